Source: an optimization exercise on an open RTL-to-GDS flow (aim: small area). Production flows keep margins and buffers that such runs may drop.
Where RTL was checked, it was by simulation tests only, not by an equivalence proof against the original.
Order is by start time. A run may have started before the one above it ended, and the first run may already hold edits.
Some runs may be left out. An edit can pass the tests and still lose a function that they never use.
Only the layout flow was run in run 4; the RTL was not checked for function there.

File: run.sh
#!/bin/bash
# synth_recipe.tcl (not shown) runs the flow's synth.tcl, then flattens the netlist and writes it again
# the make line also repeats each setting of config.mk as NAME=value (left out here)
make -C /OpenROAD-flow-scripts/flow DESIGN_CONFIG=/design/flow/config.mk WORK_HOME=/design/flow/orfs CLKGATE_MAP_FILE= SYNTH_SCRIPT=/design/flow/synth_recipe.tcl finish
File: config.mk
export PLATFORM = sky130hd
export DESIGN_NAME = apb_accum_array
export DESIGN_NICKNAME = apb_accum_array
export VERILOG_FILES = /design/flow/design.v
export SDC_FILE = /design/flow/constraint.sdc
export NUM_CORES = 4
export LEC_CHECK = 0
export CAP_MARGIN = 20
export CORE_MARGIN = 2
export CORE_UTILIZATION = 30
export PLACE_DENSITY = 0.45
export SLEW_MARGIN = 20
File: constraint.sdc
create_clock -name core_clock -period 10.0 [get_ports {PCLK}]
set_input_delay 2.0000 -clock core_clock [delete_from_list [all_inputs] [get_ports {PCLK}]]
set_output_delay 2.0000 -clock core_clock [all_outputs]
set_load 0.01 [all_outputs]
File: design.v
package apb_accum_pkg;
  typedef enum logic [1:0] {
    OP_OR  = 2'b00,
    OP_AND = 2'b01,
    OP_XOR = 2'b10,
    OP_ADD = 2'b11
  } op_e;
  typedef enum logic {
    IDLE = 1'b0,
    ACK  = 1'b1
  } bus_state_e;
  localparam logic [3:0] OFS_DATA   = 4'h0;
  localparam logic [3:0] OFS_CTRL   = 4'h4;
  localparam logic [3:0] OFS_RESULT = 4'h8;
  localparam logic [3:0] OFS_STATUS = 4'hC;
  localparam int CTRL_START  = 0;
  localparam int CTRL_CLR    = 1;
  localparam int CTRL_OP_LSB = 2;
  localparam int CTRL_SAT    = 4;
  localparam int CTRL_IE     = 5;
  localparam int ST_BUSY = 0;
  localparam int ST_DONE = 1;
  localparam int ST_OVF  = 2;
endpackage
module apb_accum_channel
#(
  parameter int DATA_W = 32,
  parameter int OP_LAT = 2
) (
  input  logic              clk,
  input  logic              rst,
  input  logic              wr_data,
  input  logic              wr_ctrl,
  input  logic              wr_status,
  input  logic [DATA_W-1:0] wdata,
  output logic [DATA_W-1:0] data,
  output logic [DATA_W-1:0] ctrl,
  output logic [DATA_W-1:0] result,
  output logic [DATA_W-1:0] status,
  output logic              busy,
  output logic              irq_req
);
  localparam int CNT_W = (OP_LAT > 1) ? $clog2(OP_LAT) : 1;
  localparam logic [CNT_W-1:0] CNT_LOAD = CNT_W'(OP_LAT - 1);
  logic [DATA_W-1:0] data_q, result_q, operand_q, alu_res;
  logic [DATA_W:0]   sum;
  logic [CNT_W-1:0]  cnt_q;
  apb_accum_pkg::op_e               op_q, run_op_q;
  logic              sat_q, ie_q, run_sat_q, busy_q, done_q, ovf_q, alu_carry;
  always_comb begin
    sum       = {1'b0, result_q} + {1'b0, operand_q};
    alu_res   = '0;
    alu_carry = 1'b0;
    case (run_op_q)
      apb_accum_pkg::OP_OR:  alu_res = result_q | operand_q;
      apb_accum_pkg::OP_AND: alu_res = result_q & operand_q;
      apb_accum_pkg::OP_XOR: alu_res = result_q ^ operand_q;
      apb_accum_pkg::OP_ADD: begin
        alu_carry = sum[DATA_W];
        alu_res   = (sum[DATA_W] && run_sat_q) ? '1 : sum[DATA_W-1:0];
      end
      default: alu_res = '0;
    endcase
  end
  always_ff @(posedge clk) begin
    if (rst) begin
      data_q    <= '0;
      result_q  <= '0;
      operand_q <= '0;
      cnt_q     <= '0;
      op_q      <= apb_accum_pkg::OP_OR;
      run_op_q  <= apb_accum_pkg::OP_OR;
      sat_q     <= 1'b0;
      ie_q      <= 1'b0;
      run_sat_q <= 1'b0;
      busy_q    <= 1'b0;
      done_q    <= 1'b0;
      ovf_q     <= 1'b0;
    end else begin
      if (wr_data) data_q <= wdata;
      if (wr_ctrl) begin
        op_q  <= apb_accum_pkg::op_e'(wdata[apb_accum_pkg::CTRL_OP_LSB +: 2]);
        sat_q <= wdata[apb_accum_pkg::CTRL_SAT];
        ie_q  <= wdata[apb_accum_pkg::CTRL_IE];
        if (wdata[apb_accum_pkg::CTRL_CLR]) result_q <= '0;
        if (wdata[apb_accum_pkg::CTRL_START]) begin
          operand_q <= data_q;
          run_op_q  <= apb_accum_pkg::op_e'(wdata[apb_accum_pkg::CTRL_OP_LSB +: 2]);
          run_sat_q <= wdata[apb_accum_pkg::CTRL_SAT];
          busy_q    <= 1'b1;
          cnt_q     <= CNT_LOAD;
        end
      end
      if (wr_status) begin
        if (wdata[apb_accum_pkg::ST_DONE]) done_q <= 1'b0;
        if (wdata[apb_accum_pkg::ST_OVF])  ovf_q  <= 1'b0;
      end
      if (busy_q) begin
        if (cnt_q == '0) begin
          result_q <= alu_res;
          busy_q   <= 1'b0;
          done_q   <= 1'b1;
          if (alu_carry) ovf_q <= 1'b1;
        end else begin
          cnt_q <= cnt_q - 1'b1;
        end
      end
    end
  end
  always_comb begin
    ctrl                      = '0;
    ctrl[apb_accum_pkg::CTRL_OP_LSB +: 2]    = op_q;
    ctrl[apb_accum_pkg::CTRL_SAT]            = sat_q;
    ctrl[apb_accum_pkg::CTRL_IE]             = ie_q;
    status                    = '0;
    status[apb_accum_pkg::ST_BUSY]           = busy_q;
    status[apb_accum_pkg::ST_DONE]           = done_q;
    status[apb_accum_pkg::ST_OVF]            = ovf_q;
  end
  assign data    = data_q;
  assign result  = result_q;
  assign busy    = busy_q;
  assign irq_req = done_q & ie_q;
endmodule
module apb_accum_array
#(
  parameter int DATA_W = 32,
  parameter int NUM_CH = 8,
  parameter int ADDR_W = 8,
  parameter int OP_LAT = 2
) (
  input  logic              PCLK,
  input  logic              PRESET,
  input  logic              PSEL,
  input  logic              PENABLE,
  input  logic              PWRITE,
  input  logic [ADDR_W-1:0] PADDR,
  input  logic [DATA_W-1:0] PWDATA,
  output logic [DATA_W-1:0] PRDATA,
  output logic              PREADY,
  output logic              PSLVERR,
  output logic              irq
);
  localparam int CH_W = ADDR_W - 4;
  localparam logic [CH_W:0] NUM_CH_W = (CH_W+1)'(NUM_CH);
  apb_accum_pkg::bus_state_e        state_q;
  logic [CH_W-1:0]   ch_idx;
  logic [3:0]        ofs;
  logic              access, ch_ok, sel_busy, err, commit;
  logic [DATA_W-1:0] rd_mux;
  logic [DATA_W-1:0] ch_data [NUM_CH];
  logic [DATA_W-1:0] ch_ctrl [NUM_CH];
  logic [DATA_W-1:0] ch_res  [NUM_CH];
  logic [DATA_W-1:0] ch_stat [NUM_CH];
  logic [NUM_CH-1:0] ch_busy, ch_irq;
  assign ch_idx = PADDR[ADDR_W-1:4];
  assign ofs    = PADDR[3:0];
  assign ch_ok  = {1'b0, ch_idx} < NUM_CH_W;
  assign access = (state_q == apb_accum_pkg::IDLE) && PSEL && PENABLE;
  always_comb begin
    sel_busy = 1'b0;
    rd_mux   = '0;
    for (int i = 0; i < NUM_CH; i++) begin
      if (ch_ok && ch_idx == CH_W'(i)) begin
        sel_busy = ch_busy[i];
        case (ofs)
          apb_accum_pkg::OFS_DATA:   rd_mux = ch_data[i];
          apb_accum_pkg::OFS_CTRL:   rd_mux = ch_ctrl[i];
          apb_accum_pkg::OFS_RESULT: rd_mux = ch_res[i];
          apb_accum_pkg::OFS_STATUS: rd_mux = ch_stat[i];
          default:    rd_mux = '0;
        endcase
      end
    end
  end
  assign err = (ofs[1:0] != 2'b00) || !ch_ok
            || (PWRITE && ofs == apb_accum_pkg::OFS_RESULT)
            || (PWRITE && ofs == apb_accum_pkg::OFS_CTRL && sel_busy
                && (PWDATA[apb_accum_pkg::CTRL_START] || PWDATA[apb_accum_pkg::CTRL_CLR]));
  assign commit = access && PWRITE && !err;
  for (genvar g = 0; g < NUM_CH; g++) begin : g_ch
    logic hit;
    assign hit = commit && (ch_idx == CH_W'(g));
    apb_accum_channel #(
      .DATA_W(DATA_W),
      .OP_LAT(OP_LAT)
    ) u_ch (
      .clk      (PCLK),
      .rst      (PRESET),
      .wr_data  (hit && ofs == apb_accum_pkg::OFS_DATA),
      .wr_ctrl  (hit && ofs == apb_accum_pkg::OFS_CTRL),
      .wr_status(hit && ofs == apb_accum_pkg::OFS_STATUS),
      .wdata    (PWDATA),
      .data     (ch_data[g]),
      .ctrl     (ch_ctrl[g]),
      .result   (ch_res[g]),
      .status   (ch_stat[g]),
      .busy     (ch_busy[g]),
      .irq_req  (ch_irq[g])
    );
  end
  always_ff @(posedge PCLK) begin
    if (PRESET) begin
      state_q <= apb_accum_pkg::IDLE;
      PREADY  <= 1'b0;
      PSLVERR <= 1'b0;
      PRDATA  <= '0;
    end else begin
      case (state_q)
        apb_accum_pkg::IDLE: begin
          if (access) begin
            state_q <= apb_accum_pkg::ACK;
            PREADY  <= 1'b1;
            PSLVERR <= err;
            PRDATA  <= (PWRITE || err) ? '0 : rd_mux;
          end
        end
        apb_accum_pkg::ACK: begin
          state_q <= apb_accum_pkg::IDLE;
          PREADY  <= 1'b0;
          PSLVERR <= 1'b0;
          PRDATA  <= '0;
        end
        default: state_q <= apb_accum_pkg::IDLE;
      endcase
    end
  end
  assign irq = |ch_irq;
endmodule
==> out/metrics.cfg, run 1 <==
[sta]
relSlewSlack=0.192
min_period_over_period=0.585
tns_ns=0
final.min_clock_period_ns=5.85
final-hold-violation-count=0
setup_violations=0
worstMarginPinSlew_ns=1.21
slew_viol_final=0
rsz0062_at_grt=no
fmax_ghz=0.171
fin_skew_ns=0.0520
finalHoldWorstSlack_ns=0.455

[cts]
htreeDepth=3
clk_latency_ns=0.77
cts_resized=0
clock-sinks=891
cts-root-buf=clkbuf_16
cts_tree=done
clk_pin_slew_ns=0.06
cts_hold_buf=0
cts_max_path_buffers=3
cts_made_buffers=111
cts_setup_buffers=0

[finish]
drive_above_1_share=0.0598
final_common_cell=nand2_1
final_cell_mix=nand2_1, a21oi_1, dfxtp_1
fin_util=0.336
area_growth_syn_to_layout_pct=11.2
fin_area_um2=65600
nets=8448

[floorplan]
die-width_um=447
start_util=0.302
die_h_um=447
row_count=162
io_pins=80
die-area_um2=200000
core_area_um2=195000

[run_status]
status=timing/DRC/antenna clean

[drt]
drt_iter0_markers=5903
post_drt_wl_per_cell_um=25.2
drcViolationCount=0
final_antenna_net_count=0
firstDrtPassIters=7
num_vias=59300
routed_via_density=5.60
routed_wirelength_mm=267

[synthesis]
yosysTopAreaCellShare=0.302
synth_top_area_cell=dfxtp_1
syn_area_per_cell_um2=7.27
yosysUniqueCellTypes=101
ys_seq_area_frac=0.302
synth-edff-count=0
yosys_most_used_dff=dfxtp_1
synth_fp_nets=8683
yosys-top-cells-area=dfxtp_1, ha_1, nand2_1
ys_seq_elements=891
netlist_area_um2=59000
async_reset_ff_frac=0
netlist_instances=8118
ys_warn_count=6

[worst_hold_path]
hp-class=reg -> reg

[worst_setup_path]
crit_family=simple AND/OR/NAND/NOR gates
cp_max_fo=59
crit_top_cell=buf_4
crit_path_start_kind=primary input
cp.arrival_ns=6.53
critical_path_buf_inv_count=4
crit_slowest_cell=clkdlybuf4s50_1
end_kind=flip-flop
crit_chain=clkdlybuf4s50_1, nor2b_1, nand3_2, buf_4, nor2_1, o211ai_2, nor2_2, and2_2, buf_4, nand2_2, nor2_2, buf_4, nand2_1, a21oi_1
path_class=in -> reg
cp_slowest_stage_delay_ns=0.70
crit_required_ns=10.68

[placement]
postPlaceCellArea_um2=61900
place.port_buffers=79
finalWeightedCongestion=0.929
post-dp-hpwl_mm=181

[global_routing]
antenna_found_initial=17
gr-total-overflow=0
grt_pass1_wl_mm=386
grt_usage=0.258
grt_pass1_vias=53900
grt_start_max_net_pins=118

[run]
drv_cap=0

[Yosys cell counts (56+ instances only)]
library cell / n
a211o_1: 56
inv_1: 609
nor2_1: 377
a21oi_1: 1098
o21ai_0: 410
buf_2: 85
nand3_1: 163
o22ai_1: 109
ha_1: 512
clkbuf_1: 400
a221oi_1: 132
nor3_1: 113
a21o_1: 194
a211oi_1: 118
nand2_1: 1639
dfxtp_1: 891
buf_1: 60
nand2b_1: 70
a22oi_1: 196
[cell families after synthesis]
family	after synthesis	synth area share
compound gates	2861	0.308
simple gates	2589	0.185
buf+inv	1166	0.0764
flops	891	0.302
fa+ha+maj	520	0.111
mux	76	0.0154
xor+xnor	15	0.00223
[path summary, 6_finish.rpt]
path,startpoint,to,slack [ns],depth (start not counted)
worst max-delay path,PADDR[6],g_ch[5].u_ch.run_op_q[1],4.15,14
worst min-delay path,g_ch[6].u_ch.data_q[2],g_ch[6].u_ch.operand_q[2],0.45,2
worst max register to register,g_ch[4].u_ch.result_q[2],g_ch[4].u_ch.result_q[31],5.55,12
worst min register to register,g_ch[6].u_ch.data_q[2],g_ch[6].u_ch.operand_q[2],0.45,2
[metal layers]
| metal | GRT usage | wire length (um) | vias to the layer above |
|---|---|---|---|
| met2 | 0.403 | 119000 | 2000 |
| li1 | - | - | 28100 |
| met5 | 0 | 40 | - |
| met1 | 0.355 | 120000 | 28900 |
| met3 | 0.0361 | 17200 | 412 |
| met4 | 0.103 | 11600 | 6 |
[flip-flops by register name (all words and copies together) (netlist names)]
register / count
PRDATA: 32
PREADY: 1
PSLVERR: 1
g_ch.u_ch.busy_q: 8
g_ch.u_ch.cnt_q: 8
g_ch.u_ch.data_q: 256
g_ch.u_ch.done_q: 8
g_ch.u_ch.ie_q: 8
g_ch.u_ch.op_q: 16
g_ch.u_ch.operand_q: 256
g_ch.u_ch.ovf_q: 8
g_ch.u_ch.result_q: 256
g_ch.u_ch.run_op_q: 16
g_ch.u_ch.run_sat_q: 8
g_ch.u_ch.sat_q: 8
state_q: 1
[through the flow]
step / worst slack, ns / cells
after floorplan: 5.64 / 8118
after global placement: 3.56 / 10400
after detailed placement: 3.48 / 10400
after CTS: 4.27 / 10600
after global routing: 3.94 / 10600
final: 4.15 / 10600
[cell type report]
type,count,area [um^2]
fillers,20700,130000
multi-input cells,6061,36800
flip-flops and latches,891,17800
well taps,2624,3280
clock buffers,150,3170
inverters,615,2310
repair buffers,203,1670
clock inverters,41,488
diodes,5,12.5
[worst register-to-register path, cell delays in order (launching register included)]
cell and delay, ns:
dfxtp_1 0.55, inv_1 0.09, ha_1 0.39, a211oi_1 0.12
o21ai_0 0.43, nand2_1 0.12, a21oi_2 0.36, a21bo_2 0.27
a31oi_1 0.20, o41ai_1 0.68, nand3_1 0.56, and3_1 0.33
a221oi_1 0.25
Power of run 1 is not shown: the default activity estimate is doubtful for this run.
==> run 2: changes to the inputs <==
==> design.v (replaced) <==
package apb_accum_pkg;
  typedef enum logic [1:0] {
    OP_OR  = 2'b00,
    OP_AND = 2'b01,
    OP_XOR = 2'b10,
    OP_ADD = 2'b11
  } op_e;
  typedef enum logic {
    IDLE = 1'b0,
    ACK  = 1'b1
  } bus_state_e;
  localparam logic [3:0] OFS_DATA   = 4'h0;
  localparam logic [3:0] OFS_CTRL   = 4'h4;
  localparam logic [3:0] OFS_RESULT = 4'h8;
  localparam logic [3:0] OFS_STATUS = 4'hC;
  localparam int CTRL_START  = 0;
  localparam int CTRL_CLR    = 1;
  localparam int CTRL_OP_LSB = 2;
  localparam int CTRL_SAT    = 4;
  localparam int CTRL_IE     = 5;
  localparam int ST_BUSY = 0;
  localparam int ST_DONE = 1;
  localparam int ST_OVF  = 2;
endpackage
module apb_accum_channel
#(
  parameter int DATA_W = 32
) (
  input  logic              clk,
  input  logic              rst,
  input  logic              data_en,     
  input  logic [DATA_W-1:0] data_d,      
  input  logic              ctrl_en,     
  input  logic [3:0]        ctrl_d,      
  input  logic              res_en,      
  input  logic [DATA_W-1:0] res_d,       
  input  logic              ovf_set,
  input  logic              done_set,
  input  logic              wr_status,
  input  logic [2:1]        st_w1c,
  output logic [DATA_W-1:0] data,
  output logic [DATA_W-1:0] result,
  output logic [3:0]        ctrl,        
  output logic              done,
  output logic              ovf,
  output logic              irq_req
);
  always_ff @(posedge clk) begin
    if (data_en) data   <= data_d;
    if (ctrl_en) ctrl   <= ctrl_d;
    if (res_en)  result <= res_d;
  end
  always_ff @(posedge clk) begin
    if (rst) begin
      done <= 1'b0;
      ovf  <= 1'b0;
    end else begin
      if (done_set)                    done <= 1'b1;
      else if (wr_status && st_w1c[1]) done <= 1'b0;
      if (ovf_set)                     ovf  <= 1'b1;
      else if (wr_status && st_w1c[2]) ovf  <= 1'b0;
    end
  end
  assign irq_req = done & ctrl[3];
endmodule
module apb_accum_array
#(
  parameter int DATA_W = 32,
  parameter int NUM_CH = 8,
  parameter int ADDR_W = 8,
  parameter int OP_LAT = 2
) (
  input  logic              PCLK,
  input  logic              PRESET,
  input  logic              PSEL,
  input  logic              PENABLE,
  input  logic              PWRITE,
  input  logic [ADDR_W-1:0] PADDR,
  input  logic [DATA_W-1:0] PWDATA,
  output logic [DATA_W-1:0] PRDATA,
  output logic              PREADY,
  output logic              PSLVERR,
  output logic              irq
);
  logic [2:0]        ch_idx, chan_q;
  logic [1:0]        ofs;
  logic              bad_addr, err, commit, start_q;
  logic              wr_data, wr_ctrl, wr_status, res_wr;
  logic [DATA_W-1:0] ch_data [NUM_CH];
  logic [DATA_W-1:0] ch_res  [NUM_CH];
  logic [3:0]        ch_ctrl [NUM_CH];
  logic [NUM_CH-1:0] ch_done, ch_ovf, ch_irq;
  logic [DATA_W-1:0] dmux, rmux, base, alu_res, res_d, data_d, rd;
  logic [3:0]        cmux;
  logic              smux_done, smux_ovf, carry;
  logic [DATA_W:0]   sum;
  assign ch_idx   = PADDR[6:4];
  assign ofs      = PADDR[3:2];
  assign bad_addr = PADDR[7] | PADDR[1] | PADDR[0];
  assign err      = bad_addr | (PWRITE && ofs == 2'd2);
  assign commit   = PSEL & PENABLE & ~PREADY & PWRITE & ~err;
  assign wr_data   = commit && ofs == 2'd0;
  assign wr_ctrl   = commit && ofs == 2'd1;
  assign wr_status = commit && ofs == 2'd3;
  assign res_wr    = wr_ctrl & (PWDATA[apb_accum_pkg::CTRL_START] | PWDATA[apb_accum_pkg::CTRL_CLR]);
  always_comb begin
    dmux      = ch_data[ch_idx];
    rmux      = ch_res[ch_idx];
    cmux      = ch_ctrl[ch_idx];
    smux_done = ch_done[ch_idx];
    smux_ovf  = ch_ovf[ch_idx];
  end
  assign base = PWDATA[apb_accum_pkg::CTRL_CLR] ? '0 : rmux;
  assign sum  = {1'b0, base} + {1'b0, dmux};
  assign carry = sum[DATA_W];
  always_comb begin
    case (PWDATA[apb_accum_pkg::CTRL_OP_LSB +: 2])
      2'd0:    alu_res = base | dmux;
      2'd1:    alu_res = base & dmux;
      2'd2:    alu_res = base ^ dmux;
      default: alu_res = (carry && PWDATA[apb_accum_pkg::CTRL_SAT]) ? '1 : sum[DATA_W-1:0];
    endcase
  end
  assign res_d  = (PRESET || !PWDATA[apb_accum_pkg::CTRL_START]) ? '0 : alu_res;
  assign data_d = PRESET ? '0 : PWDATA;
  for (genvar g = 0; g < NUM_CH; g++) begin : g_ch
    logic hit;
    assign hit = ch_idx == 3'(g);
    apb_accum_channel #(.DATA_W(DATA_W)) u_ch (
      .clk      (PCLK),
      .rst      (PRESET),
      .data_en  (PRESET | (hit & wr_data)),
      .data_d   (data_d),
      .ctrl_en  (PRESET | (hit & wr_ctrl)),
      .ctrl_d   (PRESET ? 4'd0 : PWDATA[5:2]),
      .res_en   (PRESET | (hit & res_wr)),
      .res_d    (res_d),
      .ovf_set  (hit & wr_ctrl & PWDATA[apb_accum_pkg::CTRL_START]
                 & (PWDATA[3:2] == 2'd3) & carry),
      .done_set (start_q && chan_q == 3'(g)),
      .wr_status(hit & wr_status),
      .st_w1c   (PWDATA[2:1]),
      .data     (ch_data[g]),
      .result   (ch_res[g]),
      .ctrl     (ch_ctrl[g]),
      .done     (ch_done[g]),
      .ovf      (ch_ovf[g]),
      .irq_req  (ch_irq[g])
    );
  end
  always_ff @(posedge PCLK) begin
    if (PRESET) begin
      PREADY  <= 1'b0;
      start_q <= 1'b0;
    end else begin
      PREADY  <= PSEL & PENABLE & ~PREADY;
      start_q <= PREADY & PWRITE & ~err & (ofs == 2'd1) & PWDATA[apb_accum_pkg::CTRL_START];
    end
  end
  always_ff @(posedge PCLK) chan_q <= ch_idx;
  always_comb begin
    case (ofs)
      2'd0:    rd = dmux;
      2'd1:    rd = DATA_W'({cmux, 2'b00});
      2'd2:    rd = rmux;
      default: rd = DATA_W'({smux_ovf, smux_done, 1'b0});
    endcase
  end
  assign PRDATA  = bad_addr ? '0 : rd;
  assign PSLVERR = err;
  assign irq     = |ch_irq;
endmodule
==> out/metrics.cfg, run 2 <==
[cts]
clock-sinks=565
htreeDepth=3
cts_max_path_buffers=3
cts-root-buf=clkbuf_16
cts_setup_buffers=0
cts_tree=done
clk_latency_ns=0.63
cts_resized=0
cts_made_buffers=67
cts_hold_buf=0
clk_pin_slew_ns=0.05

[sta]
rsz0062_at_grt=no
relSlewSlack=0.253
min_period_over_period=0.803
final-hold-violation-count=0
fmax_ghz=0.125
setup_violations=0
slew_viol_final=0
worstMarginPinSlew_ns=1.12
tns_ns=0
fin_skew_ns=0.0362
final.min_clock_period_ns=8.03

[synthesis]
netlist_instances=2037
ys_warn_count=5
syn_area_per_cell_um2=12.7
yosys-top-cells-count=edfxtp_1, a21oi_1, nor2_1
yosysUniqueCellTypes=61
async_reset_ff_frac=0
synth-edff-count=544
netlist_area_um2=25800
ys_seq_elements=565
ys_seq_area_frac=0.648
synth_fp_nets=2147
yosys-top-cells-area=edfxtp_1, a21oi_1, mux2i_1
yosys_most_used_dff=edfxtp_1
synth.most_common_cell=edfxtp_1
synth_top_area_cell=edfxtp_1
yosysTopAreaCellShare=0.632

[global_routing]
gr-total-overflow=0
grt_pass1_vias=17800
grt_usage=0.197
grt_start_max_net_pins=66
grt_pass1_wl_mm=127
antenna_found_initial=2

[worst_setup_path]
r2r-end=g_ch[3].u_ch.result[11]
crit_family=buffers and inverters
cp_slowest_stage_delay_ns=0.77
crit_required_ns=8.00
crit_chain=buf_4, inv_2, nor2_2, buf_4, a22o_1, a221oi_1, nor2_1, inv_1, nor2_1, a211oi_1, a211oi_1, clkdlybuf4s50_1
crit_slowest_cell=nor2_2
ff2ff_path_depth=19
path_class=in -> out
end_kind=primary output
crit_path_start_kind=primary input
r2r_setup_slack_ns=5.12
critical_path_buf_inv_count=5
cp.arrival_ns=6.03
cp_max_fo=28
reg2reg_from=g_ch[7].u_ch.result[0]

[drt]
drt_iter0_markers=1556
drcViolationCount=0
met3_length_mm=4.27
post_drt_wl_per_cell_um=26.6
met1_length_mm=40.2
firstDrtPassIters=6
final_antenna_net_count=0
num_vias=17500
maxUsedRoutingLayer=met4
dr_wl_met2_mm=42.2
routed_via_density=5.27
routed_wirelength_mm=88.2

[floorplan]
die-area_um2=88500
start_util=0.303
die_h_um=298
die-width_um=298
row_count=107
core_area_um2=85300
io_pins=80

[worst_hold_path]
hold_depth=2
min_from=PREADY
hold_end=start_q
hp-class=reg -> reg

[run_status]
status=timing/DRC/antenna clean

[finish]
reg_top3=g_ch.u_ch.data (256), g_ch.u_ch.result (256), g_ch.u_ch.ctrl (32)
area_growth_syn_to_layout_pct=17.2
nets=2232
final_common_cell=edfxtp_1
diodes=0
drive_above_1_share=0.112
final_cell_mix=edfxtp_1, a21oi_1, nor2_1

[placement]
place.port_buffers=79
finalWeightedCongestion=0.914
post-dp-hpwl_mm=55.0

[run]
drv_cap=0

[run 2: cell types whose count changed in the layout (fill, tap and decap cells not counted), moves of 95 or more]
cell and change:
a21o_1 -192, nand3_1 -142, a22oi_1 -153, edfxtp_1 +544, inv_1 -479, ha_1 -448, nand2_1 -1517, o22ai_1 -95
o21ai_0 -298, dfxtp_1 -862, nor2_1 -204, nor3_1 -99, a21oi_1 -920
[run 2: per-layer routing]
metal	vias to the layer above	global-route usage
li1	7850	-
met1	9026	0.272
met2	522	0.326
met3	81	0.0282
met4	0	0.0468
met5	-	0
[run 2: worst reg2reg max path, delay by kind of cell (launching register included)]
family | cells | cell delay, ns
buffers and inverters | 3 | 0.63
adder cells (fa/ha/maj) | 2 | 0.44
flip-flops | 1 | 0.35
AO/OA/AOI/OAI | 10 | 2.45
multiplexers | 1 | 0.26
AND/OR/NAND/NOR | 3 | 0.40
[run 2: area by class of cell]
type                       count  area, um^2
multi-input combinational   1209        8220
timing repair buffer         147        1290
clock buffer                  78        1720
tap                         1144        1430
clock inverter                42         380
fill                        8386       55000
inverter                     132         495
sequential                   565       16800
[run 2: worst max path at each step]
stage | from | slack, ns | cells after the start | endpoint
after floorplan | PADDR[6] | 3.98 | 22 | g_ch[0].u_ch.result[1]
after global placement | PADDR[6] | 1.95 | 18 | g_ch[1].u_ch.result[22]
after detailed placement | PADDR[6] | 1.89 | 18 | g_ch[6].u_ch.result[20]
after CTS | PADDR[6] | 2.05 | 10 | PRDATA[20]
after global routing | PADDR[6] | 1.86 | 12 | PRDATA[3]
final | PADDR[6] | 1.97 | 12 | PRDATA[3]
[run 2: per-stage QoR]
| stage | cells | worst slack (ns) | hold slack, ns | utilization | cell area, um^2 |
|---|---|---|---|---|---|
| floorplan | 2037 | 3.98 | 0.463 | - | 25800 |
| global placement | 3196 | 1.95 | 0.457 | 0.330 | 28200 |
| detailed placement | 3197 | 1.89 | 0.458 | 0.331 | 28200 |
| CTS | 3317 | 2.05 | 0.476 | 0.355 | 30300 |
| global route | 3317 | 1.86 | 0.519 | 0.355 | 30300 |
| finish | 3317 | 1.97 | 0.475 | 0.355 | 30300 |
[run 2: logic make-up (layout without fill, tap and decap cells)]
group | after synthesis | after routing | synth area share
fa+ha+maj | 65 | 65 | 0.0318
flops | 565 | 565 | 0.648
compound gates | 572 | 572 | 0.145
buf+inv | 263 | 399 | 0.0406
mux | 112 | 112 | 0.0491
simple gates | 431 | 431 | 0.0753
xor+xnor | 29 | 29 | 0.00983
Power of run 2 is not shown: the default activity estimate is doubtful for this run.
==> run 3: changes to the inputs <==
--- a/config.mk
+++ b/config.mk
@@ -9,4 +9,6 @@
 export CORE_MARGIN = 2
 export CORE_UTILIZATION = 30
+export CTS_BUF_LIST = sky130_fd_sc_hd__clkbuf_4
+export CTS_CLUSTER_SIZE = 24
 export PLACE_DENSITY = 0.45
 export SLEW_MARGIN = 20
==> out/metrics.cfg, run 3 <==
[drt]
post_drt_wl_per_cell_um=25.6
num_vias=18100
final_antenna_net_count=0
routed_via_density=5.20
drt_iter0_markers=1460
firstDrtPassIters=7
routed_wirelength_mm=88.9
drcViolationCount=0

[placement]
preCtsSetupSlack_ns=1.89
place.port_buffers=79
post-dp-hpwl_mm=55.0
finalWeightedCongestion=0.914
postPlaceCellArea_um2=28200

[cts]
cts_tree=done
cts-root-buf=clkbuf_4
htreeDepth=4
clk_pin_slew_ns=0.06
clock-sinks=565
cts_resized=0
cts_max_path_buffers=3
cts_made_buffers=155
cts_setup_buffers=0
cts_hold_buf=0
clk_latency_ns=0.98

[finish]
fin_area_um2=30200
final_cell_mix=edfxtp_1, clkbuf_4, a21oi_1
drive_above_1_share=0.173
fin_util=0.354
reg_top3=g_ch.u_ch.data (256), g_ch.u_ch.result (256), g_ch.u_ch.ctrl (32)
fill_cells=8477
final_common_cell=edfxtp_1
nets=2320
area_growth_syn_to_layout_pct=16.9

[synthesis]
yosys-top-cells-area=edfxtp_1, a21oi_1, mux2i_1
syn_area_per_cell_um2=12.7
synth.most_common_cell=edfxtp_1
yosysTopAreaCellShare=0.632
async_reset_ff_frac=0
synth_fp_nets=2147
netlist_instances=2037
yosys_most_used_dff=edfxtp_1
ys_seq_elements=565
synth-edff-count=544
synth_top_area_cell=edfxtp_1
yosysUniqueCellTypes=61
ys_seq_area_frac=0.648
yosys-top-cells-count=edfxtp_1, a21oi_1, nor2_1
netlist_area_um2=25800
ys_warn_count=5

[sta]
setup_violations=0
min_period_over_period=0.796
fmax_ghz=0.126
fin_skew_ns=0.0663
worstMarginPinSlew_ns=1.14
rsz0062_at_grt=no
layout_setup_ws_ns=2.04
slew_viol_final=0
final-hold-violation-count=0
final.min_clock_period_ns=7.96
tns_ns=0
relSlewSlack=0.236

[floorplan]
row_count=107
die-area_um2=88500
die-width_um=298
start_util=0.303
core_area_um2=85300
io_pins=80
die_h_um=298

[worst_setup_path]
crit_required_ns=8.00
r2r_setup_slack_ns=5.10
ff2ff_path_depth=19
critical_path_buf_inv_count=5
path_class=in -> out
crit_family=buffers and inverters
cp_max_fo=28
crit_slowest_cell=nor2_2
cp.arrival_ns=5.96
crit_path_end=PRDATA[3]
reg2reg_from=g_ch[7].u_ch.result[0]
startpoint=PADDR[6]
r2r-end=g_ch[2].u_ch.result[11]
cp_slowest_stage_delay_ns=0.80
end_kind=primary output
crit_path_start_kind=primary input
crit_chain=buf_4, inv_2, nor2_2, buf_4, a22o_1, a221oi_1, nor2_1, inv_1, nor2_1, a211oi_1, a211oi_1, clkdlybuf4s50_1
worst-path-stages=12

[worst_hold_path]
min_from=PREADY
hp-class=reg -> reg

[run_status]
status=timing/DRC/antenna clean

[global_routing]
grt_pass1_wl_mm=129
antenna_found_initial=3
gr-total-overflow=0
grt_start_max_net_pins=66
grt_usage=0.200
grt_pass1_vias=18600

[run]
drv_cap=0

==> run 3: cell type report <==
class / instances / area [um^2] / area share
Antenna cell: 1 / 2.50 / 0.0000828
Clock buffer: 233 / 1750 / 0.0579
Clock inverter: 41 / 274 / 0.00907
Inverter: 132 / 495 / 0.0164
Multi-Input combinational cell: 1209 / 8220 / 0.272
Sequential cell: 565 / 16800 / 0.554
Tap cell: 1144 / 1430 / 0.0474
Timing Repair Buffer: 147 / 1290 / 0.0428
==> run 3: per-stage QoR <==
stage / std cells / hold WS (ns)
CTS: 3471 / 0.477
detailed placement: 3197 / 0.458
global placement: 3196 / 0.457
global route: 3472 / 0.522
floorplan: 2037 / 0.463
finish: 3472 / 0.474
==> run 3: worst min path at each step <==
stage                   endpoint  slack [ns]  depth (start not counted)
6_report                 start_q        0.47                          2
5_1_grt                  start_q        0.52                          2
4_1_cts                  start_q        0.48                          2
3_5_place_dp             start_q        0.46                          2
3_3_place_gp             start_q        0.46                          2
2_1_floorplan  g_ch[2].u_ch.done        0.46                          2
==> run 3: kinds of logic (layout without fill, tap and decap cells) <==
family          Yosys count  count (layout)  share of synthesized area
compound gates          572             572                      0.145
flops                   565             565                      0.648
simple gates            431             431                     0.0753
buf+inv                 263             553                     0.0406
mux                     112             112                     0.0491
fa+ha+maj                65              65                     0.0318
xor+xnor                 29              29                    0.00983
other cells               0               1                          0
==> run 3: worst register-to-register path, delay by kind of cell (launching register included) <==
| kind | cells | cell delay [ns] |
|---|---|---|
| mux | 1 | 0.26 |
| flops | 1 | 0.35 |
| compound gates | 10 | 2.52 |
| fa+ha+maj | 2 | 0.44 |
| buf+inv | 3 | 0.63 |
| simple gates | 3 | 0.40 |
==> run 3: metal layers <==
metal	global-route usage	wire length (um)
met4	0.0587	1710
met3	0.0340	4510
met2	0.328	42600
met1	0.271	40100
met5	0	0
Power of run 3 is not shown: the default activity estimate is doubtful for this run.
==> run 4: changes to the inputs <==
--- a/design.v
+++ b/design.v
@@ -33,5 +33,6 @@
   input  logic              ctrl_en,     
   input  logic [3:0]        ctrl_d,      
-  input  logic              res_en,      
+  input  logic              res_lo_en,   
+  input  logic              res_hi_en,   
   input  logic [DATA_W-1:0] res_d,       
   input  logic              ovf_set,
@@ -46,8 +47,10 @@
   output logic              irq_req
 );
+  localparam int LO_W = DATA_W / 2;
   always_ff @(posedge clk) begin
-    if (data_en) data   <= data_d;
-    if (ctrl_en) ctrl   <= ctrl_d;
-    if (res_en)  result <= res_d;
+    if (data_en)   data                   <= data_d;
+    if (ctrl_en)   ctrl                   <= ctrl_d;
+    if (res_lo_en) result[LO_W-1:0]       <= res_d[LO_W-1:0];
+    if (res_hi_en) result[DATA_W-1:LO_W]  <= res_d[DATA_W-1:LO_W];
   end
   always_ff @(posedge clk) begin
@@ -83,16 +86,17 @@
   output logic              irq
 );
+  localparam int LO_W = DATA_W / 2;
   logic [2:0]        ch_idx, chan_q;
   logic [1:0]        ofs;
-  logic              bad_addr, err, commit, start_q;
-  logic              wr_data, wr_ctrl, wr_status, res_wr;
+  logic              bad_addr, err, commit, wr_data, wr_ctrl, wr_status, ctrl_wr;
+  logic              start, clr, sat, is_add, hi_phase, done_q, fix_q, c_lo_q;
   logic [DATA_W-1:0] ch_data [NUM_CH];
   logic [DATA_W-1:0] ch_res  [NUM_CH];
   logic [3:0]        ch_ctrl [NUM_CH];
-  logic [NUM_CH-1:0] ch_done, ch_ovf, ch_irq;
-  logic [DATA_W-1:0] dmux, rmux, base, alu_res, res_d, data_d, rd;
+  logic [NUM_CH-1:0] ch_done, ch_ovf, ch_irq, ch_sel, ch_fin;
+  logic [DATA_W-1:0] dmux, rmux, base, p, g, bitop, sum, res_d, data_d, rd;
+  logic [DATA_W:0]   c;
   logic [3:0]        cmux;
-  logic              smux_done, smux_ovf, carry;
-  logic [DATA_W:0]   sum;
+  logic              smux_done, smux_ovf, c_out;
   assign ch_idx   = PADDR[6:4];
   assign ofs      = PADDR[3:2];
@@ -103,41 +107,63 @@
   assign wr_ctrl   = commit && ofs == 2'd1;
   assign wr_status = commit && ofs == 2'd3;
-  assign res_wr    = wr_ctrl & (PWDATA[apb_accum_pkg::CTRL_START] | PWDATA[apb_accum_pkg::CTRL_CLR]);
-  always_comb begin
-    dmux      = ch_data[ch_idx];
-    rmux      = ch_res[ch_idx];
-    cmux      = ch_ctrl[ch_idx];
-    smux_done = ch_done[ch_idx];
-    smux_ovf  = ch_ovf[ch_idx];
-  end
-  assign base = PWDATA[apb_accum_pkg::CTRL_CLR] ? '0 : rmux;
-  assign sum  = {1'b0, base} + {1'b0, dmux};
-  assign carry = sum[DATA_W];
+  assign start     = PWDATA[apb_accum_pkg::CTRL_START];
+  assign clr       = PWDATA[apb_accum_pkg::CTRL_CLR];
+  assign sat       = PWDATA[apb_accum_pkg::CTRL_SAT];
+  assign is_add    = PWDATA[apb_accum_pkg::CTRL_OP_LSB +: 2] == 2'd3;
+  assign hi_phase  = PREADY & PWRITE & ~err & (ofs == 2'd1) & start;
+  always_comb begin
+    dmux      = '0;
+    rmux      = '0;
+    cmux      = '0;
+    smux_done = 1'b0;
+    smux_ovf  = 1'b0;
+    for (int i = 0; i < NUM_CH; i++) begin
+      dmux      = dmux | (ch_data[i] & {DATA_W{ch_sel[i]}});
+      rmux      = rmux | (ch_res[i]  & {DATA_W{ch_sel[i]}});
+      cmux      = cmux | (ch_ctrl[i] & {4{ch_sel[i]}});
+      smux_done = smux_done | (ch_done[i] & ch_sel[i]);
+      smux_ovf  = smux_ovf  | (ch_ovf[i]  & ch_sel[i]);
+    end
+  end
+  assign base = clr ? '0 : rmux;
+  assign p    = base ^ dmux;
+  assign g    = base & dmux;
+  always_comb begin
+    c[0] = 1'b0;
+    for (int i = 0; i < DATA_W; i++) begin
+      c[i+1] = g[i] | (p[i] & ((i == LO_W) ? c_lo_q : c[i]));
+    end
+  end
+  assign sum   = p ^ {c[DATA_W-1:LO_W+1], c_lo_q, c[LO_W-1:0]};
+  assign c_out = c[DATA_W];
   always_comb begin
     case (PWDATA[apb_accum_pkg::CTRL_OP_LSB +: 2])
-      2'd0:    alu_res = base | dmux;
-      2'd1:    alu_res = base & dmux;
-      2'd2:    alu_res = base ^ dmux;
-      default: alu_res = (carry && PWDATA[apb_accum_pkg::CTRL_SAT]) ? '1 : sum[DATA_W-1:0];
+      2'd0:    bitop = p | g;
+      2'd1:    bitop = g;
+      2'd2:    bitop = p;
+      default: bitop = sum;
     endcase
   end
-  assign res_d  = (PRESET || !PWDATA[apb_accum_pkg::CTRL_START]) ? '0 : alu_res;
-  assign data_d = PRESET ? '0 : PWDATA;
+  assign res_d[LO_W-1:0] = PRESET ? '0 : fix_q ? '1 : start ? bitop[LO_W-1:0] : '0;
+  assign res_d[DATA_W-1:LO_W] = (PRESET || !hi_phase) ? '0
+                              : (is_add && sat && c_out) ? '1 : bitop[DATA_W-1:LO_W];
+  assign data_d  = PRESET ? '0 : PWDATA;
+  assign ctrl_wr = wr_ctrl & (start | clr);
   for (genvar g = 0; g < NUM_CH; g++) begin : g_ch
-    logic hit;
-    assign hit = ch_idx == 3'(g);
+    assign ch_sel[g] = ch_idx == 3'(g);
+    assign ch_fin[g] = chan_q == 3'(g);
     apb_accum_channel #(.DATA_W(DATA_W)) u_ch (
       .clk      (PCLK),
       .rst      (PRESET),
-      .data_en  (PRESET | (hit & wr_data)),
+      .data_en  (PRESET | (ch_sel[g] & wr_data)),
       .data_d   (data_d),
-      .ctrl_en  (PRESET | (hit & wr_ctrl)),
+      .ctrl_en  (PRESET | (ch_sel[g] & wr_ctrl)),
       .ctrl_d   (PRESET ? 4'd0 : PWDATA[5:2]),
-      .res_en   (PRESET | (hit & res_wr)),
+      .res_lo_en(PRESET | (ch_sel[g] & ctrl_wr) | (fix_q & ch_fin[g])),
+      .res_hi_en(PRESET | (ch_sel[g] & ((wr_ctrl & clr) | hi_phase))),
       .res_d    (res_d),
-      .ovf_set  (hit & wr_ctrl & PWDATA[apb_accum_pkg::CTRL_START]
-                 & (PWDATA[3:2] == 2'd3) & carry),
-      .done_set (start_q && chan_q == 3'(g)),
-      .wr_status(hit & wr_status),
+      .ovf_set  (ch_sel[g] & hi_phase & is_add & c_out),
+      .done_set (done_q & ch_fin[g]),
+      .wr_status(ch_sel[g] & wr_status),
       .st_w1c   (PWDATA[2:1]),
       .data     (ch_data[g]),
@@ -151,12 +177,17 @@
   always_ff @(posedge PCLK) begin
     if (PRESET) begin
-      PREADY  <= 1'b0;
-      start_q <= 1'b0;
+      PREADY <= 1'b0;
+      done_q <= 1'b0;
+      fix_q  <= 1'b0;
     end else begin
-      PREADY  <= PSEL & PENABLE & ~PREADY;
-      start_q <= PREADY & PWRITE & ~err & (ofs == 2'd1) & PWDATA[apb_accum_pkg::CTRL_START];
-    end
-  end
-  always_ff @(posedge PCLK) chan_q <= ch_idx;
+      PREADY <= PSEL & PENABLE & ~PREADY;
+      done_q <= hi_phase;
+      fix_q  <= hi_phase & is_add & sat & c_out;
+    end
+  end
+  always_ff @(posedge PCLK) begin
+    chan_q <= ch_idx;
+    c_lo_q <= c[LO_W];
+  end
   always_comb begin
     case (ofs)
--- a/config.mk
+++ b/config.mk
@@ -9,6 +9,4 @@
 export CORE_MARGIN = 2
 export CORE_UTILIZATION = 30
-export CTS_BUF_LIST = sky130_fd_sc_hd__clkbuf_4
-export CTS_CLUSTER_SIZE = 24
 export PLACE_DENSITY = 0.45
 export SLEW_MARGIN = 20
==> out/metrics.cfg, run 4 <==
[run_status]
status=timing/DRC/antenna clean

[synthesis]
yosys-top-cells-area=edfxtp_1, mux4_2, ha_1
netlist_instances=1668
yosys_most_used_dff=edfxtp_1
netlist_area_um2=25800
synth_fp_nets=1808
synth_top_area_cell=edfxtp_1
ys_seq_area_frac=0.652
synth-edff-count=544
yosys-top-cells-count=edfxtp_1, nand2_1, inv_1
yosysTopAreaCellShare=0.634
yosysUniqueCellTypes=65
syn_area_per_cell_um2=15.5
async_reset_ff_frac=0
ys_warn_count=5
synth.most_common_cell=edfxtp_1
ys_seq_elements=567

[finish]
drive_above_1_share=0.244
diodes=0
final_cell_mix=edfxtp_1, buf_4, nand2_1
reg_top3=g_ch.u_ch.data (256), g_ch.u_ch.result (256), g_ch.u_ch.ctrl (32)
nets=1981
seq_area_um2=16800
multiInputGateArea_um2=8390
final_common_cell=edfxtp_1
fin_util=0.362
area_growth_syn_to_layout_pct=19.7
fill_cells=8171

[floorplan]
io_pins=80
die-width_um=297
row_count=107
core_area_um2=85100
die_h_um=297
die-area_um2=88300
start_util=0.303

[sta]
setup_violations=0
min_period_over_period=0.964
fmax_ghz=0.104
finalHoldWorstSlack_ns=0.502
tns_ns=0
final.min_clock_period_ns=9.64
worstMarginPinSlew_ns=1.12
fin_skew_ns=0.0622
final-hold-violation-count=0
relSlewSlack=0.253
rsz0062_at_grt=no
slew_viol_final=0
layout_setup_ws_ns=0.361

[drt]
post_drt_wl_per_cell_um=27.7
routed_via_density=5.18
drt_iter0_markers=1475
num_vias=15700
drcViolationCount=0
firstDrtPassIters=7
final_antenna_net_count=0
routed_wirelength_mm=84.1

[cts]
cts_resized=0
cts_tree=done
clk_pin_slew_ns=0.06
clk_latency_ns=0.67
cts_setup_buffers=0
clock-sinks=567
cts-root-buf=clkbuf_16
cts_hold_buf=0
htreeDepth=2
cts_max_path_buffers=3
cts_made_buffers=60

[worst_setup_path]
cp_max_fo=16
path_class=in -> reg
crit_required_ns=10.46
cp.arrival_ns=10.10
end_kind=flip-flop
crit_path_start_kind=primary input

[global_routing]
grt_usage=0.188
antenna_found_initial=1
grt_start_max_net_pins=57
gr-total-overflow=0
grt_pass1_wl_mm=119
grt_pass1_vias=15700

[run]
drv_cap=0

[placement]
preCtsSetupSlack_ns=-0.285
finalWeightedCongestion=0.845
place.port_buffers=79
post-dp-hpwl_mm=55.3

[worst_hold_path]
hp-class=reg -> reg

==> run 4: changes by cell type after synthesis, sizes merged, moves of 33 or more <==
cell | before | now
inv | 131 | 98
a21oi | 178 | 55
o21ai | 113 | 68
mux4 | 10 | 75
clkbuf | 77 | 40
nor2 | 173 | 61
==> run 4: path summary, 6_finish.rpt <==
check,slack [ns],to,start,depth (start not counted)
min,0.50,g_ch[1].u_ch.done,g_ch[1].u_ch.done,2
min reg2reg,0.50,g_ch[1].u_ch.done,g_ch[1].u_ch.done,2
max,0.36,g_ch[6].u_ch.result[31],PADDR[6],25
max reg2reg,1.48,g_ch[4].u_ch.result[15],g_ch[6].u_ch.data[0],23
==> run 4: metrics by stage <==
step	cell area, um^2	instances
2_1_floorplan	26000	1668
3_3_place_gp	28900	2923
3_5_place_dp	28900	2923
4_1_cts	30800	3036
5_1_grt	30900	3036
6_report	30900	3036
==> run 4: cell type report <==
class | instances | share of cell area
sequential | 567 | 0.544
multi-input combinational | 899 | 0.272
timing repair buffer | 215 | 0.0612
clock buffer | 65 | 0.0493
tap | 1144 | 0.0464
clock inverter | 48 | 0.0149
inverter | 98 | 0.0119
==> run 4: cell families after synthesis <==
| kind of cell | synth area share |
|---|---|
| adders and majority gates | 0.0551 |
| AOI/OAI and AO/OA | 0.0928 |
| DFF | 0.652 |
| muxes | 0.106 |
| buffers and inverters | 0.0381 |
| and+or+nand+nor | 0.0561 |
==> run 4: layer usage <==
layer  track usage  up-vias  wire length [um]
li1              -     6800                 -
met3        0.0324      115              5140
met5             0        -                 0
met4        0.0566        0              2510
met2         0.299      543             39000
met1         0.263     8266             37400
==> run 4: critical path: stages <==
cell	delay, ns
buf_6	0.12
buf_12	0.15
buf_4	0.16
mux4_2	0.21
a221oi_1	0.09
nor2_1	0.24
fa_2	0.24
inv_1	0.06
fa_2	0.42
fa_2	0.44
fa_2	0.41
fa_2	0.41
fa_2	0.41
fa_2	0.41
fa_2	0.41
fa_2	0.40
fa_2	0.39
fa_2	0.40
fa_2	0.35
fa_2	0.39
fa_2	0.36
fa_2	0.41
fa_1	0.47
mux4_2	0.50
a21oi_4	0.23
Power of run 4 is not shown: the default activity estimate is doubtful for this run.
==> run 5: changes to the inputs <==
==> design.v (replaced) <==
package apb_accum_pkg;
  typedef enum logic [1:0] {
    OP_OR  = 2'b00,
    OP_AND = 2'b01,
    OP_XOR = 2'b10,
    OP_ADD = 2'b11
  } op_e;
  typedef enum logic {
    IDLE = 1'b0,
    ACK  = 1'b1
  } bus_state_e;
  localparam logic [3:0] OFS_DATA   = 4'h0;
  localparam logic [3:0] OFS_CTRL   = 4'h4;
  localparam logic [3:0] OFS_RESULT = 4'h8;
  localparam logic [3:0] OFS_STATUS = 4'hC;
  localparam int CTRL_START  = 0;
  localparam int CTRL_CLR    = 1;
  localparam int CTRL_OP_LSB = 2;
  localparam int CTRL_SAT    = 4;
  localparam int CTRL_IE     = 5;
  localparam int ST_BUSY = 0;
  localparam int ST_DONE = 1;
  localparam int ST_OVF  = 2;
endpackage
module apb_accum_channel
#(
  parameter int DATA_W = 32
) (
  input  logic              clk,
  input  logic              rst,
  input  logic              data_en,     
  input  logic [DATA_W-1:0] data_d,      
  input  logic              ctrl_en,     
  input  logic [3:0]        ctrl_d,      
  input  logic              res_en,      
  input  logic [DATA_W-1:0] res_d,       
  input  logic              ovf_set,
  input  logic              done_set,
  input  logic              wr_status,
  input  logic [2:1]        st_w1c,
  output logic [DATA_W-1:0] data,
  output logic [DATA_W-1:0] result,
  output logic [3:0]        ctrl,        
  output logic              done,
  output logic              ovf,
  output logic              irq_req
);
  always_ff @(posedge clk) begin
    if (data_en) data   <= data_d;
    if (ctrl_en) ctrl   <= ctrl_d;
    if (res_en)  result <= res_d;
  end
  always_ff @(posedge clk) begin
    if (rst) begin
      done <= 1'b0;
      ovf  <= 1'b0;
    end else begin
      if (done_set)                    done <= 1'b1;
      else if (wr_status && st_w1c[1]) done <= 1'b0;
      if (ovf_set)                     ovf  <= 1'b1;
      else if (wr_status && st_w1c[2]) ovf  <= 1'b0;
    end
  end
  assign irq_req = done & ctrl[3];
endmodule
module apb_accum_array
#(
  parameter int DATA_W = 32,
  parameter int NUM_CH = 8,
  parameter int ADDR_W = 8,
  parameter int OP_LAT = 2
) (
  input  logic              PCLK,
  input  logic              PRESET,
  input  logic              PSEL,
  input  logic              PENABLE,
  input  logic              PWRITE,
  input  logic [ADDR_W-1:0] PADDR,
  input  logic [DATA_W-1:0] PWDATA,
  output logic [DATA_W-1:0] PRDATA,
  output logic              PREADY,
  output logic              PSLVERR,
  output logic              irq
);
  logic [2:0]        ch_idx, chan_q;
  logic [1:0]        ofs;
  logic              start, bad_addr, err, commit, start_q, ctrl_wr_any;
  logic              wr_data, wr_ctrl, wr_status, res_wr, sel_d, sel_r, sel_c, sel_s;
  logic [DATA_W-1:0] ch_data [NUM_CH];
  logic [DATA_W-1:0] ch_res  [NUM_CH];
  logic [3:0]        ch_ctrl [NUM_CH];
  logic [NUM_CH-1:0] ch_done, ch_ovf, ch_irq, ch_hit, ch_d, ch_r, ch_c, ch_s;
  logic [DATA_W-1:0] dmux, rmux, alu_res, res_d, data_d;
  logic [3:0]        cmux;
  logic [1:0]        smux;
  logic              carry;
  logic [DATA_W:0]   sum;
  assign ch_idx   = PADDR[6:4];
  assign ofs      = PADDR[3:2];
  assign bad_addr = PADDR[7] | PADDR[1] | PADDR[0];
  assign err      = bad_addr | (PWRITE && ofs == 2'd2);
  assign commit   = PSEL & PENABLE & ~PREADY & PWRITE & ~err;
  assign wr_data   = commit && ofs == 2'd0;
  assign wr_ctrl   = commit && ofs == 2'd1;
  assign wr_status = commit && ofs == 2'd3;
  assign res_wr    = wr_ctrl & (PWDATA[apb_accum_pkg::CTRL_START] | PWDATA[apb_accum_pkg::CTRL_CLR]);
  assign start = PWDATA[apb_accum_pkg::CTRL_START];
  assign ctrl_wr_any = PWRITE && ofs == 2'd1;
  assign sel_d = ~PRESET & ~bad_addr & (ofs == 2'd0 | (ctrl_wr_any & start));
  assign sel_r = ~PRESET & ~bad_addr & (ofs == 2'd2 | (ctrl_wr_any & start & ~PWDATA[apb_accum_pkg::CTRL_CLR]));
  assign sel_c = ~bad_addr & ofs == 2'd1 & ~PWRITE;
  assign sel_s = ~bad_addr & ofs == 2'd3;
  always_comb begin
    dmux = '0;
    rmux = '0;
    cmux = '0;
    smux = '0;
    for (int i = 0; i < NUM_CH; i++) begin
      dmux = dmux | (ch_data[i] & {DATA_W{ch_d[i]}});
      rmux = rmux | (ch_res[i]  & {DATA_W{ch_r[i]}});
      cmux = cmux | (ch_ctrl[i] & {4{ch_c[i]}});
      smux = smux | ({ch_ovf[i], ch_done[i]} & {2{ch_s[i]}});
    end
  end
  assign sum   = {1'b0, rmux} + {1'b0, dmux};
  assign carry = sum[DATA_W];
  always_comb begin
    case (PWDATA[apb_accum_pkg::CTRL_OP_LSB +: 2])
      2'd0:    alu_res = rmux | dmux;
      2'd1:    alu_res = rmux & dmux;
      2'd2:    alu_res = rmux ^ dmux;
      default: alu_res = (carry && PWDATA[apb_accum_pkg::CTRL_SAT]) ? '1 : sum[DATA_W-1:0];
    endcase
  end
  assign res_d  = alu_res;
  assign data_d = PRESET ? '0 : PWDATA;
  for (genvar g = 0; g < NUM_CH; g++) begin : g_ch
    assign ch_hit[g] = ch_idx == 3'(g);
    assign ch_d[g]   = ch_hit[g] & sel_d;
    assign ch_r[g]   = ch_hit[g] & sel_r;
    assign ch_c[g]   = ch_hit[g] & sel_c;
    assign ch_s[g]   = ch_hit[g] & sel_s;
    apb_accum_channel #(.DATA_W(DATA_W)) u_ch (
      .clk      (PCLK),
      .rst      (PRESET),
      .data_en  (PRESET | (ch_hit[g] & wr_data)),
      .data_d   (data_d),
      .ctrl_en  (PRESET | (ch_hit[g] & wr_ctrl)),
      .ctrl_d   (PRESET ? 4'd0 : PWDATA[5:2]),
      .res_en   (PRESET | (ch_hit[g] & res_wr)),
      .res_d    (res_d),
      .ovf_set  (ch_hit[g] & wr_ctrl & PWDATA[apb_accum_pkg::CTRL_START]
                 & (PWDATA[3:2] == 2'd3) & carry),
      .done_set (start_q && chan_q == 3'(g)),
      .wr_status(ch_hit[g] & wr_status),
      .st_w1c   (PWDATA[2:1]),
      .data     (ch_data[g]),
      .result   (ch_res[g]),
      .ctrl     (ch_ctrl[g]),
      .done     (ch_done[g]),
      .ovf      (ch_ovf[g]),
      .irq_req  (ch_irq[g])
    );
  end
  always_ff @(posedge PCLK) begin
    if (PRESET) begin
      PREADY  <= 1'b0;
      start_q <= 1'b0;
    end else begin
      PREADY  <= PSEL & PENABLE & ~PREADY;
      start_q <= PREADY & PWRITE & ~err & (ofs == 2'd1) & PWDATA[apb_accum_pkg::CTRL_START];
    end
  end
  always_ff @(posedge PCLK) chan_q <= ch_idx;
  assign PRDATA  = dmux | rmux | DATA_W'({cmux, 2'b00}) | DATA_W'({smux, 1'b0});
  assign PSLVERR = err;
  assign irq     = |ch_irq;
endmodule
--- a/config.mk
+++ b/config.mk
@@ -8,5 +8,7 @@
 export CAP_MARGIN = 20
 export CORE_MARGIN = 2
-export CORE_UTILIZATION = 30
-export PLACE_DENSITY = 0.45
+export CORE_UTILIZATION = 50
+export CTS_CLUSTER_DIAMETER = 120
+export CTS_CLUSTER_SIZE = 30
+export PLACE_DENSITY = 0.6
 export SLEW_MARGIN = 20
==> out/metrics.cfg, run 5 <==
[run_status]
status=timing/DRC/antenna clean

[synthesis]
ys_seq_elements=565
synth_fp_nets=1824
syn_area_per_cell_um2=14.2
yosys-top-cells-count=edfxtp_1, a22o_1, inv_1
ys_warn_count=5
synth.most_common_cell=edfxtp_1
yosysUniqueCellTypes=76
yosys-top-cells-area=edfxtp_1, a22o_1, ha_1
netlist_instances=1714
synth_top_area_cell=edfxtp_1
yosys_most_used_dff=edfxtp_1
async_reset_ff_frac=0
netlist_area_um2=24400
synth-edff-count=544
yosysTopAreaCellShare=0.671
ys_seq_area_frac=0.688

[floorplan]
die-width_um=225
io_pins=80
row_count=80
core_area_um2=47900
die_h_um=225
die-area_um2=50500
start_util=0.508

[worst_hold_path]
min_from=g_ch[5].u_ch.ovf
hold_end=g_ch[5].u_ch.ovf
hold_depth=2
hp-class=reg -> reg

[cts]
cts_resized=0
clk_pin_slew_ns=0.11
cts_made_buffers=22
clk_latency_ns=0.59
cts_tree=done
htreeDepth=1
cts-root-buf=clkbuf_16
cts_max_path_buffers=3
cts_hold_buf=0
clock-sinks=565
cts_setup_buffers=0

[finish]
diodes=0
reg_top3=g_ch.u_ch.data (256), g_ch.u_ch.result (256), g_ch.u_ch.ctrl (32)
fill_cells=3853
nets=1886
fin_util=0.557
drive_above_1_share=0.0737
final_common_cell=edfxtp_1
area_growth_syn_to_layout_pct=9.60
final_cell_mix=edfxtp_1, a22o_1, inv_1

[global_routing]
gr-total-overflow=0
grt_pass1_wl_mm=95.9
grt_pass1_vias=14600
grt_usage=0.257
antenna_found_initial=1
grt_start_max_net_pins=69

[worst_setup_path]
reg2reg_from=g_ch[2].u_ch.data[29]
end_kind=flip-flop
cp.arrival_ns=8.53
cp_max_fo=22
r2r-end=g_ch[4].u_ch.result[8]
r2r_setup_slack_ns=4.54
crit_required_ns=10.20
path_class=in -> reg
ff2ff_path_depth=13
crit_path_start_kind=primary input

[drt]
final_antenna_net_count=0
num_vias=15200
drcViolationCount=0
routed_wirelength_mm=65.0
post_drt_wl_per_cell_um=27.0
firstDrtPassIters=7
routed_via_density=6.32
drt_iter0_markers=1532

[sta]
fin_skew_ns=0.0228
tns_ns=0
rsz0062_at_grt=no
setup_violations=0
slew_viol_final=0
final-hold-violation-count=0
relSlewSlack=0.166
fmax_ghz=0.120
min_period_over_period=0.833
final.min_clock_period_ns=8.33
worstMarginPinSlew_ns=1.24

[placement]
post-dp-hpwl_mm=40.3
place.port_buffers=79
finalWeightedCongestion=0.909

[run]
drv_cap=0

## run 5: cell count changes after synthesis, moves of 30 or more
| cell | before | now |
|---|---|---|
| a221oi_1 | 56 | 21 |
| a22o_1 | 14 | 182 |
| mux2i_1 | 51 | 17 |
| nand2_1 | 106 | 67 |
| nand3_1 | 7 | 41 |
| fa_1 | 31 | 1 |
| mux2_2 | 44 | 4 |
| mux4_2 | 75 | 2 |
## run 5: cells by family (layout without fill, tap and decap cells)
kind of cell	count (synthesis)	after routing	share of synthesized area
DFF	565	565	0.688
AOI/OAI and AO/OA	531	531	0.165
and+or+nand+nor	331	331	0.0698
buffers and inverters	198	276	0.0331
adders and majority gates	65	65	0.0337
muxes	23	23	0.0107
xor gates and xnor gates	1	1	0.000360
## run 5: how the worst max path moves through the flow
stage	from	to	slack [ns]	depth (start not counted)
floorplan	PADDR[1]	g_ch[0].u_ch.result[30]	3.59	21
global placement	PADDR[4]	g_ch[2].u_ch.result[14]	1.38	19
detailed placement	PADDR[4]	g_ch[7].u_ch.result[5]	1.24	19
CTS	PADDR[4]	g_ch[7].u_ch.result[5]	1.83	19
global route	PADDR[4]	g_ch[5].u_ch.result[21]	1.25	19
finish	PADDR[4]	g_ch[4].u_ch.result[8]	1.67	18
## run 5: worst max-delay path: stages
cell,delay (ns)
clkdlybuf4s50_1,0.99
nor2_1,0.20
nand2_1,0.27
nor2_2,0.20
buf_4,0.31
a22o_1,0.26
nor4_1,0.81
inv_1,0.11
ha_1,0.38
a21oi_1,0.30
o211ai_1,0.12
a21boi_0,0.24
nand3b_2,0.17
o211ai_4,0.27
a21bo_4,0.39
nand2_1,0.67
o221ai_1,0.41
o21ai_0,0.39
## run 5: final cells by class
type	instances	area, um^2	area share
sequential	565	16800	0.627
multi-input combinational	951	6960	0.261
timing repair buffer	131	1190	0.0446
tap	615	769	0.0288
clock buffer	38	611	0.0229
inverter	105	394	0.0148
clock inverter	2	23.8	0.000890
## run 5: metrics by stage
step / setup WS, ns / instance area [um^2] / std cells / hold slack, ns
floorplan: 3.59 / 24400 / 1714 / 0.449
global placement: 1.38 / 26100 / 2367 / 0.458
detailed placement: 1.24 / 26100 / 2367 / 0.468
CTS: 1.83 / 26700 / 2407 / 0.490
global route: 1.25 / 26700 / 2407 / 0.496
finish: 1.67 / 26700 / 2407 / 0.493
## run 5: per-layer routing
layer	up-vias	wire, um	GRT usage
met5	-	11	0
met4	2	1520	0.0562
met3	75	5350	0.0550
met2	592	30000	0.408
met1	7700	28100	0.366
li1	6850	-	-
Power of run 5 is not shown: the default activity estimate is doubtful for this run.
==> run 6: changes to the inputs <==
--- a/design.v
+++ b/design.v
@@ -123,14 +123,16 @@
     end
   end
-  assign sum   = {1'b0, rmux} + {1'b0, dmux};
-  assign carry = sum[DATA_W];
-  always_comb begin
-    case (PWDATA[apb_accum_pkg::CTRL_OP_LSB +: 2])
-      2'd0:    alu_res = rmux | dmux;
-      2'd1:    alu_res = rmux & dmux;
-      2'd2:    alu_res = rmux ^ dmux;
-      default: alu_res = (carry && PWDATA[apb_accum_pkg::CTRL_SAT]) ? '1 : sum[DATA_W-1:0];
-    endcase
-  end
+  logic [DATA_W-1:0] g, ra, s;
+  logic              is_add, ms, mg, sat_all;
+  assign is_add = PWDATA[apb_accum_pkg::CTRL_OP_LSB +: 2] == 2'd3;
+  assign ms     = PWDATA[apb_accum_pkg::CTRL_OP_LSB +: 2] != 2'd1;
+  assign mg     = ~PWDATA[apb_accum_pkg::CTRL_OP_LSB + 1];
+  assign ra     = rmux & {DATA_W{is_add}};
+  assign sum    = {1'b0, ra} + {1'b0, dmux};
+  assign s      = sum[DATA_W-1:0] ^ (rmux & {DATA_W{~is_add}});
+  assign g      = rmux & dmux;
+  assign carry   = sum[DATA_W];
+  assign sat_all = carry & PWDATA[apb_accum_pkg::CTRL_SAT];
+  assign alu_res = (s & {DATA_W{ms}}) | (g & {DATA_W{mg}}) | {DATA_W{sat_all}};
   assign res_d  = alu_res;
   assign data_d = PRESET ? '0 : PWDATA;
==> flow/run.sh (new file) <==
#!/bin/bash
# Layout flow: the standard ORFS flow (standard.sh) with these changes:
#  - synthesis is the standard one except that ABC maps the logic with an area-oriented
#    script (flow/abc_area.script) instead of abc_speed.script; the flip-flops, their names
#    and cell types are untouched (ABC maps only combinational logic);
#  - ports are buffered with the smallest buffer instead of clkdlybuf4s50_1;
#  - CTS clusters up to 24 flip-flops per leaf buffer and inserts no dummy loads;
# make's output goes to synth_make.log and flow_make.log here; each ORFS step keeps its own
# log under orfs/logs.
set -euo pipefail
W=$PWD
rm -rf "$W/scripts_abc"
cp -r "$FLOW_HOME/scripts" "$W/scripts_abc"
cp "$W/flow/abc_area.script" "$W/scripts_abc/abc_speed.script"
SCRIPTS_DIR="$W/scripts_abc" bash standard.sh synth > synth_make.log 2>&1
export BUFFER_PORTS_ARGS="-buffer_cell sky130_fd_sc_hd__buf_1"
export CTS_ARGS="-sink_clustering_enable -repair_clock_nets -sink_clustering_size 24 -sink_clustering_max_diameter 100 -dont_use_dummy_load"

bash standard.sh > flow_make.log 2>&1
==> flow/abc_area.script (new file) <==
strash
ifraig
scorr
dc2
strash
&get -n
&st
&dch
&nf -R 1000 -p
&put
==> standard.sh (new file) <==
#!/bin/bash
# synth_recipe.tcl (not shown) runs the flow's synth.tcl, then flattens the netlist and writes it again
# the make line also repeats each setting of config.mk as NAME=value (left out here)
make -C /OpenROAD-flow-scripts/flow DESIGN_CONFIG=/design/flow/config.mk WORK_HOME=/design/flow/orfs CLKGATE_MAP_FILE= SYNTH_SCRIPT=/design/flow/synth_recipe.tcl "${@:-finish}"
removed: run.sh
==> out/metrics.cfg, run 6 <==
[sta]
layout_setup_ws_ns=0.901
final-hold-violation-count=0
rsz0062_at_grt=no
setup_violations=0
min_period_over_period=0.910
worstMarginPinSlew_ns=1.08
fin_skew_ns=0.0772
finalHoldWorstSlack_ns=0.456
final.min_clock_period_ns=9.10
relSlewSlack=0.267
tns_ns=0
fmax_ghz=0.110
slew_viol_final=0

[cts]
cts_hold_buf=0
cts-root-buf=clkbuf_16
cts_made_buffers=27
cts_max_path_buffers=3
clk_pin_slew_ns=0.10
cts_resized=0
cts_tree=done
htreeDepth=1
cts_setup_buffers=0
clk_latency_ns=0.62
clock-sinks=565

[drt]
routed_via_density=6.47
met1_length_mm=26.2
maxUsedRoutingLayer=met4
routed_wirelength_mm=61.7
drcViolationCount=0
post_drt_wl_per_cell_um=27.6
drt_iter0_markers=1903
dr_wl_met2_mm=29.6
met3_length_mm=4.72
final_antenna_net_count=0
num_vias=14500
firstDrtPassIters=7

[synthesis]
netlist_instances=1465
syn_area_per_cell_um2=15.5
ys_warn_count=5
yosys-top-cells-count=edfxtp_1, nand2_1, a222oi_1, nor2_1, and3_1
synth_top_area_cell=edfxtp_1
yosysUniqueCellTypes=45
synth.most_common_cell=edfxtp_1
synth-edff-count=544
netlist_area_um2=22700
yosys_most_used_dff=edfxtp_1
ys_seq_elements=565
ys_seq_area_frac=0.738
yosys-top-cells-area=edfxtp_1, a222oi_1, ha_1
yosysTopAreaCellShare=0.719
synth_fp_nets=1550
async_reset_ff_frac=0

[floorplan]
die_h_um=217
die-width_um=217
core_area_um2=45100
io_pins=80
start_util=0.504
row_count=78
die-area_um2=47200

[placement]
finalWeightedCongestion=0.859
post-dp-hpwl_mm=37.9
place.port_buffers=79
preCtsSetupSlack_ns=0.242

[global_routing]
grt_pass1_wl_mm=90.6
antenna_found_initial=0
grt_start_max_net_pins=42
grt_pass1_vias=14000
grt_usage=0.260
gr-total-overflow=0

[worst_setup_path]
critical_path_buf_inv_count=4
crit_slowest_cell=fa_1
end_kind=flip-flop
crit_family=compound AO/OA/AOI/OAI gates
cp_max_fo=15
cp_slowest_stage_delay_ns=0.42
cp.arrival_ns=9.32
path_class=in -> reg
crit_required_ns=10.22
crit_path_start_kind=primary input
crit_top_cell=o21ai_0

[finish]
final_cell_mix=edfxtp_1, nand2_1, a222oi_1
reg_top3=g_ch.u_ch.data (256), g_ch.u_ch.result (256), g_ch.u_ch.ctrl (32)
final_common_cell=edfxtp_1
drive_above_1_share=0.0728
diodes=0
area_growth_syn_to_layout_pct=10.3
nets=1722

[run]
drv_cap=0

[run_status]
status=timing/DRC/antenna clean

[worst_hold_path]
hp-class=reg -> reg

==> run 6: cell count changes after synthesis, moves of 49 or more <==
cell | before | now
inv_1 | 104 | 0
and3_1 | 10 | 68
a222oi_1 | 1 | 106
a22o_1 | 182 | 28
clkbuf_1 | 49 | 0
nand2_1 | 67 | 117
==> run 6: final cells by class <==
cell class	count	area, um^2
well taps	600	751
inverters	36	135
flip-flops and latches	565	16800
multi-input cells	864	5980
clock buffers	27	676
fillers	3652	20000
repair buffers	143	777
==> run 6: kinds of logic (layout without fill, tap and decap cells) <==
| logic type | count (synthesis) | in the layout | synth area share |
|---|---|---|---|
| xor gates and xnor gates | 38 | 38 | 0.0146 |
| buffers and inverters | 36 | 206 | 0.00595 |
| adders and majority gates | 40 | 40 | 0.0224 |
| AOI/OAI and AO/OA | 370 | 370 | 0.130 |
| DFF | 565 | 565 | 0.738 |
| and+or+nand+nor | 416 | 416 | 0.0893 |
==> run 6: layer usage <==
layer / vias up / GRT usage
met5: - / 0
met4: 0 / 0.0575
met3: 77 / 0.0310
met2: 624 / 0.427
met1: 7377 / 0.375
li1: 6389 / -
==> run 6: path summary, 6_finish.rpt <==
path / from / end / slack, ns / depth (start not counted)
setup / recovery: PADDR[3] / g_ch[7].u_ch.result[30] / 0.90 / 39
hold / removal: g_ch[5].u_ch.ovf / g_ch[5].u_ch.ovf / 0.46 / 2
setup reg to reg: g_ch[1].u_ch.result[0] / g_ch[7].u_ch.result[30] / 3.00 / 33
hold reg to reg: g_ch[5].u_ch.ovf / g_ch[5].u_ch.ovf / 0.46 / 2
==> run 6: through the flow <==
stage          cell area (um^2)  utilization  instances
6_report                  25100        0.556       2235
5_1_grt                   25100        0.556       2235
4_1_cts                   25100        0.556       2234
3_5_place_dp              24400        0.541       2207
3_3_place_gp              24400        0.541       2207
2_1_floorplan             22700            -       1465
==> run 6: tightest hold or removal path: stages, from the launching register on <==
cell	delay, ns
dfxtp_1	0.31
nand2_1	0.05
a21oi_1	0.05
Power of run 6 is not shown: the default activity estimate is doubtful for this run.
==> run 7: changes to the inputs <==
--- a/design.v
+++ b/design.v
@@ -30,4 +30,7 @@
   input  logic              rst,
   input  logic              data_en,     
+  input  logic              data_keep,   
+  input  logic              ctrl_keep,
+  input  logic              res_keep,
   input  logic [DATA_W-1:0] data_d,      
   input  logic              ctrl_en,     
@@ -47,7 +50,7 @@
 );
   always_ff @(posedge clk) begin
-    if (data_en) data   <= data_d;
-    if (ctrl_en) ctrl   <= ctrl_d;
-    if (res_en)  result <= res_d;
+    data   <= (data   & {DATA_W{data_keep}}) | (data_d & {DATA_W{data_en}});
+    ctrl   <= (ctrl   & {4{ctrl_keep}})      | (ctrl_d & {4{ctrl_en}});
+    result <= (result & {DATA_W{res_keep}})  | (res_d  & {DATA_W{res_en}});
   end
   always_ff @(posedge clk) begin
@@ -85,5 +88,5 @@
   logic [2:0]        ch_idx, chan_q;
   logic [1:0]        ofs;
-  logic              start, bad_addr, err, commit, start_q, ctrl_wr_any;
+  logic              no_wr, start, bad_addr, err, commit, start_q, ctrl_wr_any;
   logic              wr_data, wr_ctrl, wr_status, res_wr, sel_d, sel_r, sel_c, sel_s;
   logic [DATA_W-1:0] ch_data [NUM_CH];
@@ -104,4 +107,5 @@
   assign wr_ctrl   = commit && ofs == 2'd1;
   assign wr_status = commit && ofs == 2'd3;
+  assign no_wr     = ~PSEL | ~PENABLE | PREADY | ~PWRITE | bad_addr;
   assign res_wr    = wr_ctrl & (PWDATA[apb_accum_pkg::CTRL_START] | PWDATA[apb_accum_pkg::CTRL_CLR]);
   assign start = PWDATA[apb_accum_pkg::CTRL_START];
@@ -147,4 +151,8 @@
       .rst      (PRESET),
       .data_en  (PRESET | (ch_hit[g] & wr_data)),
+      .data_keep(~PRESET & (no_wr | (ch_idx != 3'(g)) | (ofs != 2'd0))),
+      .ctrl_keep(~PRESET & (no_wr | (ch_idx != 3'(g)) | (ofs != 2'd1))),
+      .res_keep (~PRESET & (no_wr | (ch_idx != 3'(g)) | (ofs != 2'd1)
+                            | ~(PWDATA[apb_accum_pkg::CTRL_START] | PWDATA[apb_accum_pkg::CTRL_CLR]))),
       .data_d   (data_d),
       .ctrl_en  (PRESET | (ch_hit[g] & wr_ctrl)),
==> config.mk (replaced) <==
export PLATFORM = sky130hd
export DESIGN_NAME = apb_accum_array
export DESIGN_NICKNAME = apb_accum_array
export VERILOG_FILES = /design/flow/design.v
export SDC_FILE = /design/flow/constraint.sdc
export NUM_CORES = 4
export LEC_CHECK = 0
export CAP_MARGIN = 5
export CORE_MARGIN = 2
export CORE_UTILIZATION = 65
export PLACE_DENSITY = 0.75
export SLEW_MARGIN = 5
==> out/metrics.cfg, run 7 <==
[synthesis]
ys_seq_elements=565
async_reset_ff_frac=0
yosysTopAreaCellShare=0.514
synth.most_common_cell=dfxtp_1
yosys-top-cells-area=dfxtp_1, nor2_1, a21oi_1
synth_top_area_cell=dfxtp_1
synth-edff-count=0
yosys-top-cells-count=dfxtp_1, nor2_1, nand2_1
syn_area_per_cell_um2=8.73
yosysUniqueCellTypes=39
yosys_most_used_dff=dfxtp_1
ys_warn_count=5
netlist_area_um2=22000
synth_fp_nets=2604
ys_seq_area_frac=0.514
netlist_instances=2519

[worst_setup_path]
path_class=in -> reg
startpoint=PADDR[1]
r2r-end=g_ch[1].u_ch.result[9]
cp_max_fo=13
reg2reg_from=g_ch[4].u_ch.data[0]
ff2ff_path_depth=33
crit_top_cell=a21o_1
crit_slowest_cell=nor2_2
crit_path_start_kind=primary input
end_kind=flip-flop
crit_required_ns=10.41
cp.arrival_ns=9.78
cp_slowest_stage_delay_ns=0.72
r2r_setup_slack_ns=3.04

[drt]
drcViolationCount=0
firstDrtPassIters=9
post_drt_wl_per_cell_um=22.1
routed_via_density=6.62
final_antenna_net_count=0
drt_iter0_markers=2443
num_vias=20800
routed_wirelength_mm=69.5

[placement]
place.port_buffers=79
postPlaceCellArea_um2=23600
finalWeightedCongestion=0.935
preCtsSetupSlack_ns=0.106
post-dp-hpwl_mm=43.4

[worst_hold_path]
hold_end=g_ch[1].u_ch.data[17]
hp-class=reg -> reg
min_from=g_ch[1].u_ch.data[17]
hold_depth=2

[sta]
min_period_over_period=0.937
final-hold-violation-count=0
setup_violations=0
final.min_clock_period_ns=9.37
layout_setup_ws_ns=0.633
worstMarginPinSlew_ns=1.21
fmax_ghz=0.107
relSlewSlack=0.196
rsz0062_at_grt=no
tns_ns=0
slew_viol_final=0
fin_skew_ns=0.0593

[cts]
cts-root-buf=clkbuf_16
clk_latency_ns=0.60
cts_tree=done
clock-sinks=565
cts_hold_buf=0
htreeDepth=1
cts_made_buffers=27
clk_pin_slew_ns=0.10
cts_max_path_buffers=3

[global_routing]
grt_start_max_net_pins=65
top_usage_layer=met2
antenna_found_initial=0
grt_usage=0.386
gr-total-overflow=0
grtUsageMet2=0.626
grt_pass1_vias=20100
use_met1=0.520
met3_usage=0.0599
grt_pass1_wl_mm=109

[finish]
drive_above_1_share=0.0526
fin_area_um2=24300
diodes=0
final_common_cell=dfxtp_1
fin_util=0.725
final_cell_mix=dfxtp_1, nor2_1, nand2_1
area_growth_syn_to_layout_pct=10.4
nets=2787
reg_top3=g_ch.u_ch.data (256), g_ch.u_ch.result (256), g_ch.u_ch.ctrl (32)

[run]
drv_cap=0

[floorplan]
core_area_um2=33400
die-area_um2=35300
row_count=67
io_pins=80
die-width_um=188
die_h_um=188
start_util=0.657

[run_status]
status=timing/DRC/antenna clean

-- run 7: routing by layer --
metal / share of wire / wire [um] / vias to the layer above
met1: 0.40 / 27600 / 9748
met2: 0.45 / 31300 / 1256
met5: 0 / 0 / -
li1: - / - / 9613
met3: 0.12 / 7990 / 208
met4: 0.038 / 2610 / 0
-- run 7: area by class of cell --
cell class | count | area [um^2]
fillers | 2638 | 9180
flip-flops and latches | 565 | 11300
well taps | 448 | 561
clock buffers | 27 | 676
repair buffers | 154 | 862
multi-input cells | 1920 | 10700
inverters | 34 | 128
-- run 7: worst max path at each step --
| stage | cells past startpoint | to |
|---|---|---|
| 2_1_floorplan | 35 | g_ch[7].u_ch.result[9] |
| 3_3_place_gp | 38 | g_ch[7].u_ch.result[9] |
| 3_5_place_dp | 38 | g_ch[5].u_ch.result[31] |
| 4_1_cts | 38 | g_ch[1].u_ch.result[31] |
| 5_1_grt | 38 | g_ch[3].u_ch.result[9] |
| 6_report | 36 | g_ch[1].u_ch.result[31] |
-- run 7: worst max-delay path, delay by kind of cell --
| kind | cells | cell delay, ns |
|---|---|---|
| AOI/OAI and AO/OA | 20 | 4.52 |
| and+or+nand+nor | 12 | 2.67 |
| buffers and inverters | 2 | 0.17 |
| xor gates and xnor gates | 1 | 0.17 |
| adders and majority gates | 1 | 0.23 |
-- run 7: cell families (layout without fill, tap and decap cells) --
family | count (synthesis) | in the layout | share of synthesized area
and+or+nand+nor | 952 | 952 | 0.183
DFF | 565 | 565 | 0.514
adders and majority gates | 40 | 40 | 0.0231
buffers and inverters | 34 | 215 | 0.00580
AOI/OAI and AO/OA | 881 | 881 | 0.255
xor gates and xnor gates | 47 | 47 | 0.0187
-- run 7: through the flow --
| step | std cells | hold slack [ns] |
|---|---|---|
| detailed placement | 3121 | 0.442 |
| CTS | 3148 | 0.463 |
| floorplan | 2519 | 0.424 |
| finish | 3148 | 0.462 |
| global placement | 3121 | 0.432 |
| global route | 3148 | 0.482 |
-- run 7: what timing repair did --
item | 4_1_cts | 5_1_grt
resized for setup | 0 | 3
setup buffers | 0 | 0
setup endpoints to repair | 0 | 16
Power of run 7 is not shown: the default activity estimate is doubtful for this run.
==> run 8: changes to the inputs <==
--- a/design.v
+++ b/design.v
@@ -94,5 +94,5 @@
   logic [3:0]        ch_ctrl [NUM_CH];
   logic [NUM_CH-1:0] ch_done, ch_ovf, ch_irq, ch_hit, ch_d, ch_r, ch_c, ch_s;
-  logic [DATA_W-1:0] dmux, rmux, alu_res, res_d, data_d;
+  logic [DATA_W-1:0] dmux, rmux, alu_res, res_d;
   logic [3:0]        cmux;
   logic [1:0]        smux;
@@ -111,6 +111,6 @@
   assign start = PWDATA[apb_accum_pkg::CTRL_START];
   assign ctrl_wr_any = PWRITE && ofs == 2'd1;
-  assign sel_d = ~PRESET & ~bad_addr & (ofs == 2'd0 | (ctrl_wr_any & start));
-  assign sel_r = ~PRESET & ~bad_addr & (ofs == 2'd2 | (ctrl_wr_any & start & ~PWDATA[apb_accum_pkg::CTRL_CLR]));
+  assign sel_d = ~bad_addr & (ofs == 2'd0 | (ctrl_wr_any & start));
+  assign sel_r = ~bad_addr & (ofs == 2'd2 | (ctrl_wr_any & start & ~PWDATA[apb_accum_pkg::CTRL_CLR]));
   assign sel_c = ~bad_addr & ofs == 2'd1 & ~PWRITE;
   assign sel_s = ~bad_addr & ofs == 2'd3;
@@ -140,5 +140,4 @@
   assign alu_res = (s & {DATA_W{ms}}) | (g & {DATA_W{mg}}) | {DATA_W{sat_all}};
   assign res_d  = alu_res;
-  assign data_d = PRESET ? '0 : PWDATA;
   for (genvar g = 0; g < NUM_CH; g++) begin : g_ch
     assign ch_hit[g] = ch_idx == 3'(g);
@@ -150,13 +149,13 @@
       .clk      (PCLK),
       .rst      (PRESET),
-      .data_en  (PRESET | (ch_hit[g] & wr_data)),
+      .data_en  (~PRESET & ch_hit[g] & wr_data),
       .data_keep(~PRESET & (no_wr | (ch_idx != 3'(g)) | (ofs != 2'd0))),
       .ctrl_keep(~PRESET & (no_wr | (ch_idx != 3'(g)) | (ofs != 2'd1))),
       .res_keep (~PRESET & (no_wr | (ch_idx != 3'(g)) | (ofs != 2'd1)
                             | ~(PWDATA[apb_accum_pkg::CTRL_START] | PWDATA[apb_accum_pkg::CTRL_CLR]))),
-      .data_d   (data_d),
-      .ctrl_en  (PRESET | (ch_hit[g] & wr_ctrl)),
-      .ctrl_d   (PRESET ? 4'd0 : PWDATA[5:2]),
-      .res_en   (PRESET | (ch_hit[g] & res_wr)),
+      .data_d   (PWDATA),
+      .ctrl_en  (~PRESET & ch_hit[g] & wr_ctrl),
+      .ctrl_d   (PWDATA[5:2]),
+      .res_en   (~PRESET & ch_hit[g] & res_wr),
       .res_d    (res_d),
       .ovf_set  (ch_hit[g] & wr_ctrl & PWDATA[apb_accum_pkg::CTRL_START]
--- a/config.mk
+++ b/config.mk
@@ -6,7 +6,9 @@
 export NUM_CORES = 4
 export LEC_CHECK = 0
-export CAP_MARGIN = 5
+export CAP_MARGIN = 20
 export CORE_MARGIN = 2
-export CORE_UTILIZATION = 65
-export PLACE_DENSITY = 0.75
-export SLEW_MARGIN = 5
+export CORE_UTILIZATION = 50
+export CTS_CLUSTER_DIAMETER = 120
+export CTS_CLUSTER_SIZE = 30
+export PLACE_DENSITY = 0.6
+export SLEW_MARGIN = 20
==> out/metrics.cfg, run 8 <==
[global_routing]
grt_usage=0.345
gr-total-overflow=0
grt_start_max_net_pins=59
grt_pass1_vias=19300
antenna_found_initial=2
grt_pass1_wl_mm=120

[worst_setup_path]
cp_max_fo=10
cp_slowest_stage_delay_ns=0.44
path_class=in -> reg
crit_path_start_kind=primary input
crit_required_ns=10.47
end_kind=flip-flop
ff2ff_path_depth=39
crit_top_cell=a21o_1
reg2reg_from=g_ch[6].u_ch.result[0]
crit_slowest_cell=fa_1
r2r_setup_slack_ns=2.33
r2r-end=g_ch[1].u_ch.result[23]
cp.arrival_ns=10.03

[drt]
final_antenna_net_count=0
firstDrtPassIters=6
drt_iter0_markers=2611
num_vias=20500
routed_via_density=6.66
drcViolationCount=0
routed_wirelength_mm=80.3
post_drt_wl_per_cell_um=26.1

[synthesis]
ys_warn_count=5
synth_fp_nets=2306
ys_seq_area_frac=0.515
yosysTopAreaCellShare=0.515
async_reset_ff_frac=0
yosysUniqueCellTypes=39
synth.most_common_cell=dfxtp_1
ys_seq_elements=565
netlist_instances=2221
yosys-top-cells-count=dfxtp_1, a22o_1, nand2_1
yosys_most_used_dff=dfxtp_1
netlist_area_um2=21900
synth_top_area_cell=dfxtp_1
syn_area_per_cell_um2=9.88
synth-edff-count=0
yosys-top-cells-area=dfxtp_1, a22o_1, nand2_1

[sta]
setup_violations=0
final.min_clock_period_ns=9.56
rsz0062_at_grt=yes
min_period_over_period=0.956
final-hold-violation-count=0
fmax_ghz=0.105
layout_setup_ws_ns=0.445
fin_skew_ns=0.0514
tns_ns=0
worstMarginPinSlew_ns=1.12
slew_viol_final=0
finalHoldWorstSlack_ns=0.461
relSlewSlack=0.256

[run_status]
status=timing/DRC/antenna clean

[worst_hold_path]
hold_end=g_ch[0].u_ch.result[15]
hp-class=reg -> reg
min_from=g_ch[0].u_ch.result[15]
hold_depth=2

[placement]
post-dp-hpwl_mm=49.3
preCtsSetupSlack_ns=-0.159
finalWeightedCongestion=0.898
place.port_buffers=79

[floorplan]
start_util=0.508
row_count=76
die-width_um=214
core_area_um2=43200
die_h_um=214
io_pins=80
die-area_um2=45600

[finish]
reg_top3=g_ch.u_ch.data (256), g_ch.u_ch.result (256), g_ch.u_ch.ctrl (32)
diodes=0
final_common_cell=dfxtp_1
drive_above_1_share=0.0975
area_growth_syn_to_layout_pct=15.4
nets=2579
final_cell_mix=dfxtp_1, a22o_1, nand2_1

[cts]
clk_pin_slew_ns=0.09
clock-sinks=565
cts_made_buffers=27
clk_latency_ns=0.62
cts-root-buf=clkbuf_16
cts_hold_buf=0
cts_tree=done
htreeDepth=1
cts_max_path_buffers=3

[run]
drv_cap=0

==> run 8: cell count changes after synthesis, moves of 23 or more <==
cell      previous run  this run
a21oi_1            293        52
a22o_1              60       356
nand2_1            338       315
nand2b_1            42         3
nor2_1             411       143
o21ai_0            277       225
==> run 8: kinds of logic (layout without fill, tap and decap cells) <==
kind of cell	count (synthesis)	in the layout	synth area share
compound gates	888	888	0.308
simple gates	647	647	0.129
flops	565	565	0.515
xor+xnor	46	46	0.0184
fa+ha+maj	40	40	0.0231
buf+inv	35	306	0.00599
==> run 8: worst max path at each step <==
stage | slack, ns | cells after the start | start | to
finish | 0.44 | 41 | PADDR[4] | g_ch[1].u_ch.result[23]
global route | -0.03 | 45 | PADDR[2] | g_ch[4].u_ch.result[19]
CTS | 0.42 | 44 | PADDR[2] | g_ch[1].u_ch.result[23]
detailed placement | -0.16 | 44 | PADDR[2] | g_ch[6].u_ch.result[23]
global placement | -0.12 | 44 | PADDR[2] | g_ch[3].u_ch.result[21]
floorplan | 0.10 | 43 | PADDR[2] | g_ch[0].u_ch.result[0]
==> run 8: area by class of cell <==
| cell class | count | area (um^2) |
|---|---|---|
| fill | 3932 | 17800 |
| sequential | 565 | 11300 |
| clock buffer | 27 | 676 |
| multi-input combinational | 1621 | 10900 |
| timing repair buffer | 244 | 1590 |
| tap | 585 | 732 |
| inverter | 35 | 131 |
==> run 8: metal layers <==
metal  vias up  global-route usage  share of wire  routed length [um]
li1       9191                   -              -                   -
met3       126              0.0523          0.092                7360
met4         4              0.0958          0.023                1820
met2      1020               0.547           0.45               36000
met1     10100               0.491           0.44               35200
met5         -                   0        0.00029                  23
==> run 8: worst max-delay path, delay by kind of cell <==
family	cells	cell delay (ns)
compound gates	21	4.53
simple gates	15	2.10
fa+ha+maj	2	0.66
buf+inv	3	0.71
==> run 8: stage by stage <==
stage	utilization	instance area [um^2]	cells
floorplan	-	22100	2221
global placement	0.570	24600	3047
detailed placement	0.570	24600	3047
CTS	0.586	25300	3074
global route	0.587	25300	3077
finish	0.587	25300	3077
==> run 8: what timing repair did <==
action | in CTS | in global routing
endpoints found under the setup margin | 0 | 55
gates resized for setup | 0 | 3
setup buffers | 0 | 3
Power of run 8 is not shown: the default activity estimate is doubtful for this run.
==> run 9: changes to the inputs <==
--- a/design.v
+++ b/design.v
@@ -94,5 +94,5 @@
   logic [3:0]        ch_ctrl [NUM_CH];
   logic [NUM_CH-1:0] ch_done, ch_ovf, ch_irq, ch_hit, ch_d, ch_r, ch_c, ch_s;
-  logic [DATA_W-1:0] dmux, rmux, alu_res, res_d;
+  logic [DATA_W-1:0] dmux, rmux, alu_res, res_d, data_d;
   logic [3:0]        cmux;
   logic [1:0]        smux;
@@ -111,6 +111,6 @@
   assign start = PWDATA[apb_accum_pkg::CTRL_START];
   assign ctrl_wr_any = PWRITE && ofs == 2'd1;
-  assign sel_d = ~bad_addr & (ofs == 2'd0 | (ctrl_wr_any & start));
-  assign sel_r = ~bad_addr & (ofs == 2'd2 | (ctrl_wr_any & start & ~PWDATA[apb_accum_pkg::CTRL_CLR]));
+  assign sel_d = ~PRESET & ~bad_addr & (ofs == 2'd0 | (ctrl_wr_any & start));
+  assign sel_r = ~PRESET & ~bad_addr & (ofs == 2'd2 | (ctrl_wr_any & start & ~PWDATA[apb_accum_pkg::CTRL_CLR]));
   assign sel_c = ~bad_addr & ofs == 2'd1 & ~PWRITE;
   assign sel_s = ~bad_addr & ofs == 2'd3;
@@ -140,4 +140,5 @@
   assign alu_res = (s & {DATA_W{ms}}) | (g & {DATA_W{mg}}) | {DATA_W{sat_all}};
   assign res_d  = alu_res;
+  assign data_d = PRESET ? '0 : PWDATA;
   for (genvar g = 0; g < NUM_CH; g++) begin : g_ch
     assign ch_hit[g] = ch_idx == 3'(g);
@@ -149,13 +150,13 @@
       .clk      (PCLK),
       .rst      (PRESET),
-      .data_en  (~PRESET & ch_hit[g] & wr_data),
+      .data_en  (PRESET | (ch_hit[g] & wr_data)),
       .data_keep(~PRESET & (no_wr | (ch_idx != 3'(g)) | (ofs != 2'd0))),
       .ctrl_keep(~PRESET & (no_wr | (ch_idx != 3'(g)) | (ofs != 2'd1))),
       .res_keep (~PRESET & (no_wr | (ch_idx != 3'(g)) | (ofs != 2'd1)
                             | ~(PWDATA[apb_accum_pkg::CTRL_START] | PWDATA[apb_accum_pkg::CTRL_CLR]))),
-      .data_d   (PWDATA),
-      .ctrl_en  (~PRESET & ch_hit[g] & wr_ctrl),
-      .ctrl_d   (PWDATA[5:2]),
-      .res_en   (~PRESET & ch_hit[g] & res_wr),
+      .data_d   (data_d),
+      .ctrl_en  (PRESET | (ch_hit[g] & wr_ctrl)),
+      .ctrl_d   (PRESET ? 4'd0 : PWDATA[5:2]),
+      .res_en   (PRESET | (ch_hit[g] & res_wr)),
       .res_d    (res_d),
       .ovf_set  (ch_hit[g] & wr_ctrl & PWDATA[apb_accum_pkg::CTRL_START]
==> out/metrics.cfg, run 9 <==
[worst_setup_path]
critical_path_buf_inv_count=4
ff2ff_path_depth=35
crit_path_end=g_ch[4].u_ch.result[26]
crit_slowest_cell=nor2_1
crit_required_ns=10.42
crit_path_start_kind=primary input
path_class=in -> reg
worst-path-stages=41
reg2reg_from=g_ch[3].u_ch.data[0]
r2r_setup_slack_ns=2.86
r2r-end=g_ch[4].u_ch.result[26]
cp_slowest_stage_delay_ns=0.58
crit_family=compound AO/OA/AOI/OAI gates
startpoint=PADDR[3]
cp_max_fo=29
end_kind=flip-flop
cp.arrival_ns=9.65

[cts]
cts-root-buf=clkbuf_16
clock-sinks=565
cts_tree=done
cts_max_path_buffers=3
cts_hold_buf=0
cts_setup_buffers=0
cts_resized=0
cts_made_buffers=27
clk_pin_slew_ns=0.09
clk_latency_ns=0.61
htreeDepth=1

[drt]
num_vias=20300
routed_via_density=6.17
routed_wirelength_mm=74.0
post_drt_wl_per_cell_um=22.5
drcViolationCount=0
final_antenna_net_count=0
firstDrtPassIters=9
drt_iter0_markers=2296

[sta]
fmax_ghz=0.108
final.min_clock_period_ns=9.22
final-hold-violation-count=0
tns_ns=0
rsz0062_at_grt=no
relSlewSlack=0.333
setup_violations=0
worstMarginPinSlew_ns=0.998
slew_viol_final=0
fin_skew_ns=0.0491
min_period_over_period=0.922
layout_setup_ws_ns=0.777

[synthesis]
ys_warn_count=5
syn_area_per_cell_um2=8.73
yosys_most_used_dff=dfxtp_1
synth_fp_nets=2604
synth.most_common_cell=dfxtp_1
yosys-top-cells-count=dfxtp_1, nor2_1, nand2_1
netlist_instances=2519
synth-edff-count=0
netlist_area_um2=22000
yosysUniqueCellTypes=39
ys_seq_area_frac=0.514
synth_top_area_cell=dfxtp_1
async_reset_ff_frac=0
yosys-top-cells-area=dfxtp_1, nor2_1, a21oi_1
yosysTopAreaCellShare=0.514
ys_seq_elements=565

[worst_hold_path]
hp-class=reg -> reg
min_from=g_ch[1].u_ch.data[25]

[finish]
diodes=0
multiInputGateArea_um2=10800
area_growth_syn_to_layout_pct=11.3
fill_cells=4017
seq_area_um2=11300
reg_top3=g_ch.u_ch.data (256), g_ch.u_ch.result (256), g_ch.u_ch.ctrl (32)
drive_above_1_share=0.0526
final_common_cell=dfxtp_1
final_cell_mix=dfxtp_1, nor2_1, nand2_1
nets=2787
fin_cells=3285

[global_routing]
grt_usage=0.321
grt_pass1_vias=19000
gr-total-overflow=0
grt_pass1_wl_mm=112
antenna_found_initial=0
grt_start_max_net_pins=65

[floorplan]
row_count=76
die-area_um2=45700
die_h_um=214
die-width_um=214
core_area_um2=43300
start_util=0.508
io_pins=80

[placement]
finalWeightedCongestion=0.908
place.port_buffers=79
preCtsSetupSlack_ns=0.140
post-dp-hpwl_mm=46.6
place_inst=3258

[run]
drv_cap=0

[run_status]
status=timing/DRC/antenna clean

run 9: cell types whose count changed after synthesis, sizes merged, moves of 19 or more:
cell    before  now
nor2       143  411
o21ai      225  277
nor3        45   26
a22o       356   60
nand2      315  338
a21oi       52  293
nand2b       3   42
run 9: cell families after synthesis:
kind of cell    after synthesis  synth area share
simple gates                952             0.183
compound gates              881             0.255
flops                       565             0.514
xor+xnor                     47            0.0187
fa+ha+maj                    40            0.0231
buf+inv                      34           0.00580
run 9: through the flow:
| stage | hold WS (ns) | util | area [um^2] |
|---|---|---|---|
| 2_1_floorplan | 0.424 | - | 22000 |
| 3_3_place_gp | 0.432 | 0.549 | 23800 |
| 3_5_place_dp | 0.441 | 0.549 | 23800 |
| 4_1_cts | 0.463 | 0.565 | 24400 |
| 5_1_grt | 0.480 | 0.565 | 24500 |
| 6_report | 0.460 | 0.565 | 24500 |
run 9: worst register-to-register path, delay by kind of cell, from the launching register on:
kind                     cells  cell delay, ns
AO/OA/AOI/OAI               14            3.09
adder cells (fa/ha/maj)      2            0.70
buffers and inverters        3            0.58
flip-flops                   1            0.34
AND/OR/NAND/NOR             16            2.24
run 9: layer usage:
metal  share of wire  global-route usage
met3           0.084              0.0501
met1            0.43               0.442
met5               0                   0
met2            0.46               0.521
met4           0.027              0.0934
run 9: how the worst min path moves through the flow:
stage                            endpoint  cells past startpoint
global route        g_ch[2].u_ch.data[28]                      2
floorplan           g_ch[2].u_ch.data[14]                      2
finish              g_ch[1].u_ch.data[25]                      2
global placement    g_ch[6].u_ch.data[16]                      2
detailed placement  g_ch[3].u_ch.data[27]                      2
CTS                 g_ch[3].u_ch.data[27]                      2
run 9: final cells by class:
class	instances	share of cell area
sequential	565	0.462
multi-input combinational	1920	0.440
timing repair buffer	154	0.0352
tap	585	0.0299
clock buffer	27	0.0276
inverter	34	0.00522
Power of run 9 is not shown: the default activity estimate is doubtful for this run.
==> run 10: changes to the inputs <==
--- a/flow/run.sh
+++ b/flow/run.sh
@@ -5,5 +5,5 @@
 #    and cell types are untouched (ABC maps only combinational logic);
 #  - ports are buffered with the smallest buffer instead of clkdlybuf4s50_1;
-#  - CTS clusters up to 24 flip-flops per leaf buffer and inserts no dummy loads;
+#  - CTS uses clkbuf_8, clusters up to 16 flip-flops per leaf buffer and inserts no dummy loads;
 # make's output goes to synth_make.log and flow_make.log here; each ORFS step keeps its own
 # log under orfs/logs.
@@ -15,5 +15,5 @@
 SCRIPTS_DIR="$W/scripts_abc" bash standard.sh synth > synth_make.log 2>&1
 export BUFFER_PORTS_ARGS="-buffer_cell sky130_fd_sc_hd__buf_1"
-export CTS_ARGS="-sink_clustering_enable -repair_clock_nets -sink_clustering_size 24 -sink_clustering_max_diameter 100 -dont_use_dummy_load"
+export CTS_ARGS="-sink_clustering_enable -repair_clock_nets -buf_list sky130_fd_sc_hd__clkbuf_8 -sink_clustering_size 16 -sink_clustering_max_diameter 80 -dont_use_dummy_load"
 
 bash standard.sh > flow_make.log 2>&1
==> out/metrics.cfg, run 10 <==
[synthesis]
yosys-top-cells-area=dfxtp_1, nor2_1, a21oi_1
async_reset_ff_frac=0
synth_fp_nets=2604
yosys_most_used_dff=dfxtp_1
syn_area_per_cell_um2=8.73
synth_top_area_cell=dfxtp_1
ys_seq_elements=565
synth.most_common_cell=dfxtp_1
yosys-top-cells-count=dfxtp_1, nor2_1, nand2_1
ys_seq_area_frac=0.514
ys_warn_count=5
yosysTopAreaCellShare=0.514
netlist_area_um2=22000
netlist_instances=2519
yosysUniqueCellTypes=39
synth-edff-count=0

[finish]
drive_above_1_share=0.0567
reg_top3=g_ch.u_ch.data (256), g_ch.u_ch.result (256), g_ch.u_ch.ctrl (32)
final_common_cell=dfxtp_1
area_growth_syn_to_layout_pct=10.7
diodes=0
final_cell_mix=dfxtp_1, nor2_1, nand2_1
fill_cells=4025
nets=2802

[sta]
fin_skew_ns=0.0687
relSlewSlack=0.342
final.min_clock_period_ns=9.35
fmax_ghz=0.107
finalHoldWorstSlack_ns=0.462
slew_viol_final=0
final-hold-violation-count=0
min_period_over_period=0.935
rsz0062_at_grt=yes
worstMarginPinSlew_ns=0.984
setup_violations=0

[worst_setup_path]
r2r_setup_slack_ns=2.66
ff2ff_path_depth=35
cp_slowest_stage_delay_ns=0.77
crit_path_start_kind=primary input
crit_required_ns=10.48
r2r-end=g_ch[7].u_ch.result[27]
end_kind=flip-flop
cp_max_fo=29
cp.arrival_ns=9.82
path_class=in -> reg
crit_slowest_cell=nor3_1
reg2reg_from=g_ch[3].u_ch.data[0]

[cts]
cts_max_path_buffers=3
clock-sinks=565
cts_tree=done
htreeDepth=2
cts_hold_buf=0
cts_made_buffers=42
clk_pin_slew_ns=0.10
cts_setup_buffers=0
cts-root-buf=clkbuf_8
cts_resized=0
clk_latency_ns=0.67

[floorplan]
die-width_um=214
row_count=76
start_util=0.508
core_area_um2=43300
io_pins=80
die_h_um=214
die-area_um2=45700

[placement]
post-dp-hpwl_mm=46.6
place.port_buffers=79
finalWeightedCongestion=0.908

[drt]
routed_via_density=6.16
final_antenna_net_count=0
routed_wirelength_mm=74.3
post_drt_wl_per_cell_um=22.5
num_vias=20300
drcViolationCount=0
firstDrtPassIters=9
drt_iter0_markers=2060

[global_routing]
grt_start_max_net_pins=65
gr-total-overflow=0
grt_pass1_wl_mm=113
grt_usage=0.324
grt_pass1_vias=19100
antenna_found_initial=0

[worst_hold_path]
hp-class=reg -> reg
min_from=g_ch[4].u_ch.data[3]
hold_depth=2
hold_end=g_ch[4].u_ch.data[3]

[run_status]
status=timing/DRC/antenna clean

[run]
drv_cap=0

[run 10: cell count changes in the layout (fill, tap and decap cells not counted)]
cell | previous run | this run
nor3_1 | 22 | 24
clkbuf_8 | 0 | 42
clkbuf_16 | 27 | 0
nor3_2 | 4 | 2
a21oi_2 | 1 | 0
nor2_2 | 7 | 8
a21oi_1 | 292 | 293
nor2_4 | 17 | 16
[run 10: how the worst max path moves through the flow]
stage,from,endpoint,slack [ns],cells after the start
after global placement,PADDR[3],g_ch[7].u_ch.result[27],0.41,41
after floorplan,PADDR[1],g_ch[7].u_ch.result[9],0.15,35
after global routing,PADDR[2],g_ch[4].u_ch.result[31],-0.03,38
final,PADDR[3],g_ch[7].u_ch.result[27],0.65,41
after CTS,PADDR[3],g_ch[5].u_ch.result[25],0.80,41
after detailed placement,PADDR[3],g_ch[5].u_ch.result[25],0.14,41
[run 10: critical path, delay by kind of cell]
family | cells | cell delay, ns
compound gates | 15 | 3.21
simple gates | 20 | 3.11
buf+inv | 4 | 0.76
fa+ha+maj | 2 | 0.70
[run 10: kinds of logic (layout without fill, tap and decap cells)]
logic type,count (synthesis),count (layout),synth area share
compound gates,881,881,0.255
fa+ha+maj,40,40,0.0231
buf+inv,34,230,0.00580
xor+xnor,47,47,0.0187
simple gates,952,952,0.183
flops,565,565,0.514
[run 10: layout make-up]
type,instances,area (um^2),share of cell area
flip-flops and latches,565,11300,0.465
multi-input cells,1920,10700,0.441
repair buffers,154,862,0.0354
well taps,585,732,0.0301
clock buffers,42,578,0.0237
inverters,34,128,0.00524
[run 10: routing by layer]
layer,share of wire,global-route usage,wire length [um]
met2,0.45,0.519,33500
met3,0.084,0.0589,6240
met4,0.031,0.117,2300
met5,0,0,0
met1,0.43,0.440,32200
[run 10: through the flow]
stage | util | instances | cell area [um^2] | setup TNS [ns] | setup WS [ns]
3_5_place_dp | 0.549 | 3258 | 23800 | 0 | 0.140
3_3_place_gp | 0.549 | 3258 | 23800 | 0 | 0.408
5_1_grt | 0.563 | 3300 | 24300 | -0.144 | -0.0269
6_report | 0.563 | 3300 | 24300 | 0 | 0.655
2_1_floorplan | - | 2519 | 22000 | 0 | 0.153
4_1_cts | 0.563 | 3300 | 24300 | 0 | 0.804
Power of run 10 is not shown: the default activity estimate is doubtful for this run.
==> run 11: changes to the inputs <==
--- a/flow/run.sh
+++ b/flow/run.sh
@@ -2,5 +2,6 @@
 # Layout flow: the standard ORFS flow (standard.sh) with these changes:
 #  - synthesis is the standard one except that ABC maps the logic with an area-oriented
-#    script (flow/abc_area.script) instead of abc_speed.script; the flip-flops, their names
+#    script (flow/abc_area.script: 30 s of &deepsyn, then area-relaxed &nf) instead of
+#    abc_speed.script; the flip-flops, their names
 #    and cell types are untouched (ABC maps only combinational logic);
 #  - ports are buffered with the smallest buffer instead of clkdlybuf4s50_1;
==> flow/abc_area.script (replaced) <==
strash
ifraig
&get -n
&st
&deepsyn -T 30
&put
strash
&get -n
&st
&dch
&nf -R 1000 -p
&put
==> out/metrics.cfg, run 11 <==
[synthesis]
synth-edff-count=0
synthMuxAreaShare=0.00413
ys_seq_area_frac=0.519
synthSimpleGateAreaFrac=0.115
synth_fp_nets=2306
netlist_instances=2221
netlist_area_um2=21800
synth_compound_area_frac=0.320
ys_warn_count=5
synthAdderAreaFrac=0.0233
yosys-top-cells-count=dfxtp_1, nor2_1, a22o_1
synth_xor_area_frac=0.00844
synth_comb_area_leader=compound AO/OA/AOI/OAI gates
yosysTopAreaCellShare=0.519
yosys-top-cells-area=dfxtp_1, a22o_1, nor2_1
yosys_most_used_dff=dfxtp_1
synth_top_area_cell=dfxtp_1
syn_area_per_cell_um2=9.81
ys_seq_elements=565
yosysUniqueCellTypes=39
async_reset_ff_frac=0
synth.most_common_cell=dfxtp_1

[worst_setup_path]
r2r-end=g_ch[7].u_ch.result[31]
path_class=in -> reg
r2r_setup_slack_ns=2.46
crit_slowest_cell=a21oi_4
cp_max_fo=8
crit_path_start_kind=primary input
cp_slowest_stage_delay_ns=0.47
end_kind=flip-flop
crit_required_ns=10.53
cp.arrival_ns=10.14
reg2reg_from=g_ch[0].u_ch.data[1]
ff2ff_path_depth=41

[cts]
clock-sinks=565
cts-root-buf=clkbuf_8
cts_tree=done
htreeDepth=2
cts_max_path_buffers=3
cts_made_buffers=41
clk_latency_ns=0.67
cts_hold_buf=0
clk_pin_slew_ns=0.11

[sta]
relSlewSlack=0.241
layout_setup_ws_ns=0.389
final-hold-violation-count=0
final.min_clock_period_ns=9.61
rsz0062_at_grt=yes
setup_violations=0
fin_skew_ns=0.0517
tns_ns=0
fmax_ghz=0.104
slew_viol_final=0
min_period_over_period=0.961
worstMarginPinSlew_ns=1.14

[drt]
routed_via_density=6.46
firstDrtPassIters=6
routed_wirelength_mm=74.6
drt_iter0_markers=2440
post_drt_wl_per_cell_um=23.8
drcViolationCount=0
num_vias=20200
final_antenna_net_count=0

[floorplan]
start_util=0.506
die-area_um2=45300
core_area_um2=43100
io_pins=80
die_h_um=213
row_count=76
die-width_um=213

[finish]
final_common_cell=dfxtp_1
reg_top3=g_ch.u_ch.data (256), g_ch.u_ch.result (256), g_ch.u_ch.ctrl (32)
final_cell_mix=dfxtp_1, nor2_1, a22o_1
nets=2632
fin_area_um2=25500
fill_cells=3790
drive_above_1_share=0.127
area_growth_syn_to_layout_pct=16.9
diodes=0
fin_cells=3130

[worst_hold_path]
hold_depth=1
hold_end=PREADY
hp-class=reg -> reg
min_from=PREADY

[run_status]
status=timing/DRC/antenna clean

[placement]
preCtsSetupSlack_ns=-0.364
place.port_buffers=79
finalWeightedCongestion=0.902
post-dp-hpwl_mm=45.4
postPlaceCellArea_um2=24700
place_inst=3077

[global_routing]
grt_start_max_net_pins=75
grt_usage=0.326
gr-total-overflow=0
grt_pass1_wl_mm=113
antenna_found_initial=0
grt_pass1_vias=19000

[run]
drv_cap=0

## run 11: changes by cell type after synthesis, moves of 15 or more
cell / change
clkinv_1: +26
a21o_1: +15
o22ai_1: +26
nand3_1: -16
nor2_1: -39
nand2b_1: -37
o21ai_0: -207
a21oi_1: -25
a22o_1: +259
nand2_1: -256
a222oi_1: +15
xnor2_1: -28
## run 11: routing by layer
metal / track usage / up-vias / wire, um
met2: 0.508 / 948 / 33300
met5: 0 / - / 0
met1: 0.459 / 9836 / 32200
met4: 0.108 / 0 / 2150
li1: - / 9299 / -
met3: 0.0557 / 126 / 6860
## run 11: what timing repair did
item	4_1_cts	5_1_grt
gates resized for setup	0	33
setup endpoints to repair	0	256
setup buffers	0	10
## run 11: worst max path at each step
stage             start                      end  slack [ns]  cells past startpoint
6_report       PADDR[0]  g_ch[7].u_ch.result[31]        0.39                     49
2_1_floorplan  PADDR[1]  g_ch[7].u_ch.result[31]      0.0008                     46
5_1_grt        PADDR[0]  g_ch[0].u_ch.result[31]       -0.07                     49
4_1_cts        PADDR[7]  g_ch[6].u_ch.result[31]        0.31                     49
3_5_place_dp   PADDR[7]  g_ch[6].u_ch.result[31]       -0.36                     48
3_3_place_gp   PADDR[7]  g_ch[0].u_ch.result[31]       -0.27                     47
## run 11: final cells by class
cell class | count | area (um^2) | area share
Tap cell | 585 | 732 | 0.0287
Clock buffer | 41 | 564 | 0.0221
Sequential cell | 565 | 11300 | 0.444
Inverter | 60 | 225 | 0.00884
Timing Repair Buffer | 283 | 1960 | 0.0770
Multi-Input combinational cell | 1596 | 10700 | 0.419
## run 11: worst max-delay path, delay by kind of cell
kind | cells | cell delay [ns]
AO/OA/AOI/OAI | 33 | 6.09
AND/OR/NAND/NOR | 11 | 1.16
multiplexers | 1 | 0.29
buffers and inverters | 2 | 0.24
adder cells (fa/ha/maj) | 1 | 0.21
XOR/XNOR | 1 | 0.13
## run 11: through the flow
stage	utilization	hold WS (ns)
6_report	0.592	0.477
5_1_grt	0.592	0.494
4_1_cts	0.585	0.467
3_3_place_gp	0.572	0.434
3_5_place_dp	0.572	0.444
2_1_floorplan	-	0.427
## run 11: logic make-up after synthesis
| group | after synthesis |
|---|---|
| and+or+nand+nor | 582 |
| muxes | 8 |
| DFF | 565 |
| adders and majority gates | 40 |
| buffers and inverters | 60 |
| xor gates and xnor gates | 21 |
| AOI/OAI and AO/OA | 945 |
Power of run 11 is not shown: the default activity estimate is doubtful for this run.
==> run 12: changes to the inputs <==
--- a/flow/run.sh
+++ b/flow/run.sh
@@ -2,6 +2,5 @@
 # Layout flow: the standard ORFS flow (standard.sh) with these changes:
 #  - synthesis is the standard one except that ABC maps the logic with an area-oriented
-#    script (flow/abc_area.script: 30 s of &deepsyn, then area-relaxed &nf) instead of
-#    abc_speed.script; the flip-flops, their names
+#    script (flow/abc_area.script) instead of abc_speed.script; the flip-flops, their names
 #    and cell types are untouched (ABC maps only combinational logic);
 #  - ports are buffered with the smallest buffer instead of clkdlybuf4s50_1;
==> flow/abc_area.script (replaced) <==
strash
ifraig
scorr
dc2
strash
&get -n
&st
&dch
&nf -R 1000 -p
&put
--- a/config.mk
+++ b/config.mk
@@ -6,9 +6,7 @@
 export NUM_CORES = 4
 export LEC_CHECK = 0
-export CAP_MARGIN = 20
+export CAP_MARGIN = 10
 export CORE_MARGIN = 2
 export CORE_UTILIZATION = 50
-export CTS_CLUSTER_DIAMETER = 120
-export CTS_CLUSTER_SIZE = 30
 export PLACE_DENSITY = 0.6
-export SLEW_MARGIN = 20
+export SLEW_MARGIN = 10
==> out/metrics.cfg, run 12 <==
[synthesis]
ys_seq_elements=565
syn_area_per_cell_um2=8.73
yosysUniqueCellTypes=39
ys_seq_area_frac=0.514
yosys-top-cells-area=dfxtp_1, nor2_1, a21oi_1
synth.most_common_cell=dfxtp_1
synth-edff-count=0
yosysTopAreaCellShare=0.514
synth_top_area_cell=dfxtp_1
yosys-top-cells-count=dfxtp_1, nor2_1, nand2_1
netlist_area_um2=22000
netlist_instances=2519
ys_warn_count=5
yosys_most_used_dff=dfxtp_1
async_reset_ff_frac=0
synth_fp_nets=2604

[drt]
post_drt_wl_per_cell_um=22.5
drt_iter0_markers=2054
firstDrtPassIters=8
final_antenna_net_count=0
drcViolationCount=0
num_vias=20300
routed_wirelength_mm=74.3
routed_via_density=6.16

[global_routing]
grt_usage=0.324
grt_start_max_net_pins=65
antenna_found_initial=0
gr-total-overflow=0
grt_pass1_wl_mm=113
grt_pass1_vias=19100

[worst_setup_path]
path_class=in -> reg
end_kind=flip-flop
startpoint=PADDR[3]
cp.arrival_ns=9.80
cp_max_fo=29
crit_required_ns=10.48
crit_path_start_kind=primary input
reg2reg_from=g_ch[3].u_ch.data[0]
crit_slowest_cell=nor3_1
cp_slowest_stage_delay_ns=0.76

[sta]
fmax_ghz=0.107
slew_viol_final=0
final.min_clock_period_ns=9.32
rsz0062_at_grt=yes
worstMarginPinSlew_ns=1.15
relSlewSlack=0.234
setup_violations=0
final-hold-violation-count=0
finalHoldWorstSlack_ns=0.462
fin_skew_ns=0.0677
min_period_over_period=0.932

[cts]
cts_tree=done
cts_setup_buffers=0
clk_pin_slew_ns=0.10
htreeDepth=2
clk_latency_ns=0.67
cts-root-buf=clkbuf_8
cts_made_buffers=42
clock-sinks=565
cts_max_path_buffers=3

[worst_hold_path]
hp-class=reg -> reg
min_from=g_ch[2].u_ch.data[7]

[finish]
fin_area_um2=24300
final_cell_mix=dfxtp_1, nor2_1, nand2_1
area_growth_syn_to_layout_pct=10.7
drive_above_1_share=0.0567
diodes=0
nets=2802
fin_cells=3300
reg_top3=g_ch.u_ch.data (256), g_ch.u_ch.result (256), g_ch.u_ch.ctrl (32)
final_common_cell=dfxtp_1

[floorplan]
die-width_um=214
start_util=0.508
die_h_um=214
core_area_um2=43300
io_pins=80
die-area_um2=45700
row_count=76

[placement]
finalWeightedCongestion=0.908
place.port_buffers=79
postPlaceCellArea_um2=23800
post-dp-hpwl_mm=46.6
place_inst=3258

[run_status]
status=timing/DRC/antenna clean

[run]
drv_cap=0

[run 12: final cells by class]
type                       instances  area [um^2]
tap                              585          732
sequential                       565        11300
multi-input combinational       1920        10700
timing repair buffer             154          862
fill                            4025        18900
clock buffer                      42          578
inverter                          34          128
[run 12: cell families (layout without fill, tap and decap cells)]
group / Yosys count / count (layout) / share of synthesized area
xor+xnor: 47 / 47 / 0.0187
simple gates: 952 / 952 / 0.183
buf+inv: 34 / 230 / 0.00580
flops: 565 / 565 / 0.514
compound gates: 881 / 881 / 0.255
fa+ha+maj: 40 / 40 / 0.0231
[run 12: worst paths after layout]
check,slack [ns],end,cells past startpoint
max,0.68,g_ch[7].u_ch.result[27],41
min,0.46,g_ch[2].u_ch.data[7],2
max reg2reg,2.69,g_ch[7].u_ch.result[27],35
min reg2reg,0.46,g_ch[2].u_ch.data[7],2
[run 12: per-layer routing]
| layer | up-vias | routed length, um | global-route usage |
|---|---|---|---|
| met5 | - | 0 | 0 |
| met1 | 9770 | 32300 | 0.440 |
| met4 | 0 | 2330 | 0.117 |
| met2 | 803 | 33500 | 0.519 |
| met3 | 135 | 6180 | 0.0589 |
| li1 | 9609 | - | - |
[run 12: what timing repair did]
action,CTS,global route
resized for setup,0,1
hold buffers,0,0
hold endpoints to repair,0,0
setup endpoints to repair,0,16
[run 12: metrics by stage]
stage | setup slack, ns | TNS, ns | utilization
floorplan | 0.153 | 0 | -
global placement | 0.408 | 0 | 0.549
detailed placement | 0.140 | 0 | 0.549
CTS | 0.804 | 0 | 0.563
global route | -0.0269 | -0.144 | 0.563
finish | 0.682 | 0 | 0.563
[run 12: worst max-delay path: cells and delay by family]
kind                     cells  cell delay, ns
buffers and inverters        4            0.76
AND/OR/NAND/NOR             20            3.09
adder cells (fa/ha/maj)      2            0.71
AO/OA/AOI/OAI               15            3.20
Power of run 12 is not shown: the default activity estimate is doubtful for this run.

## static timing again, ports no longer ideal
No port has a modelled driver above. Below, the same layouts with a new extraction and two added sets of constraints.
Step 1 sets driving cells, clkbuf_16 on the clock port and buf_2 on the other inputs (assumed; they add their load-dependent delay and slew).
Step 2 also shifts input and output timing later by t, the mid clock arrival at the registers, as if the neighbouring blocks saw the same clock.
a / b / c = ideal ports / drivers / drivers and shift; a / b = the first two.
run | t, ns | slack for setup (ns) | cell pins on the clock port's net
run 1 | 0.828 | 4.146 / 4.043 / 3.215 | 1
run 2 | 0.677 | 1.974 / 1.946 / 1.922 | 1
run 3 | 1.009 | 2.041 / 2.012 / 1.796 | 1
run 4 | 0.701 | 0.361 / 0.350 / -0.350 | 1
run 5 | 0.633 | 1.665 / 1.701 / 1.068 | 1
run 6 | 0.630 | 0.901 / 0.931 / 0.301 | 1
run 7 | 0.625 | 0.633 / 0.672 / 0.047 | 1
run 8 | 0.657 | 0.445 / 0.483 / -0.174 | 1
run 9 | 0.645 | 0.777 / 0.815 / 0.170 | 1
run 10 | 0.692 | 0.655 / 0.686 / -0.005 | 1
run 11 | 0.702 | 0.389 / 0.416 / -0.286 | 1
run 12 | 0.693 | 0.682 / 0.714 / 0.021 | 1
Met with ideal ports but missed after step 2: setup timing in run 4, run 8, run 10 and run 11. For run 1, which loses most, drivers alone change the setup slack by -0.103 ns; drivers and shift together by -0.931 ns.
